This design comes from an exercise in tuning for small area on the open sky130 flow, not from production work. Function was checked by simulation only, so behaviour that the tests miss may differ from the original. Runs are listed by start time; runs that overlapped did not see each other's results, and the first one shown may already differ from the original design. Some runs may be left out. An edit can pass the tests and still lose a function that they never use. The clock cells of runs 6 to 12 come from the design's own scripts or RTL, not from TritonCTS. The flow treats the clock pin as an ideal source. Dropping or thinning the clock tree relies on that and would not hold on a real chip.

## run.sh

```bash
#!/bin/bash
# synth_recipe.tcl (not shown) runs the flow's synth.tcl, then flattens the netlist and writes it again
# the make line also repeats each setting of config.mk as NAME=value (left out here)
make -C /OpenROAD-flow-scripts/flow DESIGN_CONFIG=/design/flow/config.mk WORK_HOME=/design/flow/orfs CLKGATE_MAP_FILE= SYNTH_SCRIPT=/design/flow/synth_recipe.tcl finish
```

## config.mk

```make
export PLATFORM = sky130hd
export DESIGN_NAME = cpu_top
export DESIGN_NICKNAME = cpu_top
export VERILOG_FILES = /design/flow/design.v
export SDC_FILE = /design/flow/constraint.sdc
export NUM_CORES = 4
export LEC_CHECK = 0
export CAP_MARGIN = 20
export CELL_PAD_IN_SITES_DETAIL_PLACEMENT = 2
export CELL_PAD_IN_SITES_GLOBAL_PLACEMENT = 2
export CORE_MARGIN = 2
export CORE_UTILIZATION = 30
export SLEW_MARGIN = 20
```

## constraint.sdc

```tcl
create_clock -name core_clock -period 11.0 [get_ports {clock}]
set_input_delay 2.2000 -clock core_clock [delete_from_list [all_inputs] [get_ports {clock}]]
set_output_delay 2.2000 -clock core_clock [all_outputs]
set_load 0.01 [all_outputs]
```

## design.v

```verilog
`timescale 1ns/100ps
package cpu_pkg;
    typedef logic [31:0] word_t;
    typedef logic [4:0]  reg_index_t;
    typedef enum logic [1:0] {
        SIZE_BYTE = 2'd0,
        SIZE_HALF = 2'd1,
        SIZE_WORD = 2'd2
    } mem_size_t;
    typedef enum logic [4:0] {
        OPC_LOAD   = 5'b00000,
        OPC_OP_IMM = 5'b00100,
        OPC_AUIPC  = 5'b00101,
        OPC_STORE  = 5'b01000,
        OPC_OP     = 5'b01100,
        OPC_LUI    = 5'b01101,
        OPC_BRANCH = 5'b11000,
        OPC_JALR   = 5'b11001,
        OPC_JAL    = 5'b11011
    } opcode_t;
    typedef enum logic [3:0] {
        ALU_ADD, ALU_SUB, ALU_SLT, ALU_SLTU, ALU_XOR,
        ALU_OR, ALU_AND, ALU_SLL, ALU_SRL, ALU_SRA
    } alu_op_t;
    typedef enum logic [2:0] {
        BR_EQ  = 3'b000,
        BR_NE  = 3'b001,
        BR_LT  = 3'b100,
        BR_GE  = 3'b101,
        BR_LTU = 3'b110,
        BR_GEU = 3'b111
    } branch_cond_t;
    typedef enum logic [3:0] {
        CLASS_ALU_REG, CLASS_ALU_IMM, CLASS_LUI, CLASS_AUIPC, CLASS_BRANCH,
        CLASS_JAL, CLASS_JALR, CLASS_LOAD, CLASS_STORE, CLASS_SKIP
    } instr_class_t;
    localparam word_t INSTR_BYTES = 32'd4;
endpackage
`timescale 1ns/100ps
`timescale 1ns/100ps
module register_file (
    input  logic       clock,
    input  logic       clear,         
    input  logic       write_enable,
    input  logic [4:0] rd,
    input  logic       rd_bit,
    input  logic [4:0] rs1,
    input  logic [4:0] rs2,
    output logic       rs1_bit,
    output logic       rs2_bit
);
    logic [31:0] taps;
    logic        wbit;
    assign taps[0] = 1'b0;
    assign wbit    = rd_bit & !clear;
    for (genvar r = 1; r < 32; r++) begin : g_reg
        logic [31:0] bits;
        logic        sel;
        assign sel = clear || (write_enable && rd == 5'(r));
        always_ff @(posedge clock) begin
            bits <= {sel ? wbit : bits[0], bits[31:1]};
        end
        assign taps[r] = bits[0];
    end
    assign rs1_bit = taps[rs1];
    assign rs2_bit = taps[rs2];
endmodule
`timescale 1ns/100ps
`timescale 1ns/100ps
`timescale 1ns/100ps
`timescale 1ns/100ps
module cpu_top #(
    parameter cpu_pkg::word_t RESET_ADDRESS = 32'h0
) (
    input  logic               clock,
    input  logic               reset,
    output cpu_pkg::word_t     memory_address,
    input  cpu_pkg::word_t     memory_data_in,
    output cpu_pkg::word_t     memory_data_out,
    output cpu_pkg::mem_size_t memory_data_size,
    output logic               memory_enable,
    output logic               memory_operation,  
    input  logic               memory_ready
);
    typedef enum logic [3:0] {
        S_CLR,     
        S_FADDR,   
        S_FREQ,    
        S_FWAIT,   
        S_E1,      
        S_ROT,     
        S_E2,      
        S_M2,      
        S_LWAIT,   
        S_LE2,     
        S_SREQ,    
        S_SWAIT    
    } state_t;
    state_t      st;
    logic [4:0]  cnt;
    logic        first;
    logic        last;
    assign first = (cnt == 5'd0);
    assign last  = (cnt == 5'd31);
    cpu_pkg::word_t ins;
    logic [4:0] opc;
    logic [2:0] f3;
    logic       valid;
    logic       is_opimm, is_op, is_alu, is_lui, is_auipc, is_jal, is_jalr;
    logic       is_br, is_load, is_store, is_mem;
    logic       alu_shift, alu_slt, alu_plain;
    logic       sll, sra;
    assign ins       = memory_data_in;
    assign opc       = ins[6:2];
    assign f3        = ins[14:12];
    assign valid     = (ins[1:0] == 2'b11);
    assign is_opimm  = valid && opc == 5'b00100;
    assign is_op     = valid && opc == 5'b01100;
    assign is_alu    = is_opimm || is_op;
    assign is_lui    = valid && opc == 5'b01101;
    assign is_auipc  = valid && opc == 5'b00101;
    assign is_jal    = valid && opc == 5'b11011;
    assign is_jalr   = valid && opc == 5'b11001;
    assign is_br     = valid && opc == 5'b11000 && f3[2:1] != 2'b01;
    assign is_load   = valid && opc == 5'b00000 && f3[1:0] != 2'b11 && f3 != 3'b110;
    assign is_store  = valid && opc == 5'b01000 && !f3[2] && f3[1:0] != 2'b11;
    assign is_mem    = is_load || is_store;
    assign alu_shift = is_alu && f3[1:0] == 2'b01;
    assign alu_slt   = is_alu && f3[2:1] == 2'b01;
    assign alu_plain = is_alu && !alu_shift && !alu_slt;
    assign sll       = !f3[2];
    assign sra       = ins[30];
    cpu_pkg::word_t pc_q;        
    cpu_pkg::word_t dout_q;      
    logic [4:0]     sidx;        
    logic           lu;          
    logic           flag;        
    logic           carry_a;
    logic           carry_b;
    assign memory_data_out = dout_q;
    logic       pcb;
    logic       r1b, r2b;
    logic [4:0] rs2_idx, rd_idx;
    logic       we, wd, clear;
    assign pcb     = pc_q[0];
    assign rs2_idx = (st == S_M2) ? sidx : ins[24:20];
    assign rd_idx  = (st == S_LE2) ? sidx : ins[11:7];
    assign clear   = (st == S_CLR);
    register_file u_register_file (
        .clock, .clear, .write_enable(we), .rd(rd_idx), .rd_bit(wd),
        .rs1(ins[19:15]), .rs2(rs2_idx), .rs1_bit(r1b), .rs2_bit(r2b)
    );
    logic [4:0] mi;      
    logic       mz;      
    logic       beyond;
    logic       immb;
    always_comb begin
        beyond = 1'b0;
        mz     = 1'b0;
        mi     = 5'd31;
        if (st == S_LE2) begin
            case (memory_data_size)
                cpu_pkg::SIZE_BYTE: beyond = (cnt[4:3] != 2'b00);
                cpu_pkg::SIZE_HALF: beyond = cnt[4];
                default:            beyond = 1'b0;
            endcase
            mi = beyond ? {1'b0, memory_data_size[0], 3'b111} : cnt;
            mz = beyond && lu;
        end else if (is_lui || is_auipc) begin
            mi = cnt;
            mz = (cnt < 5'd12);
        end else if (is_jal) begin
            mz = first;
            if (cnt < 5'd11)      mi = cnt + 5'd20;
            else if (cnt == 5'd11) mi = 5'd20;
            else if (cnt < 5'd20) mi = cnt;
            else                  mi = 5'd31;
        end else if (is_store) begin
            if (cnt < 5'd5)       mi = cnt + 5'd7;
            else if (cnt < 5'd11) mi = cnt + 5'd20;
            else                  mi = 5'd31;
        end else if (is_br) begin
            mz = first;
            if (cnt < 5'd5)        mi = cnt + 5'd7;
            else if (cnt < 5'd11)  mi = cnt + 5'd20;
            else if (cnt == 5'd11) mi = 5'd7;
            else                   mi = 5'd31;
        end else begin
            if (cnt < 5'd11)      mi = cnt + 5'd20;
            else                  mi = 5'd31;
        end
    end
    assign immb = memory_data_in[mi] && !mz;
    logic a, b, bb, binv, cin_b, sum_b, cin_a, sum_a, k2;
    logic use_pc, use_r2;
    logic eq_in, lt_s, lt_u, uns, cond;
    assign use_pc = is_auipc || is_jal || (is_br && st == S_E2);
    assign use_r2 = is_op || (is_br && st == S_E1);
    assign a      = use_pc ? pcb : r1b;
    assign b      = use_r2 ? r2b : immb;
    assign binv   = (st == S_E1) &&
                    ((is_op && f3 == 3'b000 && ins[30]) || alu_slt || is_br);
    assign bb     = b ^ binv;
    assign cin_b  = first ? binv : carry_b;
    assign sum_b  = a ^ bb ^ cin_b;
    assign k2     = (cnt == 5'd2);
    assign cin_a  = first ? 1'b0 : carry_a;
    assign sum_a  = pcb ^ k2 ^ cin_a;
    always_ff @(posedge clock) begin
        carry_b <= (a & bb) | (a & cin_b) | (bb & cin_b);
        carry_a <= (pcb & k2) | (pcb & cin_a) | (k2 & cin_a);
    end
    assign eq_in = (first || flag) && (a == b);
    assign lt_s  = (a != b) ? a : sum_b;
    assign lt_u  = (a != b) ? b : sum_b;
    assign uns   = is_br ? f3[1] : f3[0];
    assign cond  = ((is_br && !f3[2]) ? eq_in : (uns ? lt_u : lt_s)) ^ (is_br && f3[0]);
    always_ff @(posedge clock) begin
        if (st == S_E1) flag <= last ? cond : eq_in;
    end
    logic below_shamt;
    assign below_shamt = (cnt < sidx);
    always_comb begin
        we = 1'b0;
        wd = 1'b0;
        case (st)
            S_E1: begin
                if (alu_plain) begin
                    we = 1'b1;
                    case (f3)
                        3'b100:  wd = a ^ b;
                        3'b110:  wd = a | b;
                        3'b111:  wd = a & b;
                        default: wd = sum_b;
                    endcase
                end else if (is_lui) begin
                    we = 1'b1;
                    wd = immb;
                end else if (is_auipc) begin
                    we = 1'b1;
                    wd = sum_b;
                end else if (is_jal || is_jalr) begin
                    we = 1'b1;
                    wd = sum_a;
                end
            end
            S_E2: begin
                if (alu_slt) begin
                    we = 1'b1;
                    wd = first && flag;
                end else if (alu_shift) begin
                    we = 1'b1;
                    wd = dout_q[0] && !(sll && below_shamt);
                end
            end
            S_LE2: begin
                we = 1'b1;
                wd = immb;
            end
            default: ;
        endcase
    end
    logic pc_in;
    always_comb begin
        case (st)
            S_CLR: pc_in = RESET_ADDRESS[cnt];
            S_E1: begin
                if (is_jal || is_jalr || is_mem) pc_in = sum_b && !(is_jalr && first);
                else if (alu_shift || alu_slt || is_br) pc_in = pcb;
                else pc_in = sum_a;
            end
            S_E2:    pc_in = (is_br && flag) ? sum_b : sum_a;
            S_M2:    pc_in = dout_q[0];
            default: pc_in = pcb;
        endcase
    end
    always_ff @(posedge clock) begin
        pc_q <= {pc_in, pc_q[31:1]};
    end
    logic dsh, din, fill, in_size;
    assign fill = sll ? dout_q[0] : (sra && dout_q[31]);
    always_comb begin
        case (memory_data_size)
            cpu_pkg::SIZE_BYTE: in_size = (cnt[4:3] == 2'b00);
            cpu_pkg::SIZE_HALF: in_size = !cnt[4];
            default:            in_size = 1'b1;
        endcase
    end
    always_comb begin
        dsh = 1'b0;
        din = fill;
        case (st)
            S_E1: begin
                if (is_mem) begin
                    dsh = 1'b1;
                    din = sum_a;
                end else if (alu_shift) begin
                    dsh = 1'b1;
                    din = r1b;
                end
            end
            S_ROT: dsh = sll ? !below_shamt : below_shamt;
            S_E2:  dsh = alu_shift;
            S_M2: begin
                dsh = 1'b1;
                din = r2b && in_size;
            end
            default: ;
        endcase
    end
    always_ff @(posedge clock) begin
        if (dsh) dout_q <= {din, dout_q[31:1]};
    end
    always_ff @(posedge clock) begin
        if (st == S_E1 && alu_shift && cnt < 5'd5) sidx <= {b, sidx[4:1]};
        else if (st == S_E1 && last && is_mem) sidx <= is_store ? ins[24:20] : ins[11:7];
    end
    always_ff @(posedge clock) begin
        if ((st == S_FADDR || st == S_M2) && first) memory_address <= pc_q;
        if (st == S_FADDR && first) begin
            memory_operation <= 1'b0;
            memory_data_size <= cpu_pkg::SIZE_WORD;
        end else if (st == S_E1 && last && is_mem) begin
            memory_operation <= is_store;
            memory_data_size <= cpu_pkg::mem_size_t'(f3[1:0]);
            lu               <= f3[2];
        end
    end
    always_ff @(posedge clock or posedge reset) begin
        if (reset) begin
            st            <= S_CLR;
            cnt           <= 5'd0;
            memory_enable <= 1'b0;
        end else begin
            cnt <= cnt + 5'd1;
            case (st)
                S_CLR: if (last) st <= S_FADDR;
                S_FADDR: if (first) st <= S_FREQ;
                S_FREQ: begin
                    if (!memory_ready) begin
                        memory_enable <= 1'b1;
                        st            <= S_FWAIT;
                    end
                end
                S_FWAIT: if (memory_ready && last) st <= S_E1;
                S_E1: begin
                    if (last) begin
                        if (is_mem) begin
                            memory_enable <= 1'b0;
                            st            <= S_M2;
                        end else if (alu_shift) begin
                            st <= S_ROT;
                        end else if (alu_slt || is_br) begin
                            st <= S_E2;
                        end else begin
                            memory_enable <= 1'b0;
                            st            <= S_FADDR;
                        end
                    end
                end
                S_ROT: if (last) st <= S_E2;
                S_E2: begin
                    if (last) begin
                        memory_enable <= 1'b0;
                        st            <= S_FADDR;
                    end
                end
                S_M2: begin
                    if (!memory_operation && !memory_enable && !memory_ready)
                        memory_enable <= 1'b1;
                    if (last) begin
                        if (memory_operation) st <= S_SREQ;
                        else if (memory_enable && memory_ready) st <= S_LE2;
                        else st <= S_LWAIT;
                    end
                end
                S_LWAIT: begin
                    if (!memory_enable && !memory_ready) memory_enable <= 1'b1;
                    if (memory_enable && memory_ready && last) st <= S_LE2;
                end
                S_LE2: begin
                    if (last) begin
                        memory_enable <= 1'b0;
                        st            <= S_FADDR;
                    end
                end
                S_SREQ: begin
                    if (!memory_ready) begin
                        memory_enable <= 1'b1;
                        st            <= S_SWAIT;
                    end
                end
                S_SWAIT: begin
                    if (memory_ready) begin
                        memory_enable <= 1'b0;
                        st            <= S_FADDR;
                    end
                end
                default: st <= S_CLR;
            endcase
        end
    end
endmodule
```

==> results.ini, run 1 <==
[critical_path]
worstSetupEndpointType = flip-flop
cp.arrival_ns = 9.04
critPathKind = in2reg
r2r_cells = 19
startpoint = memory_data_in[14]
r2r_end = u_register_file.g_reg[31].bits[31]$_DFF_P_
r2r_start = st[1]$_DFFE_PP0P_
path_max_fanout = 31
worst_ep_required_time_ns = 11.58
cp-start-kind = primary input
r2r_setup_slack_ns = 4.03

[floorplan]
core_region_area_um2 = 88650
die-area_um2 = 92170
die_h_um = 303.6
std_cell_rows = 109
initial_core_util = 0.3038
io_pins = 103
fp.dieW_um = 303.6

[routing]
drc = 0
wl_per_cell_um = 18.63
via_per_inst = 4.136
routed_wl_um = 58410
drt_iter0_markers = 586
vias = 12970
antenna_left = 0
drt_pass1_iterations = 4

[logic_synthesis]
netlist_instances = 1702
yosysTopAreaCell = dfxtp_1
synth_top_area_share = 0.7650
synth.most_common_cell = dfxtp_1
yosysUniqueCellTypes = 85
ys_top_cells_by_area = dfxtp_1 (76%), edfxtp_1 (7.9%), mux4_2 (1.3%)
synth_edf_count = 71
synthTopCellsByCount = dfxtp_1 (1029), nand2_1 (72), edfxtp_1 (71)
ys_ff_latch = 1110
yosysWarnings = 2
synth_async_sr_flop_share = 0.009009
syn_area_um2 = 26930
syn_avg_cell_area_um2 = 15.82
synth_fp_nets = 1753
ys.flop_type = dfxtp_1
ys_seq_area_frac = 0.8535

[sta]
fmax_mhz = 118.2
clock-skew-final_ns = 0.03703
rsz0062_at_grt = no
final-max-slew-violation-count = 0
worst_slew_pin_slew_ns = 1.036
final.setup.tns_ns = 0
setup_slack_ns = 2.542
setup_viol = 0
fin_crit_ns = 8.458
slew_headroom = 0.3046
period_share = 0.7689
hold_viol_final = 0

[place]
io_buffers = 102
placed_area_um2 = 29270
dp_hpwl_um = 36790
dpl_worst_slack_ns = 1.836
gp_routability_congestion = 0.8232

[finish]
multiInputGateArea_um2 = 3647
final_nets = 1932
area_delta_synth_final_pct = 22.75
regArea_um2 = 22980
final_area_um2 = 33050
fillCellCount = 8709
drive_above_1_share = 0.1295

[clocking]
cts_hold_buf = 0
cts-root-buf = clkbuf_16
cts_tree = built
clock-sinks = 1110
cts.repair.resized = 0
numCtsBuffers = 105
worstSkewPairLatency_ns = 0.69
max-clock-path-buffers = 3
clk_pin_slew_ns = 0.06
htreeDepth = 3
cts_setup_buffers = 0

[global_route]
grt_overflow = 0
grt_pass1_vias = 14623
grt_max_degree = 33
antenna_found_initial = 3
grt_use_total = 0.1287
grt_pass1_wl_um = 91220

[worst_hold_path]
min_from = u_register_file.g_reg[14].bits[19]$_DFF_P_
hp-class = reg2reg
min_to = u_register_file.g_reg[14].bits[18]$_DFF_P_
holdPathStages = 0

[run_status]
status = timing/DRC/antenna clean

[run]
maxCapViolCount = 0

-- per-layer routing --
| layer | wire length [um] | GRT usage | up-vias |
|---|---|---|---|
| li1 | - | - | 6115 |
| met1 | 26720 | 0.1654 | 6458 |
| met2 | 27410 | 0.2120 | 289 |
| met3 | 2661 | 0.03073 | 108 |
| met4 | 1619 | 0.04478 | 0 |
| met5 | 0 | 0 | - |
-- logic make-up (layout without fill, tap and decap cells) --
group                    count (synthesis)  after routing  synth area share
flip-flops                            1110           1110            0.8535
AND/OR/NAND/NOR                        273            273           0.05186
other                                    0              2                 0
multiplexers                            35             35           0.02161
AO/OA/AOI/OAI                          199            199           0.05232
buffers and inverters                   66            333           0.01180
XOR/XNOR                                 3              3         0.0009759
adder cells (fa/ha/maj)                 16             16          0.007992
-- how the worst max path moves through the flow --
stage,depth (start not counted),endpoint,slack [ns]
floorplan,20,u_register_file.g_reg[11].bits[31]$_DFF_P_,4.78
global placement,20,u_register_file.g_reg[31].bits[31]$_DFF_P_,2.04
detailed placement,20,u_register_file.g_reg[31].bits[31]$_DFF_P_,1.84
CTS,20,u_register_file.g_reg[31].bits[31]$_DFF_P_,2.58
global route,20,u_register_file.g_reg[31].bits[31]$_DFF_P_,2.01
finish,20,u_register_file.g_reg[31].bits[31]$_DFF_P_,2.54
-- flip-flops by register name, summed over array words and instances, names as in the netlist, 2 cells and up --
signal / flops
cnt: 5
dout_q: 32
memory_address: 32
memory_data_size: 2
pc_q: 32
sidx: 5
st: 4
u_register_file.g.bits: 992
-- critical path: stages --
cell and delay, ns:
clkdlybuf4s50_1 0.71, nand2b_1 0.44, o221ai_2 0.35, nor4_1 0.11
o21ai_1 0.82, nand2_1 0.53, a2111oi_0 0.58, a31oi_1 0.11
a31oi_1 0.32, o31a_1 0.21, inv_1 0.10, xnor2_1 0.15
fa_1 0.68, a21oi_1 0.07, nor4b_1 0.47, nand2_1 0.14
a311oi_2 0.36, nor3_4 0.05, buf_4 0.30, o21ai_0 0.29
-- cells in the final DEF, fill, tap and decap left out, drive strengths merged, types with 17 or more instances in the layout --
| cell type | count |
|---|---|
| a21oi | 47 |
| clkbuf | 150 |
| clkdlybuf4s50 | 102 |
| clkinv | 25 |
| dfxtp | 1029 |
| edfxtp | 71 |
| inv | 31 |
| mux2i | 17 |
| nand2 | 73 |
| nand2b | 19 |
| nand3 | 51 |
| nor2 | 48 |
| nor3 | 18 |
| o21ai | 75 |
-- per-stage QoR --
stage               hold slack (ns)  std cells    util
floorplan                    0.3096       1702       -
detailed placement           0.3132       2939  0.3302
global route                 0.3053       3134  0.3728
global placement             0.3097       2939  0.3302
finish                       0.3005       3136  0.3729
CTS                          0.2987       3134  0.3728
-- final cells by class --
cell class                 instances  share of cell area
sequential                      1110              0.6953
multi-input combinational        526              0.1103
clock buffer                     150             0.09380
tap                             1165             0.04410
timing repair buffer             110             0.03271
clock inverter                    45             0.02044
inverter                          28            0.003180
antenna                            2           0.0001514
Power of run 1 is not shown: the default activity estimate is doubtful for this run.
==> run 2: changes to the inputs <==
--- a/config.mk
+++ b/config.mk
@@ -12,2 +12,3 @@
 export CORE_UTILIZATION = 30
+export CTS_BUF_LIST = sky130_fd_sc_hd__clkbuf_8 sky130_fd_sc_hd__clkbuf_4
 export SLEW_MARGIN = 20
==> run 2 against run 1 <==
Net effect: still clean; die area is the same; largest cell class unchanged; critical path depth is the same; via count grew 2.1%.
==> results.ini, run 2 <==
[finish]
top_register = u_register_file.g.bits
final_common_cell = dfxtp_1
largest_reg_flops = 992  ; unchanged
layout_common_cells = dfxtp_1 (1029), clkbuf_8 (213), clkdlybuf4s50_1 (102), nand2_1 (72), edfxtp_1 (71)
area_delta_synth_final_pct = 22.52
final_nets = 1995  ; +3.3%
drive_above_1_share = 0.1826  ; +0.05306
fillCellCount = 8739  ; +0.34%
final_area_um2 = 32990  ; -0.19%

[clocking]
clk_pin_slew_ns = 0.06  ; about the same
max-clock-path-buffers = 3  ; unchanged
cts.repair.resized = 0  ; unchanged
htreeDepth = 4  ; +1
cts_tree = built
worstSkewPairLatency_ns = 0.81  ; +0.12 ns
cts_setup_buffers = 0  ; unchanged
cts_hold_buf = 0  ; unchanged
cts-root-buf = clkbuf_8
clock-sinks = 1110  ; unchanged
numCtsBuffers = 168  ; +60%

[global_route]
grt_pass1_wl_um = 88780  ; -2.7%
grt_pass1_vias = 14878  ; +1.7%
grt_max_degree = 33  ; unchanged
grt_overflow = 0  ; unchanged
antenna_found_initial = 5  ; +2
grt_use_total = 0.1260  ; -0.002664

[place]
placed_area_um2 = 29270  ; unchanged
io_buffers = 102  ; unchanged
gp_routability_congestion = 0.8232  ; unchanged
dp_hpwl_um = 36790  ; unchanged

[logic_synthesis]
synth_async_sr_flop_share = 0.009009  ; unchanged
synth_top_area_share = 0.7650  ; unchanged
yosysUniqueCellTypes = 85  ; unchanged
ys_top_cells_by_area = dfxtp_1 (76%), edfxtp_1 (7.9%), mux4_2 (1.3%)
syn_avg_cell_area_um2 = 15.82  ; unchanged
yosysWarnings = 2  ; unchanged
yosysTopAreaCell = dfxtp_1
syn_area_um2 = 26930  ; unchanged
ys.flop_type = dfxtp_1
synthTopCellsByCount = dfxtp_1 (1029), nand2_1 (72), edfxtp_1 (71)
synth_edf_count = 71  ; unchanged
synth.most_common_cell = dfxtp_1
ys_ff_latch = 1110  ; unchanged
netlist_instances = 1702  ; unchanged
ys_seq_area_frac = 0.8535  ; unchanged
synth_fp_nets = 1753  ; unchanged

[routing]
drc = 0  ; unchanged
drt_iter0_markers = 510  ; -13%
drt_pass1_iterations = 4  ; unchanged
vias = 13248  ; +2.1%
antenna_left = 0  ; unchanged
routed_wl_um = 56850  ; -2.7%
via_per_inst = 4.085  ; -1.2%
wl_per_cell_um = 17.53  ; -5.9%

[sta]
clock-skew-final_ns = 0.05327  ; +0.01624 ns
setup_viol = 0  ; unchanged
fmax_mhz = 121.3  ; +2.6%
rsz0062_at_grt = no
period_share = 0.7497  ; -0.01919
slew_headroom = 0.2890  ; -0.01556
worst_slew_pin_slew_ns = 1.059  ; +0.02319 ns
final-max-slew-violation-count = 0  ; unchanged
fin_crit_ns = 8.247  ; -0.2111 ns
hold_viol_final = 0  ; unchanged
final.setup.tns_ns = 0  ; unchanged

[critical_path]
critPathKind = in2reg
critPathMostFrequentCell = nand2_1
cp_slowest_cell = o21ai_1
cp.arrival_ns = 8.93  ; -0.11 ns
path_max_fanout = 31  ; unchanged
cp_num_buf_inv = 3  ; unchanged
cp_top_family = compound AO/OA/AOI/OAI gates
worstSetupEndpointType = flip-flop
r2r_cells = 19  ; unchanged
r2r_setup_slack_ns = 4.11  ; +0.08 ns
r2r_start = st[3]$_DFFE_PP0P_
r2r_end = u_register_file.g_reg[31].bits[31]$_DFF_P_
slowest_delay_ns = 0.83  ; about the same
cp-start-kind = primary input
path_cells = clkdlybuf4s50_1 -> nand2b_1 -> o221ai_2 -> nor4_1 -> o21ai_1 -> nand2_1 -> a2111oi_0 -> o41ai_2 -> o211ai_2 -> o31a_1 -> inv_1 -> xnor2_1 -> fa_1 -> a21oi_1 -> nor4b_1 -> nand2_1 -> a311oi_2 -> nor3_4 -> buf_4 -> o21ai_0
worst_ep_required_time_ns = 11.69  ; +0.11 ns

[worst_hold_path]
min_to = u_register_file.g_reg[14].bits[18]$_DFF_P_
hp-class = reg2reg
min_from = u_register_file.g_reg[14].bits[19]$_DFF_P_
holdPathStages = 0  ; unchanged

[floorplan]
core_region_area_um2 = 88650  ; unchanged
die_h_um = 303.6  ; unchanged
io_pins = 103  ; unchanged
fp.dieW_um = 303.6  ; unchanged
std_cell_rows = 109  ; unchanged
initial_core_util = 0.3038  ; unchanged
die-area_um2 = 92170  ; unchanged

[run_status]
status = timing/DRC/antenna clean

[run]
maxCapViolCount = 0  ; unchanged

-- run 2: cell counts after synthesis --
No cell type changed its count.
-- run 2: kinds of logic (layout without fill, tap and decap cells) --
logic type | count (synthesis) | after routing | synth area share
muxes | 35 | 35 | 0.02161
adders and majority gates | 16 | 16 | 0.007992
AOI/OAI and AO/OA | 199 | 199 | 0.05232
other | 0 | 2 | 0
DFF | 1110 | 1110 | 0.8535
xor gates and xnor gates | 3 | 3 | 0.0009759
and+or+nand+nor | 273 | 273 | 0.05186
buffers and inverters | 66 | 440 | 0.01180
-- run 2: layer usage --
layer,GRT usage,part of all wire
met4,0.05820,0.031
met3,0.04384,0.058
met5,0,0.00023
met2,0.1965,0.45
met1,0.1570,0.46
-- run 2: final cells by class --
type	instances	area (um2)	area share
diodes	2	5.005	0.0001517
clock buffers	261	3292	0.09978
clock inverters	41	422.9	0.01282
inverters	28	105.1	0.003186
multi-input cells	526	3647	0.1105
flip-flops and latches	1110	22980	0.6966
well taps	1165	1458	0.04418
repair buffers	110	1081	0.03277
-- run 2: worst register-to-register path: cells and delay by family (launching register included) --
kind | cells | cell delay [ns]
AO/OA/AOI/OAI | 9 | 2.81
XOR/XNOR | 1 | 0.15
adder cells (fa/ha/maj) | 1 | 0.69
buffers and inverters | 2 | 0.39
flip-flops | 1 | 0.75
AND/OR/NAND/NOR | 6 | 2.03
-- run 2: how the worst max path moves through the flow --
stage / startpoint / endpoint / slack (ns) / cells after the start
global placement: memory_data_in[14] / u_register_file.g_reg[31].bits[31]$_DFF_P_ / 2.04 / 20
floorplan: memory_data_in[6] / u_register_file.g_reg[11].bits[31]$_DFF_P_ / 4.78 / 20
finish: memory_data_in[14] / u_register_file.g_reg[31].bits[31]$_DFF_P_ / 2.75 / 20
CTS: memory_data_in[14] / u_register_file.g_reg[31].bits[31]$_DFF_P_ / 2.78 / 20
detailed placement: memory_data_in[14] / u_register_file.g_reg[31].bits[31]$_DFF_P_ / 1.84 / 20
global route: memory_data_in[14] / u_register_file.g_reg[31].bits[31]$_DFF_P_ / 2.16 / 20
-- run 2: through the flow --
stage	cells	util	setup slack (ns)	hold slack, ns
finish	3243	0.3722	2.753	0.3057
global route	3243	0.3722	2.158	0.3101
CTS	3241	0.3721	2.780	0.2968
detailed placement	2939	0.3302	1.836	0.3132
global placement	2939	0.3302	2.041	0.3097
floorplan	1702	-	4.781	0.3096
Power of run 2 is not shown: the default activity estimate is doubtful for this run.
==> run 3: changes to the inputs <==
==> config.mk (replaced) <==
export PLATFORM = sky130hd
export DESIGN_NAME = cpu_top
export DESIGN_NICKNAME = cpu_top
export VERILOG_FILES = /design/flow/design.v
export SDC_FILE = /design/flow/constraint.sdc
export NUM_CORES = 4
export LEC_CHECK = 0
export CAP_MARGIN = 20
export CORE_MARGIN = 2
export CORE_UTILIZATION = 50
export CTS_BUF_LIST = sky130_fd_sc_hd__clkbuf_4 sky130_fd_sc_hd__clkbuf_2
export CTS_CLUSTER_SIZE = 20
export SLEW_MARGIN = 20
==> run 3 against run 2 <==
Net effect: still clean; design area decreased by 3.5%; count of clock-buffer cells in the layout increased by 124; setup slack improved by 0.76 ns; utilization increased by 22 points; wire length decreased by 19%; critical endpoint is now u_register_file.g_reg[23].bits[31]$_DFF_P_.
==> results.ini, run 3 <==
[critical_path]
cp_top_family = compound AO/OA/AOI/OAI gates
cp_num_buf_inv = 3  ; unchanged
cp.depth = 20  ; unchanged
path_max_fanout = 31  ; unchanged
path_cells = clkdlybuf4s50_1 -> nand2b_1 -> o221a_2 -> nand3_2 -> a21oi_4 -> nand2_1 -> a2111oi_0 -> a31oi_1 -> a31oi_1 -> o31a_1 -> inv_1 -> xnor2_1 -> fa_1 -> a21oi_1 -> nor4b_1 -> nand2_1 -> a311oi_2 -> nor3_4 -> buf_4 -> o21ai_2
critPathKind = in2reg
cp-start-kind = primary input
worstSetupEndpointType = flip-flop
r2r_cells = 19  ; unchanged
cp_slowest_cell = clkdlybuf4s50_1
cp.arrival_ns = 8.39  ; -0.54 ns
worst_ep_required_time_ns = 11.90  ; +0.21 ns
slowest_delay_ns = 0.86  ; +0.03 ns

[logic_synthesis]
ys_top_cells_by_area = dfxtp_1 (76%), edfxtp_1 (7.9%), mux4_2 (1.3%)
yosysWarnings = 2  ; unchanged
synth_edf_count = 71  ; unchanged
synth_top_area_share = 0.7650  ; unchanged
synth_fp_nets = 1753  ; unchanged
yosysTopAreaCell = dfxtp_1
ys.flop_type = dfxtp_1
synth.most_common_cell = dfxtp_1
ys_seq_area_frac = 0.8535  ; unchanged
ys_ff_latch = 1110  ; unchanged
yosysUniqueCellTypes = 85  ; unchanged
synthTopCellsByCount = dfxtp_1 (1029), nand2_1 (72), edfxtp_1 (71)
synth_async_sr_flop_share = 0.009009  ; unchanged
netlist_instances = 1702  ; unchanged
syn_avg_cell_area_um2 = 15.82  ; unchanged
syn_area_um2 = 26930  ; unchanged

[sta]
fin_crit_ns = 7.488  ; -0.7595 ns
setup_viol = 0  ; unchanged
fmax_mhz = 133.6  ; +10%
rsz0062_at_grt = no
period_share = 0.6807  ; -0.06905
final-max-slew-violation-count = 0  ; unchanged
hold_viol_final = 0  ; unchanged
clock-skew-final_ns = 0.09034  ; +0.03707 ns
slew_headroom = 0.2528  ; -0.03616
worst_slew_pin_slew_ns = 1.111  ; +0.05210 ns
final.setup.tns_ns = 0  ; unchanged

[global_route]
grt_max_degree = 33  ; unchanged
grt_pass1_wl_um = 74710  ; -16%
grt_use_total = 0.1755  ; +0.04946
grt_overflow = 0  ; unchanged
antenna_found_initial = 3  ; -2
grt_pass1_vias = 13763  ; -7.5%

[floorplan]
initial_core_util = 0.5034  ; +0.1996
std_cell_rows = 85  ; -22%
die-area_um2 = 55730  ; -40%
die_h_um = 236.1  ; -22%
core_region_area_um2 = 53500  ; -40%
fp.dieW_um = 236.1  ; -22%
io_pins = 103  ; unchanged

[routing]
vias = 13228  ; -0.15%
drt_pass1_iterations = 5  ; +1
drc = 0  ; unchanged
dr.max_layer_used = met5
routed_wl_um = 46330  ; -19%
wl_per_cell_um = 15.99  ; -8.8%
drt_iter0_markers = 535  ; +4.9%
wl_met3_um = 2179  ; -34%
routed-wl-met2_um = 20070  ; -22%
antenna_left = 0  ; unchanged
drt-met1-wl_um = 23010  ; -11%
via_per_inst = 4.565  ; +12%

[clocking]
clock-sinks = 1110  ; unchanged
htreeDepth = 4  ; unchanged
clk_pin_slew_ns = 0.06  ; about the same
max-clock-path-buffers = 3  ; unchanged
cts_tree = built
cts.repair.resized = 0  ; unchanged
worstSkewPairLatency_ns = 1.04  ; +0.23 ns
cts_setup_buffers = 0  ; unchanged
numCtsBuffers = 239  ; +42%
cts-root-buf = clkbuf_4
cts_hold_buf = 0  ; unchanged

[finish]
final_nets = 2064  ; +3.5%
fillCellCount = 4193  ; -52%
area_delta_synth_final_pct = 18.28
largest_reg_flops = 992  ; unchanged
final_cell_count_no_fill = 2898  ; -11%
final_common_cell = dfxtp_1
drive_above_1_share = 0.2195  ; +0.03698
layout_common_cells = dfxtp_1 (1029), clkbuf_4 (385), clkdlybuf4s50_1 (102), nand2_1 (71), edfxtp_1 (71)
top_register = u_register_file.g.bits

[worst_hold_path]
holdPathStages = 0  ; unchanged
hp-class = reg2reg

[place]
io_buffers = 102  ; unchanged
dp_cells = 2468  ; -16%
gp_routability_congestion = 0.8104  ; -1.6%
dp_hpwl_um = 29390  ; -20%

[run_status]
status = timing/DRC/antenna clean

[run]
maxCapViolCount = 0  ; unchanged

[run 3: metal layers]
metal | global-route usage | up-vias
met2 | 0.2555 | 284
met5 | 0 | -
met3 | 0.06050 | 79
li1 | - | 6568
met4 | 0.07334 | 2
met1 | 0.2397 | 6295
[run 3: cell families (layout without fill, tap and decap cells)]
group,Yosys count,in the layout,share of synthesized area
flops,1110,1110,0.8535
simple gates,273,273,0.05186
compound gates,199,199,0.05232
buf+inv,66,564,0.01180
mux,35,35,0.02161
fa+ha+maj,16,16,0.007992
xor+xnor,3,3,0.0009759
other cells,0,2,0
[run 3: metrics by stage]
step	hold WS [ns]	setup WS [ns]	util	cell area [um2]
after CTS	0.2560	3.722	0.5953	31840
after global placement	0.3100	2.649	0.5360	28670
after detailed placement	0.3121	2.610	0.5360	28670
after floorplan	0.3096	4.781	-	26930
final	0.2724	3.512	0.5954	31850
after global routing	0.2866	3.142	0.5954	31850
[run 3: path summary, 6_finish.rpt]
kind | start | endpoint | slack [ns]
max reg2reg | st[2]$_DFFE_PP0P_ | u_register_file.g_reg[23].bits[31]$_DFF_P_ | 4.65
max in group asynchronous | reset | cnt[2]$_DFF_PP0_ | 8.95
min | u_register_file.g_reg[8].bits[1]$_DFF_P_ | u_register_file.g_reg[8].bits[0]$_DFF_P_ | 0.27
min in group asynchronous | reset | st[2]$_DFFE_PP0P_ | 1.57
min reg2reg | u_register_file.g_reg[8].bits[1]$_DFF_P_ | u_register_file.g_reg[8].bits[0]$_DFF_P_ | 0.27
max | memory_data_in[14] | u_register_file.g_reg[23].bits[31]$_DFF_P_ | 3.51
[run 3: cell type report]
class,count,area (um2),area share
Antenna cell,2,5.005,0.0001571
Clock inverter,43,281.5,0.008839
Clock buffer,385,2890,0.09074
Inverter,28,105.1,0.003300
Tap cell,696,870.8,0.02734
Timing Repair Buffer,108,1066,0.03347
Sequential cell,1110,22980,0.7216
Multi-Input combinational cell,526,3650,0.1146
Power of run 3 is not shown: the default activity estimate is doubtful for this run.
==> run 4: changes to the inputs <==
--- a/design.v
+++ b/design.v
@@ -46,6 +46,4 @@
     input  logic       rd_bit,
-    input  logic [4:0] rs1,
-    input  logic [4:0] rs2,
-    output logic       rs1_bit,
-    output logic       rs2_bit
+    input  logic [4:0] rs,
+    output logic       rs_bit
 );
@@ -53,4 +51,12 @@
     logic        wbit;
+    logic [3:0]  sel_hi;    
+    logic [7:0]  sel_lo;    
     assign taps[0] = 1'b0;
-    assign wbit    = rd_bit & !clear;
+    assign wbit    = rd_bit && !clear;
+    for (genvar j = 0; j < 4; j++) begin : g_hi
+        assign sel_hi[j] = clear || (write_enable && rd[4:3] == 2'(j));
+    end
+    for (genvar i = 0; i < 8; i++) begin : g_lo
+        assign sel_lo[i] = clear || rd[2:0] == 3'(i);
+    end
     for (genvar r = 1; r < 32; r++) begin : g_reg
@@ -58,3 +64,3 @@
         logic        sel;
-        assign sel = clear || (write_enable && rd == 5'(r));
+        assign sel = sel_hi[r / 8] && sel_lo[r % 8];
         always_ff @(posedge clock) begin
@@ -64,4 +70,3 @@
     end
-    assign rs1_bit = taps[rs1];
-    assign rs2_bit = taps[rs2];
+    assign rs_bit = taps[rs];
 endmodule
@@ -89,2 +94,3 @@
         S_FWAIT,   
+        S_R2,      
         S_E1,      
@@ -141,7 +147,7 @@
     logic       pcb;
-    logic       r1b, r2b;
-    logic [4:0] rs2_idx, rd_idx;
+    logic       rb;        
+    logic [4:0] rs_idx, rd_idx;
     logic       we, wd, clear;
     assign pcb     = pc_q[0];
-    assign rs2_idx = (st == S_M2) ? sidx : ins[24:20];
+    assign rs_idx  = (st == S_R2) ? ins[24:20] : (st == S_M2) ? sidx : ins[19:15];
     assign rd_idx  = (st == S_LE2) ? sidx : ins[11:7];
@@ -150,45 +156,41 @@
         .clock, .clear, .write_enable(we), .rd(rd_idx), .rd_bit(wd),
-        .rs1(ins[19:15]), .rs2(rs2_idx), .rs1_bit(r1b), .rs2_bit(r2b)
+        .rs(rs_idx), .rs_bit(rb)
     );
-    logic [4:0] mi;      
-    logic       mz;      
-    logic       beyond;
-    logic       immb;
+    logic        m_all;    
+    logic        m_hi;     
+    logic        m_lo;     
+    logic [15:0] hi_bits;
+    logic [7:0]  lo_bits;
+    logic        sign;
+    logic        lim;      
+    logic        immb;
+    assign m_all   = memory_data_in[cnt];
+    assign hi_bits = {{4{ins[31]}}, ins[31:20]};
+    assign m_hi    = hi_bits[cnt[3:0]];
+    assign lo_bits = {3'b000, ins[11:7]};
+    assign m_lo    = lo_bits[cnt[2:0]];
+    assign sign    = ins[31];
     always_comb begin
-        beyond = 1'b0;
-        mz     = 1'b0;
-        mi     = 5'd31;
-        if (st == S_LE2) begin
-            case (memory_data_size)
-                cpu_pkg::SIZE_BYTE: beyond = (cnt[4:3] != 2'b00);
-                cpu_pkg::SIZE_HALF: beyond = cnt[4];
-                default:            beyond = 1'b0;
-            endcase
-            mi = beyond ? {1'b0, memory_data_size[0], 3'b111} : cnt;
-            mz = beyond && lu;
-        end else if (is_lui || is_auipc) begin
-            mi = cnt;
-            mz = (cnt < 5'd12);
-        end else if (is_jal) begin
-            mz = first;
-            if (cnt < 5'd11)      mi = cnt + 5'd20;
-            else if (cnt == 5'd11) mi = 5'd20;
-            else if (cnt < 5'd20) mi = cnt;
-            else                  mi = 5'd31;
-        end else if (is_store) begin
-            if (cnt < 5'd5)       mi = cnt + 5'd7;
-            else if (cnt < 5'd11) mi = cnt + 5'd20;
-            else                  mi = 5'd31;
-        end else if (is_br) begin
-            mz = first;
-            if (cnt < 5'd5)        mi = cnt + 5'd7;
-            else if (cnt < 5'd11)  mi = cnt + 5'd20;
-            else if (cnt == 5'd11) mi = 5'd7;
-            else                   mi = 5'd31;
-        end else begin
-            if (cnt < 5'd11)      mi = cnt + 5'd20;
-            else                  mi = 5'd31;
-        end
+        case (memory_data_size)
+            cpu_pkg::SIZE_BYTE: lim = (cnt[4:3] == 2'b00);
+            cpu_pkg::SIZE_HALF: lim = !cnt[4];
+            default:            lim = 1'b1;
+        endcase
+    end
+    always_comb begin
+        if (st == S_LE2)
+            immb = lim ? m_all : (!lu && (memory_data_size[0] ? ins[15] : ins[7]));
+        else if (is_lui || is_auipc)
+            immb = (cnt >= 5'd12) && m_all;
+        else if (is_jal)
+            immb = first ? 1'b0 : (cnt < 5'd11) ? m_hi : (cnt == 5'd11) ? ins[20] :
+                   (cnt < 5'd20) ? m_all : sign;
+        else if (is_store)
+            immb = (cnt < 5'd5) ? m_lo : (cnt < 5'd16) ? m_hi : sign;
+        else if (is_br)
+            immb = first ? 1'b0 : (cnt < 5'd5) ? m_lo : (cnt < 5'd11) ? m_hi :
+                   (cnt == 5'd11) ? ins[7] : sign;
+        else
+            immb = cnt[4] ? sign : m_hi;
     end
-    assign immb = memory_data_in[mi] && !mz;
     logic a, b, bb, binv, cin_b, sum_b, cin_a, sum_a, k2;
@@ -198,4 +200,4 @@
     assign use_r2 = is_op || (is_br && st == S_E1);
-    assign a      = use_pc ? pcb : r1b;
-    assign b      = use_r2 ? r2b : immb;
+    assign a      = use_pc ? pcb : rb;
+    assign b      = use_r2 ? dout_q[0] : immb;
     assign binv   = (st == S_E1) &&
@@ -279,12 +281,5 @@
     end
-    logic dsh, din, fill, in_size;
+    logic dsh, din, fill;
     assign fill = sll ? dout_q[0] : (sra && dout_q[31]);
     always_comb begin
-        case (memory_data_size)
-            cpu_pkg::SIZE_BYTE: in_size = (cnt[4:3] == 2'b00);
-            cpu_pkg::SIZE_HALF: in_size = !cnt[4];
-            default:            in_size = 1'b1;
-        endcase
-    end
-    always_comb begin
         dsh = 1'b0;
@@ -296,7 +291,11 @@
                     din = sum_a;
-                end else if (alu_shift) begin
+                end else if (alu_shift || use_r2) begin
                     dsh = 1'b1;
-                    din = r1b;
+                    din = rb;
                 end
             end
+            S_R2: begin
+                dsh = 1'b1;
+                din = rb;
+            end
             S_ROT: dsh = sll ? !below_shamt : below_shamt;
@@ -305,3 +304,3 @@
                 dsh = 1'b1;
-                din = r2b && in_size;
+                din = rb && lim;
             end
@@ -344,3 +343,4 @@
                 end
-                S_FWAIT: if (memory_ready && last) st <= S_E1;
+                S_FWAIT: if (memory_ready && last) st <= (is_op || is_br) ? S_R2 : S_E1;
+                S_R2: if (last) st <= S_E1;
                 S_E1: begin
==> flow/run.sh (new file) <==
#!/bin/bash
# The standard ORFS layout with three changes in how the layout is made:
#  - ABC maps the logic with an area-recovery script (flow/abc_area.script)
#    in place of ORFS's abc_area.script; registers are untouched.
#  - every port still gets a buffer, of the smallest buffer cell;
#  - the clock tree uses clkbuf_16 leaf buffers, no dummy loads.
# Each step's log is in orfs/logs; make's output is in standard.log.
set -o pipefail
rm -rf scripts_area
cp -r "$FLOW_HOME/scripts" scripts_area
cp flow/abc_area.script scripts_area/abc_area.script
export BUFFER_PORTS_ARGS="-buffer_cell sky130_fd_sc_hd__buf_1"
export CTS_ARGS="-sink_clustering_enable -repair_clock_nets -dont_use_dummy_load -buf_list {sky130_fd_sc_hd__clkbuf_16} -sink_clustering_size 30 -sink_clustering_max_diameter 70"
bash standard.sh SCRIPTS_DIR="$PWD/scripts_area" finish > standard.log 2>&1
==> flow/abc_area.script (new file) <==
strash
&get -n
&deepsyn -T 60
&put
dch -f
amap
topo
==> standard.sh (new file) <==
#!/bin/bash
# synth_recipe.tcl (not shown) runs the flow's synth.tcl, then flattens the netlist and writes it again
# the make line also repeats each setting of config.mk as NAME=value (left out here)
make -C /OpenROAD-flow-scripts/flow DESIGN_CONFIG=/design/flow/config.mk WORK_HOME=/design/flow/orfs CLKGATE_MAP_FILE= SYNTH_SCRIPT=/design/flow/synth_recipe.tcl "${@:-finish}"
--- a/config.mk
+++ b/config.mk
@@ -7,7 +7,6 @@
 export LEC_CHECK = 0
+export ABC_AREA = 1
 export CAP_MARGIN = 20
 export CORE_MARGIN = 2
-export CORE_UTILIZATION = 50
-export CTS_BUF_LIST = sky130_fd_sc_hd__clkbuf_4 sky130_fd_sc_hd__clkbuf_2
-export CTS_CLUSTER_SIZE = 20
+export CORE_UTILIZATION = 55
 export SLEW_MARGIN = 20
removed: run.sh
==> run 4 against run 3 <==
Net effect: sequential share of layout area increased by 10 points; global-route usage decreased by 0.83 points; area after synthesis decreased by 5.3%; synthesized cell count decreased by 5.8%; count of clock-buffer cells in the layout decreased by 339; register-to-register slack got worse by 0.09 ns; final cell count decreased by 19%; non-clock buffer count increased by 1; critical path type unchanged; worst hold slack improved by 0.012 ns.
==> results.ini, run 4 <==
[run_status]
status = timing/DRC/antenna clean

[clocking]
clk_pin_slew_ns = 0.10  ; +0.04 ns
cts_setup_buffers = 0  ; unchanged
cts-root-buf = clkbuf_16
htreeDepth = 2  ; -2
clock-sinks = 1110  ; unchanged
numCtsBuffers = 46  ; -81%
max-clock-path-buffers = 3  ; unchanged
cts_hold_buf = 0  ; unchanged
cts_tree = built
cts.repair.resized = 0  ; unchanged
worstSkewPairLatency_ns = 0.60  ; -0.44 ns

[sta]
period_share = 0.6245  ; -0.05618
fmax_mhz = 145.6  ; +9.0%
clock-skew-final_ns = 0.07898  ; -0.01137 ns
holdWs_ns = 0.2845  ; +0.01214 ns
final-max-slew-violation-count = 0  ; unchanged
final.setup.tns_ns = 0  ; unchanged
worst_slew_pin_slew_ns = 0.8591  ; -0.2524 ns
slew_headroom = 0.4125  ; +0.1596
fin_crit_ns = 6.870  ; -0.6180 ns
hold_viol_final = 0  ; unchanged
setup_viol = 0  ; unchanged
rsz0062_at_grt = no

[routing]
routed_wl_um = 39450  ; -15%
drt_iter0_markers = 689  ; +29%
vias = 11166  ; -16%
via_per_inst = 4.733  ; +3.7%
drt_pass1_iterations = 5  ; unchanged
wl_per_cell_um = 16.72  ; +4.6%
drc = 0  ; unchanged
antenna_left = 0  ; unchanged

[finish]
fillCellCount = 3417  ; -19%
area_delta_synth_final_pct = 9.236
final_nets = 1808  ; -12%
drive_above_1_share = 0.03185  ; -0.1877
final_common_cell = dfxtp_1
largest_reg_flops = 992  ; unchanged
layout_common_cells = dfxtp_1 (1029), nor2_1 (166), buf_1 (102), clkinv_1 (74), edfxtp_1 (71)
final_util = 0.6114  ; +0.01601
top_register = u_register_file.g.bits

[run]
maxCapViolCount = 0  ; unchanged

[critical_path]
r2r_cells = 21  ; +2
r2r_start = st[2]$_DFFE_PP0P_
r2r_setup_slack_ns = 4.56  ; -0.09 ns
cp-start-kind = primary input
worst_ep_required_time_ns = 11.47  ; -0.43 ns
worstSetupEndpointType = flip-flop
r2r_end = u_register_file.g_reg[9].bits[31]$_DFF_P_
path_max_fanout = 31  ; unchanged
critPathKind = in2reg
cp.arrival_ns = 7.34  ; -1.05 ns

[logic_synthesis]
yosysTopAreaCell = dfxtp_1
synth_top_area_share = 0.8075  ; +0.04255
synth_fp_nets = 1651  ; -5.8%
ys_seq_area_frac = 0.9009  ; +0.04747
synthTopCellsByCount = dfxtp_1 (1029), nor2_1 (166), clkinv_1 (74)
yosysUniqueCellTypes = 41  ; -52%
synth_edf_count = 71  ; unchanged
yosysWarnings = 2  ; unchanged
syn_avg_cell_area_um2 = 15.91  ; +0.58%
ys.flop_type = dfxtp_1
synth_async_sr_flop_share = 0.009009  ; unchanged
synth.most_common_cell = dfxtp_1
syn_area_um2 = 25510  ; -5.3%
ys_ff_latch = 1110  ; unchanged
netlist_instances = 1603  ; -5.8%
ys_top_cells_by_area = dfxtp_1 (81%), edfxtp_1 (8.4%), nor2_1 (2.4%)

[global_route]
antenna_found_initial = 0  ; -3
grtUsageMet3 = 0.02647  ; -0.03403
grt_use_total = 0.1672  ; -0.008338
grt_overflow = 0  ; unchanged
grt_pass1_vias = 11018  ; -20%
grt_most_used_layer = met2
grt_use_met2 = 0.2587  ; +0.003200
grt_max_degree = 34  ; +3.0%
met1_usage = 0.2371  ; -0.002618
grt_pass1_wl_um = 61010  ; -18%

[worst_hold_path]
hp-class = reg2reg
min_from = u_register_file.g_reg[3].bits[13]$_DFF_P_
min_to = u_register_file.g_reg[3].bits[12]$_DFF_P_
holdPathStages = 0  ; unchanged

[place]
dp_hpwl_um = 26600  ; -9.5%
io_buffers = 102  ; unchanged
gp_routability_congestion = 0.9066  ; +12%

[floorplan]
std_cell_rows = 78  ; -8.2%
die_h_um = 219.4  ; -7.1%
die-area_um2 = 48120  ; -14%
core_region_area_um2 = 45580  ; -15%
initial_core_util = 0.5597  ; +0.05633
io_pins = 103  ; unchanged
fp.dieW_um = 219.4  ; -7.1%

-- run 4: stage by stage --
stage               area [um2]  instances  setup slack, ns
floorplan                25510       1603            3.766
global placement         26710       2312            3.581
detailed placement       26710       2312            3.590
CTS                      27860       2358            4.198
global route             27860       2358            3.622
finish                   27870       2359            4.130
-- run 4: layer usage --
| metal | wire [um] | up-vias | part of all wire |
|---|---|---|---|
| met1 | 19690 | 5333 | 0.50 |
| met2 | 16870 | 228 | 0.43 |
| met5 | 0 | - | 0 |
| met3 | 1547 | 84 | 0.039 |
| li1 | - | 5521 | - |
| met4 | 1340 | 0 | 0.034 |
-- run 4: how the worst max path moves through the flow --
stage                        from                                         end  slack, ns  cells past startpoint
2_1_floorplan  memory_data_in[14]   u_register_file.g_reg[1].bits[31]$_DFF_P_       3.77                     18
3_3_place_gp   memory_data_in[14]   u_register_file.g_reg[1].bits[31]$_DFF_P_       3.58                     21
3_5_place_dp   memory_data_in[14]  u_register_file.g_reg[12].bits[31]$_DFF_P_       3.59                     21
4_1_cts        memory_data_in[14]   u_register_file.g_reg[9].bits[31]$_DFF_P_       4.20                     21
5_1_grt        memory_data_in[14]  u_register_file.g_reg[17].bits[31]$_DFF_P_       3.62                     21
6_report       memory_data_in[14]   u_register_file.g_reg[9].bits[31]$_DFF_P_       4.13                     21
-- run 4: cell families (layout without fill, tap and decap cells) --
kind of cell    after synthesis  in the layout  share of synthesized area
flops                      1110           1110                     0.9009
simple gates                231            231                    0.03654
compound gates              175            175                    0.04468
buf+inv                      74            229                    0.01089
fa+ha+maj                    13             13                   0.006965
other cells                   0              1                          0
-- run 4: worst max-delay path: stages --
cell       delay, ns
buf_1           0.15
clkinv_1        0.17
nand2_1         0.10
a2111oi_0       0.78
clkinv_1        0.24
nor2_1          0.34
clkinv_1        0.20
a21oi_1         0.23
clkinv_1        0.08
o221ai_1        0.19
a31oi_1         0.10
o32ai_1         0.24
buf_4           0.20
clkinv_1        0.10
o21ai_0         0.26
fa_1            0.58
o221ai_1        0.27
o2111ai_1       0.17
a31oi_2         0.25
buf_4           0.35
a21oi_1         0.13
-- run 4: area by class of cell --
cell class	instances	area, um2	share of cell area
antenna	1	2.502	0.00008980
clock buffer	46	1151	0.04131
inverter	74	277.8	0.009968
multi-input combinational	419	2266	0.08132
sequential	1110	22980	0.8247
tap	600	750.7	0.02694
timing repair buffer	109	435.4	0.01563
Power of run 4 is not shown: the default activity estimate is doubtful for this run.
==> run 5: changes to the inputs <==
==> flow/abc_area.script (replaced) <==
strash
dc2
dch -f
amap
topo
==> run 5 against run 4 <==
Net effect: wire length rose by 6.6%; sequential cell count stayed put; area after synthesis rose by 0.71%; worst hold slack got worse by 0.023 ns; final cell count up 1.4%; sequential share of layout area decreased by 0.55 points; non-clock buffer count fell by 2; synthesized cell count up 1.9%; utilization decreased by 0.63 points; die area up 0.70%.
==> results.ini, run 5 <==
[floorplan]
std_cell_rows = 79  ; +1.3%
die-area_um2 = 48460  ; +0.70%
core_region_area_um2 = 46360  ; +1.7%
die_h_um = 220.1  ; +0.35%
initial_core_util = 0.5542  ; -0.005528
io_pins = 103  ; unchanged
fp.dieW_um = 220.1  ; +0.35%

[worst_hold_path]
min_to = u_register_file.g_reg[7].bits[25]$_DFF_P_
hp-class = reg2reg
min_from = u_register_file.g_reg[7].bits[26]$_DFF_P_
holdPathStages = 0  ; unchanged

[logic_synthesis]
syn_area_um2 = 25690  ; +0.71%
synth_fp_nets = 1681  ; +1.8%
yosysUniqueCellTypes = 37  ; -9.8%
synth_comb_area_leader = compound AO/OA/AOI/OAI gates
synthMuxAreaShare = 0  ; unchanged
ys_ff_latch = 1110  ; unchanged
netlist_instances = 1633  ; +1.9%
synth_top_area_share = 0.8018  ; -0.005703
yosysTopAreaCell = dfxtp_1
yosys.area_share.simple = 0.03575  ; -0.0007938
synth.most_common_cell = dfxtp_1
ys_top_cells_by_area = dfxtp_1 (80%), edfxtp_1 (8.3%), nor2_1 (2.0%)
synth_edf_count = 71  ; unchanged
synth_xor_area_frac = 0  ; unchanged
synth_compound_area_frac = 0.05094  ; +0.006259
yosysWarnings = 2  ; unchanged
synthTopCellsByCount = dfxtp_1 (1029), nor2_1 (140), clkinv_1 (81)
syn_avg_cell_area_um2 = 15.73  ; -1.1%
ys_seq_area_frac = 0.8946  ; -0.006362
ys.flop_type = dfxtp_1
synth_async_sr_flop_share = 0.009009  ; unchanged
synth_fa_ha_area_frac = 0.006916  ; -0.00004918

[critical_path]
slowest_delay_ns = 0.62  ; -0.16 ns
path_max_fanout = 31  ; unchanged
path_cells = buf_1 -> clkinv_1 -> nor3_1 -> nand3_1 -> nor2_1 -> o21ai_0 -> o221ai_1 -> o311a_1 -> nor2_1 -> o31ai_1 -> o21ai_0 -> o21ai_0 -> nand2_1 -> o21ai_0 -> clkinv_1 -> o21ai_0 -> fa_1 -> clkinv_1 -> o22ai_1 -> o21ai_0 -> nand3_1 -> o211ai_1 -> o311a_2 -> a21oi_1
r2r_setup_slack_ns = 4.40  ; -0.16 ns
cp_num_buf_inv = 4  ; -4
r2r_cells = 21  ; unchanged
cp_top_family = compound AO/OA/AOI/OAI gates
critPathMostFrequentCell = o21ai_0
worstSetupEndpointType = flip-flop
cp-start-kind = primary input
worst_ep_required_time_ns = 11.46  ; about the same
cp.arrival_ns = 7.28  ; -0.06 ns
r2r_end = u_register_file.g_reg[14].bits[31]$_DFF_P_
critPathKind = in2reg
cp_slowest_cell = nor2_1
r2r_start = st[3]$_DFFE_PP0P_

[finish]
drive_above_1_share = 0.03080  ; -0.001059
fillCellCount = 3460  ; +1.3%
largest_reg_flops = 992  ; unchanged
top_register = u_register_file.g.bits
diodes = 0  ; -1
multiInputGateArea_um2 = 2436  ; +7.5%
area_delta_synth_final_pct = 9.195  ; about the same
final_util = 0.6051  ; -0.006265
regArea_um2 = 22980  ; unchanged
layout_common_cells = dfxtp_1 (1029), nor2_1 (140), buf_1 (102), clkinv_1 (81), edfxtp_1 (71)
final_area_um2 = 28050  ; +0.67%
final_nets = 1836  ; +1.5%
final_common_cell = dfxtp_1

[sta]
final.setup.tns_ns = 0  ; unchanged
rsz0062_at_grt = no
setup_viol = 0  ; unchanged
clock-skew-final_ns = 0.1358  ; +0.05682 ns
period_share = 0.6204  ; -0.004131
fmax_mhz = 146.5  ; +0.67%
final-max-slew-violation-count = 0  ; unchanged
slew_headroom = 0.3508  ; -0.06164
worst_slew_pin_slew_ns = 0.9702  ; +0.1111 ns
hold_viol_final = 0  ; unchanged
fin_crit_ns = 6.824  ; -0.04544 ns

[place]
io_buffers = 102  ; unchanged
dp_hpwl_um = 28210  ; +6.1%
placed_area_um2 = 26900  ; +0.71%
gp_routability_congestion = 0.8623  ; -4.9%

[routing]
via_per_inst = 4.780  ; +0.99%
drc = 0  ; unchanged
drt_iter0_markers = 583  ; -15%
vias = 11439  ; +2.4%
drt_pass1_iterations = 5  ; unchanged
wl_per_cell_um = 17.58  ; +5.1%
antenna_left = 0  ; unchanged
routed_wl_um = 42060  ; +6.6%

[global_route]
antenna_found_initial = 1  ; +1
grt_max_degree = 33  ; -2.9%
grt_overflow = 0  ; unchanged
grt_use_total = 0.1743  ; +0.007147
grt_pass1_wl_um = 63140  ; +3.5%
grt_pass1_vias = 11084  ; +0.60%

[clocking]
cts.repair.resized = 0  ; unchanged
cts-root-buf = clkbuf_16
cts_tree = built
clk_pin_slew_ns = 0.10  ; about the same
worstSkewPairLatency_ns = 0.63  ; +0.03 ns
cts_hold_buf = 0  ; unchanged
cts_setup_buffers = 0  ; unchanged
max-clock-path-buffers = 3  ; unchanged
numCtsBuffers = 46  ; unchanged
clock-sinks = 1110  ; unchanged
htreeDepth = 2  ; unchanged

[run_status]
status = timing/DRC/antenna clean

[run]
maxCapViolCount = 0  ; unchanged

[run 5: worst max-delay path by stage]
stage | startpoint | endpoint | slack (ns) | cells past startpoint
floorplan | memory_data_in[17] | u_register_file.g_reg[1].bits[31]$_DFF_P_ | 4.08 | 17
global placement | memory_data_in[17] | u_register_file.g_reg[1].bits[31]$_DFF_P_ | 3.16 | 18
detailed placement | memory_data_in[3] | u_register_file.g_reg[27].bits[31]$_DFF_P_ | 3.27 | 23
CTS | memory_data_in[3] | u_register_file.g_reg[14].bits[31]$_DFF_P_ | 3.92 | 23
global route | memory_data_in[3] | u_register_file.g_reg[15].bits[31]$_DFF_P_ | 3.74 | 23
finish | memory_data_in[5] | u_register_file.g_reg[14].bits[31]$_DFF_P_ | 4.18 | 24
[run 5: layout make-up]
type                            instances  area share
Clock buffer                           46     0.04103
Inverter                               81     0.01084
Multi-Input combinational cell        442     0.08684
Sequential cell                      1110      0.8192
Tap cell                              607     0.02707
Timing Repair Buffer                  107     0.01499
[run 5: worst reg2reg max path, delay by kind of cell, from the launching register on]
family	cells	cell delay, ns
AOI/OAI and AO/OA	10	3.02
adders and majority gates	1	0.59
buffers and inverters	4	1.37
DFF	1	0.49
and+or+nand+nor	6	1.02
[run 5: cells by family (layout without fill, tap and decap cells)]
family                   count (synthesis)  after routing
AO/OA/AOI/OAI                          206            206
adder cells (fa/ha/maj)                 13             13
AND/OR/NAND/NOR                        223            223
buffers and inverters                   81            234
flip-flops                            1110           1110
[run 5: per-stage QoR]
stage / worst slack, ns / hold WS, ns / cells
after floorplan: 4.083 / 0.3096 / 1633
after detailed placement: 3.273 / 0.3121 / 2347
final: 4.176 / 0.2617 / 2393
after global placement: 3.165 / 0.3098 / 2347
after global routing: 3.736 / 0.2683 / 2393
after CTS: 3.923 / 0.2573 / 2393
[run 5: metal layers]
metal,share of wire,vias up,global-route usage,wire length (um)
met5,0,-,0,0
met4,0.038,0,0.07875,1582
met3,0.051,96,0.03216,2142
met2,0.42,282,0.2570,17540
met1,0.49,5394,0.2524,20800
li1,-,5667,-,-
Power of run 5 is not shown: the default activity estimate is doubtful for this run.
==> run 6: changes to the inputs <==
==> flow/run.sh (replaced) <==
#!/bin/bash
# The standard ORFS layout with these changes in how the layout is made:
#  - ABC maps the logic with an area-recovery script (flow/abc_area.script)
#    in place of ORFS's abc_area.script; registers are untouched;
#  - every port still gets a buffer, of the smallest buffer cell;
#  - the clock tree is a two-level tree built by flow/custom_cts.tcl (one root
#    buffer, one leaf buffer per compact cluster of at most 30 flip-flops)
#    in place of TritonCTS; the rest of ORFS's CTS step (legalisation,
#    timing repair) runs unchanged.
# Each step's log is in orfs/logs; make's output is in standard.log.
set -o pipefail
rm -rf scripts_area
cp -r "$FLOW_HOME/scripts" scripts_area
cp flow/abc_area.script scripts_area/abc_area.script
sed -i "s|^log_cmd clock_tree_synthesis {\*}\$cts_args|source $PWD/flow/custom_cts.tcl\ncustom_cts clock sky130_fd_sc_hd__clkbuf_16 sky130_fd_sc_hd__clkbuf_16 30|" scripts_area/cts.tcl
grep -q "^custom_cts clock" scripts_area/cts.tcl || { echo "cts.tcl patch failed"; exit 1; }
export BUFFER_PORTS_ARGS="-buffer_cell sky130_fd_sc_hd__buf_1"
bash standard.sh SCRIPTS_DIR="$PWD/scripts_area" finish > standard.log 2>&1
==> flow/custom_cts.tcl (new file) <==
# Two-level clock tree: the clock port drives one root buffer, which drives
# one leaf buffer per cluster of flip-flops. Clusters come from recursive
# bisection of the sink locations, so each cluster is compact and holds at
# most max_sinks clock pins. Every flip-flop sees the same two buffers.

proc cts_split {items k} {
  # items: list of {x y iterm}; k: number of clusters wanted
  if {$k <= 1} { return [list $items] }
  set xs {}; set ys {}
  foreach it $items { lappend xs [lindex $it 0]; lappend ys [lindex $it 1] }
  set xs [lsort -integer $xs]; set ys [lsort -integer $ys]
  set dx [expr {[lindex $xs end] - [lindex $xs 0]}]
  set dy [expr {[lindex $ys end] - [lindex $ys 0]}]
  set axis [expr {$dx >= $dy ? 0 : 1}]
  set sorted [lsort -integer -index $axis $items]
  set k1 [expr {$k / 2}]
  set n [llength $sorted]
  set n1 [expr {int(round(double($n) * $k1 / $k))}]
  set a [lrange $sorted 0 [expr {$n1 - 1}]]
  set b [lrange $sorted $n1 end]
  return [concat [cts_split $a $k1] [cts_split $b [expr {$k - $k1}]]]
}

proc custom_cts {clk_port leaf_cell root_cell max_sinks} {
  set db [ord::get_db]
  set block [ord::get_db_block]
  set clk_net [$block findNet $clk_port]
  set leaf_master [$db findMaster $leaf_cell]
  set root_master [$db findMaster $root_cell]

  set items {}
  foreach it [$clk_net getITerms] {
    set inst [$it getInst]
    set box [$inst getBBox]
    set x [expr {([$box xMin] + [$box xMax]) / 2}]
    set y [expr {([$box yMin] + [$box yMax]) / 2}]
    lappend items [list $x $y $it]
  }
  set n [llength $items]
  set k [expr {($n + $max_sinks - 1) / $max_sinks}]
  puts "custom_cts: $n sinks, $k leaf buffers of $leaf_cell"
  set clusters [cts_split $items $k]

  set root_net [odb::dbNet_create $block "clk_root"]
  $root_net setSigType CLOCK
  set root [odb::dbInst_create $block $root_master "clkbuf_root"]
  set sx 0; set sy 0
  set i 0
  foreach cl $clusters {
    set cx 0; set cy 0
    foreach it $cl { incr cx [lindex $it 0]; incr cy [lindex $it 1] }
    set m [llength $cl]
    set cx [expr {$cx / $m}]; set cy [expr {$cy / $m}]
    incr sx $cx; incr sy $cy
    set net [odb::dbNet_create $block "clk_leaf_$i"]
    $net setSigType CLOCK
    set buf [odb::dbInst_create $block $leaf_master "clkbuf_leaf_$i"]
    foreach it $cl {
      set iterm [lindex $it 2]
      $iterm disconnect
      $iterm connect $net
    }
    [$buf findITerm X] connect $net
    [$buf findITerm A] connect $root_net
    $buf setLocation $cx $cy
    $buf setPlacementStatus PLACED
    incr i
  }
  [$root findITerm X] connect $root_net
  [$root findITerm A] connect $clk_net
  $root setLocation [expr {$sx / $k}] [expr {$sy / $k}]
  $root setPlacementStatus PLACED
  set_propagated_clock [all_clocks]
}
==> run 6 against run 5 <==
Net effect: worst hold slack improved by 0.063 ns; critical path depth fell by 1; area after synthesis did not move; via count fell by 0.95%; first-iteration DRC count rose by 2.9%; largest cell class unchanged.
==> results.ini, run 6 <==
[place]
io_buffers = 102  ; unchanged
placed_area_um2 = 26900  ; unchanged
dp_hpwl_um = 28210  ; unchanged
gp_routability_congestion = 0.8623  ; unchanged

[logic_synthesis]
ys_top_cells_by_area = dfxtp_1 (80%), edfxtp_1 (8.3%), nor2_1 (2.0%)
synth_comb_area_leader = compound AO/OA/AOI/OAI gates
synthMuxAreaShare = 0  ; unchanged
ys_seq_area_frac = 0.8946  ; unchanged
synth_fa_ha_area_frac = 0.006916  ; unchanged
yosysUniqueCellTypes = 37  ; unchanged
ys_ff_latch = 1110  ; unchanged
synth_xor_area_frac = 0  ; unchanged
synth_async_sr_flop_share = 0.009009  ; unchanged
yosys.area_share.simple = 0.03575  ; unchanged
netlist_instances = 1633  ; unchanged
synth_top_area_share = 0.8018  ; unchanged
yosysWarnings = 2  ; unchanged
synth_edf_count = 71  ; unchanged
synthTopCellsByCount = dfxtp_1 (1029), nor2_1 (140), clkinv_1 (81)
yosysTopAreaCell = dfxtp_1
synth.most_common_cell = dfxtp_1
syn_area_um2 = 25690  ; unchanged
synth_fp_nets = 1681  ; unchanged
syn_avg_cell_area_um2 = 15.73  ; unchanged
synth_compound_area_frac = 0.05094  ; unchanged
ys.flop_type = dfxtp_1

[global_route]
grt_max_degree = 38  ; +15%
grt_overflow = 0  ; unchanged
antenna_found_initial = 2  ; +1
grt_use_total = 0.1673  ; -0.007059
grt_pass1_vias = 10811  ; -2.5%
grt_pass1_wl_um = 62170  ; -1.5%

[routing]
via_per_inst = 4.751  ; -0.62%
drc = 0  ; unchanged
drt_pass1_iterations = 5  ; unchanged
drt-met1-wl_um = 21050  ; +1.2%
wl_per_cell_um = 17.46  ; -0.66%
dr.max_layer_used = met4
drt_iter0_markers = 600  ; +2.9%
vias = 11330  ; -0.95%
antenna_left = 0  ; unchanged
routed_wl_um = 41650  ; -0.99%
wl_met3_um = 1798  ; -16%
routed-wl-met2_um = 17510  ; -0.17%

[finish]
multiInputGateArea_um2 = 2436  ; unchanged
final_common_cell = dfxtp_1
area_delta_synth_final_pct = 8.416
final_nets = 1828  ; -0.44%
layout_common_cells = dfxtp_1 (1029), nor2_1 (140), buf_1 (102), clkinv_1 (81), edfxtp_1 (71)
fillCellCount = 3464  ; +0.12%
regArea_um2 = 22980  ; unchanged
final_area_um2 = 27850  ; -0.71%
final_util = 0.6008  ; -0.004319
largest_reg_flops = 992  ; unchanged
diodes = 0  ; unchanged
drive_above_1_share = 0.02643  ; -0.004361
top_register = u_register_file.g.bits

[sta]
fin_crit_ns = 6.677  ; -0.1475 ns
final-max-slew-violation-count = 0  ; unchanged
setup_viol = 0  ; unchanged
clock-skew-final_ns = 0.01716  ; -0.1186 ns
worst_slew_pin_slew_ns = 0.9857  ; +0.01554 ns
rsz0062_at_grt = no
hold_viol_final = 0  ; unchanged
slew_headroom = 0.3404  ; -0.01040
final.setup.tns_ns = 0  ; unchanged
fmax_mhz = 149.8  ; +2.2%
period_share = 0.6070  ; -0.01341

[floorplan]
initial_core_util = 0.5542  ; unchanged
fp.dieW_um = 220.1  ; unchanged
io_pins = 103  ; unchanged
die_h_um = 220.1  ; unchanged
std_cell_rows = 79  ; unchanged
die-area_um2 = 48460  ; unchanged
core_region_area_um2 = 46360  ; unchanged

[critical_path]
cp.arrival_ns = 7.25  ; -0.03 ns
cp-start-kind = primary input
critPathKind = in2reg
worstSetupEndpointType = flip-flop
path_max_fanout = 31  ; unchanged
worst_ep_required_time_ns = 11.57  ; +0.11 ns

[run]
maxCapViolCount = 0  ; unchanged

[clocking]
worstSkewPairLatency_ns = 0.72  ; +0.09 ns
clk_pin_slew_ns = 0.11  ; about the same
cts.repair.resized = 0  ; unchanged
cts_setup_buffers = 0  ; unchanged
cts_hold_buf = 0  ; unchanged

[run_status]
status = timing/DRC/antenna clean

[worst_hold_path]
hp-class = reg2reg

[run 6: cell count changes in the layout (fill, tap and decap cells not counted)]
cell | previous run | this run
clkbuf_16 | 46 | 38
[run 6: kinds of logic after synthesis]
group | count (synthesis)
AOI/OAI and AO/OA | 206
adders and majority gates | 13
and+or+nand+nor | 223
buffers and inverters | 81
DFF | 1110
[run 6: routing by layer]
| metal | GRT usage | up-vias |
|---|---|---|
| li1 | - | 5651 |
| met1 | 0.2534 | 5358 |
| met2 | 0.2557 | 242 |
| met3 | 0.01932 | 79 |
| met4 | 0.04787 | 0 |
| met5 | 0 | - |
[run 6: final timing paths]
kind                                                                 from                                    endpoint  slack [ns]  cells after the start
worst max-delay path                                    memory_data_in[3]  u_register_file.g_reg[27].bits[31]$_DFF_P_        4.32                     23
worst min-delay path            u_register_file.g_reg[7].bits[15]$_DFF_P_   u_register_file.g_reg[7].bits[14]$_DFF_P_        0.32                      0
worst max register to register                          st[3]$_DFFE_PP0P_  u_register_file.g_reg[27].bits[31]$_DFF_P_        4.38                     21
worst min register to register  u_register_file.g_reg[7].bits[15]$_DFF_P_   u_register_file.g_reg[7].bits[14]$_DFF_P_        0.32                      0
max in group asynchronous                                           reset                           st[3]$_DFFE_PP0P_        9.38                      2
min in group asynchronous                                           reset                            cnt[3]$_DFF_PP0_        1.37                      2
[run 6: worst max-delay path, stage by stage]
cell,delay [ns]
buf_1,0.17
or3_1,0.44
or3_1,0.41
nor2_1,0.35
clkinv_1,0.33
o221ai_1,0.14
o311a_1,0.18
nor2_1,0.04
o31ai_1,0.08
o21ai_0,0.12
o21ai_0,0.26
nand2_1,0.08
o21ai_0,0.24
clkinv_1,0.22
o21ai_0,0.28
fa_1,0.52
clkinv_1,0.09
o22ai_1,0.07
o21ai_0,0.07
nand3_1,0.10
o211ai_1,0.09
o311a_2,0.60
a21oi_1,0.17
[run 6: per-stage QoR]
stage	instances	hold slack [ns]	worst slack (ns)
3_3_place_gp	2347	0.3098	3.165
5_1_grt	2385	0.3281	3.831
2_1_floorplan	1633	0.3096	4.083
4_1_cts	2385	0.3209	4.023
3_5_place_dp	2347	0.3121	3.273
6_report	2385	0.3248	4.323
[run 6: cell type report]
type,instances,area share
multi-input combinational,442,0.08746
buffer,38,0.03414
sequential,1110,0.8251
inverter,81,0.01092
timing repair buffer,107,0.01509
tap,607,0.02727
Power of run 6 is not shown: the default activity estimate is doubtful for this run.
==> run 7: changes to the inputs <==
--- a/design.v
+++ b/design.v
@@ -100,5 +100,3 @@
         S_LWAIT,   
-        S_LE2,     
-        S_SREQ,    
-        S_SWAIT    
+        S_LE2      
     } state_t;
@@ -343,3 +341,10 @@
                 end
-                S_FWAIT: if (memory_ready && last) st <= (is_op || is_br) ? S_R2 : S_E1;
+                S_FWAIT: begin
+                    if (memory_operation) begin
+                        if (memory_ready) begin
+                            memory_enable <= 1'b0;
+                            st            <= S_FADDR;
+                        end
+                    end else if (memory_ready && last) st <= (is_op || is_br) ? S_R2 : S_E1;
+                end
                 S_R2: if (last) st <= S_E1;
@@ -371,3 +376,3 @@
                     if (last) begin
-                        if (memory_operation) st <= S_SREQ;
+                        if (memory_operation) st <= S_FREQ;
                         else if (memory_enable && memory_ready) st <= S_LE2;
@@ -383,14 +388,2 @@
                         memory_enable <= 1'b0;
-                        st            <= S_FADDR;
-                    end
-                end
-                S_SREQ: begin
-                    if (!memory_ready) begin
-                        memory_enable <= 1'b1;
-                        st            <= S_SWAIT;
-                    end
-                end
-                S_SWAIT: begin
-                    if (memory_ready) begin
-                        memory_enable <= 1'b0;
                         st            <= S_FADDR;
==> flow/run.sh (replaced) <==
#!/bin/bash
# The standard ORFS layout with these changes in how the layout is made:
#  - ABC maps the logic with an area-recovery script (flow/abc_area.script)
#    in place of ORFS's abc_area.script; registers are untouched;
#  - every port still gets a buffer, of the smallest buffer cell;
#  - the clock tree is built by flow/custom_cts.tcl in place of TritonCTS:
#    clock port -> one inv_4 -> clkbuf_8 cells (6 leaves each) -> one inv_16
#    per compact cluster of at most 32 flip-flops, so every flip-flop's clock
#    passes the same three levels; the rest of ORFS's CTS step
#    (legalisation, timing repair) runs unchanged.
# Each step's log is in orfs/logs; make's output is in standard.log.
set -o pipefail
rm -rf scripts_area
cp -r "$FLOW_HOME/scripts" scripts_area
cp flow/abc_area.script scripts_area/abc_area.script
sed -i "s|^log_cmd clock_tree_synthesis {\*}\$cts_args|source $PWD/flow/custom_cts.tcl\ncustom_cts clock sky130_fd_sc_hd__inv_4 sky130_fd_sc_hd__clkbuf_8 6 sky130_fd_sc_hd__inv_16 32|" scripts_area/cts.tcl
grep -q "^custom_cts clock" scripts_area/cts.tcl || { echo "cts.tcl patch failed"; exit 1; }
export BUFFER_PORTS_ARGS="-buffer_cell sky130_fd_sc_hd__buf_1"
bash standard.sh SCRIPTS_DIR="$PWD/scripts_area" finish > standard.log 2>&1
==> flow/abc_area.script (replaced) <==
strash
&get -n
&deepsyn -T 60
&put
dch -f
amap
topo
==> flow/custom_cts.tcl (replaced) <==
# Clock tree built by hand: the clock port drives one root cell, which drives
# (optionally) a level of middle cells, which drive one leaf cell per cluster
# of flip-flops. Clusters come from recursive bisection of the locations, so
# each is compact; every flip-flop sees the same number of cells of the same
# kinds on its clock path. With inverting cells the number of inverting levels
# must be even.

proc cts_split {items k} {
  # items: list of {x y object}; k: number of clusters wanted
  if {$k <= 1} { return [list $items] }
  set xs {}; set ys {}
  foreach it $items { lappend xs [lindex $it 0]; lappend ys [lindex $it 1] }
  set xs [lsort -integer $xs]; set ys [lsort -integer $ys]
  set dx [expr {[lindex $xs end] - [lindex $xs 0]}]
  set dy [expr {[lindex $ys end] - [lindex $ys 0]}]
  set axis [expr {$dx >= $dy ? 0 : 1}]
  set sorted [lsort -integer -index $axis $items]
  set k1 [expr {$k / 2}]
  set n [llength $sorted]
  set n1 [expr {int(round(double($n) * $k1 / $k))}]
  set a [lrange $sorted 0 [expr {$n1 - 1}]]
  set b [lrange $sorted $n1 end]
  return [concat [cts_split $a $k1] [cts_split $b [expr {$k - $k1}]]]
}

proc cts_pin {master dir} {
  foreach mt [$master getMTerms] {
    if {[$mt getSigType] ne "SIGNAL"} { continue }
    if {[$mt getIoType] eq $dir} { return [$mt getName] }
  }
  error "no $dir pin on [$master getName]"
}

# Drive the objects in each cluster from a new cell at the cluster's centre.
# objects are ITerms; returns a list of {x y input-ITerm} for the new cells.
proc cts_level {clusters master prefix} {
  set block [ord::get_db_block]
  set in_pin [cts_pin $master INPUT]
  set out_pin [cts_pin $master OUTPUT]
  set result {}
  set i 0
  foreach cl $clusters {
    set cx 0; set cy 0
    foreach it $cl { incr cx [lindex $it 0]; incr cy [lindex $it 1] }
    set m [llength $cl]
    set cx [expr {$cx / $m}]; set cy [expr {$cy / $m}]
    set net [odb::dbNet_create $block "${prefix}_net_$i"]
    $net setSigType CLOCK
    set inst [odb::dbInst_create $block $master "${prefix}_$i"]
    foreach it $cl {
      set iterm [lindex $it 2]
      $iterm disconnect
      $iterm connect $net
    }
    [$inst findITerm $out_pin] connect $net
    $inst setLocation $cx $cy
    $inst setPlacementStatus PLACED
    lappend result [list $cx $cy [$inst findITerm $in_pin]]
    incr i
  }
  return $result
}

proc custom_cts {clk_port root_cell mid_cell mid_fanout leaf_cell leaf_fanout} {
  set db [ord::get_db]
  set block [ord::get_db_block]
  set clk_net [$block findNet $clk_port]

  set items {}
  foreach it [$clk_net getITerms] {
    set box [[$it getInst] getBBox]
    lappend items [list [expr {([$box xMin] + [$box xMax]) / 2}] \
                        [expr {([$box yMin] + [$box yMax]) / 2}] $it]
  }
  set n [llength $items]
  set k [expr {($n + $leaf_fanout - 1) / $leaf_fanout}]
  puts "custom_cts: $n sinks, $k leaf cells $leaf_cell"
  set level [cts_level [cts_split $items $k] [$db findMaster $leaf_cell] clk_leaf]
  if {$mid_cell ne ""} {
    set km [expr {([llength $level] + $mid_fanout - 1) / $mid_fanout}]
    puts "custom_cts: $km middle cells $mid_cell"
    set level [cts_level [cts_split $level $km] [$db findMaster $mid_cell] clk_mid]
  }
  set level [cts_level [list $level] [$db findMaster $root_cell] clk_root]
  [lindex $level 0 2] connect $clk_net
  set_propagated_clock [all_clocks]
}
==> run 7 against run 6 <==
Net effect: still clean; utilization up 0.26 points; synthesized cell count decreased by 2.1%; global-route usage down 0.73 points; sequential share of layout area increased by 1.0 points; setup slack worse by 0.32 ns; critical endpoint is now u_register_file.g_reg[28].bits[31]$_DFF_P_.
==> results.ini, run 7 <==
[run_status]
status = timing/DRC/antenna clean

[run]
maxCapViolCount = 0  ; unchanged

[sta]
period_share = 0.6363  ; +0.02934
setup_viol = 0  ; unchanged
holdWs_ns = 0.3053  ; -0.01953 ns
slew_headroom = 0.5307  ; +0.1902
fin_crit_ns = 6.999  ; +0.3228 ns
final-max-slew-violation-count = 0  ; unchanged
final.setup.tns_ns = 0  ; unchanged
rsz0062_at_grt = no
hold_viol_final = 0  ; unchanged
clock-skew-final_ns = 0.05821  ; +0.04104 ns
fmax_mhz = 142.9  ; -4.6%
worst_slew_pin_slew_ns = 0.6986  ; -0.2871 ns

[critical_path]
worst_ep_required_time_ns = 11.48  ; -0.09 ns
critPathKind = in2reg
cp_top_family = compound AO/OA/AOI/OAI gates
cp.arrival_ns = 7.48  ; +0.23 ns
cp_num_buf_inv = 5  ; +1
worstSetupEndpointType = flip-flop
cp_slowest_cell = a21oi_1
cp-start-kind = primary input
slowest_delay_ns = 0.51  ; -0.09 ns
path_max_fanout = 31  ; unchanged

[floorplan]
std_cell_rows = 78  ; -1.3%
die-area_um2 = 48150  ; -0.63%
io_pins = 103  ; unchanged
core_region_area_um2 = 45580  ; -1.7%
die_h_um = 219.4  ; -0.32%
fp.dieW_um = 219.4  ; -0.32%
initial_core_util = 0.5601  ; +0.005885

[routing]
drt_pass1_iterations = 5  ; unchanged
vias = 11041  ; -2.6%
antenna_left = 0  ; unchanged
drc = 0  ; unchanged
via_per_inst = 4.698  ; -1.1%
wl_per_cell_um = 16.39  ; -6.1%
routed_wl_um = 38520  ; -7.5%
drt_iter0_markers = 593  ; -1.2%

[global_route]
grt_use_total = 0.1600  ; -0.007301
met1_usage = 0.2384  ; -0.01499
grt_most_used_layer = met2
grt_pass1_vias = 10792  ; -0.18%
grt_pass1_wl_um = 60220  ; -3.1%
grtUsageMet3 = 0.01843  ; -0.0008899
grt_use_met2 = 0.2508  ; -0.004872
antenna_found_initial = 0  ; -2
grt_max_degree = 33  ; -13%
grt_overflow = 0  ; unchanged

[finish]
final_common_cell = dfxtp_1
final_util = 0.6035  ; +0.002650
layout_common_cells = dfxtp_1 (1029), nor2_1 (145), buf_1 (102), clkinv_1 (74), edfxtp_1 (71)
area_delta_synth_final_pct = 7.750
fillCellCount = 3504  ; +1.2%
final_nets = 1798  ; -1.6%
drive_above_1_share = 0.02860  ; +0.002170
top_register = u_register_file.g.bits
largest_reg_flops = 992  ; unchanged

[logic_synthesis]
ys_top_cells_by_area = dfxtp_1 (81%), edfxtp_1 (8.4%), nor2_1 (2.1%)
ys_ff_latch = 1110  ; unchanged
yosysTopAreaCell = dfxtp_1
ys_seq_area_frac = 0.9003  ; +0.005788
synthTopCellsByCount = dfxtp_1 (1029), nor2_1 (145), clkinv_1 (74)
syn_avg_cell_area_um2 = 15.96  ; +1.5%
synth_top_area_share = 0.8070  ; +0.005188
yosysWarnings = 2  ; unchanged
synth_fp_nets = 1647  ; -2.0%
synth.most_common_cell = dfxtp_1
yosysUniqueCellTypes = 43  ; +16%
syn_area_um2 = 25530  ; -0.64%
ys.flop_type = dfxtp_1
netlist_instances = 1599  ; -2.1%
synth_edf_count = 71  ; unchanged
synth_async_sr_flop_share = 0.009009  ; unchanged

[place]
io_buffers = 102  ; unchanged
dp_hpwl_um = 26430  ; -6.3%
gp_routability_congestion = 0.8586  ; -0.43%

[clocking]
clk_pin_slew_ns = 0.11  ; about the same
cts_setup_buffers = 0  ; unchanged
cts_hold_buf = 0  ; unchanged
worstSkewPairLatency_ns = 0.60  ; -0.12 ns
cts.repair.resized = 0  ; unchanged

[worst_hold_path]
hp-class = reg2reg

[run 7: cell types whose count changed after synthesis, sizes merged, moves of 7 or more]
cell,change
clkinv,-7
o21ai,-16
a31oi,-7
o21a,+14
o221ai,-13
[run 7: final timing paths]
path                       slack (ns)                                          to                                       start  cells after the start
max                              4.00  u_register_file.g_reg[28].bits[31]$_DFF_P_                           memory_data_in[3]                     27
min                              0.31  u_register_file.g_reg[26].bits[10]$_DFF_P_  u_register_file.g_reg[26].bits[11]$_DFF_P_                      0
max reg2reg                      4.90  u_register_file.g_reg[28].bits[31]$_DFF_P_                           st[0]$_DFFE_PP0P_                     25
min reg2reg                      0.31  u_register_file.g_reg[26].bits[10]$_DFF_P_  u_register_file.g_reg[26].bits[11]$_DFF_P_                      0
max in group asynchronous        9.24                           st[1]$_DFFE_PP0P_                                       reset                      2
min in group asynchronous        1.51                            cnt[1]$_DFF_PP0_                                       reset                      2
[run 7: through the flow]
step / std cells / cell area (um2) / setup slack (ns)
floorplan: 1599 / 25530 / 3.383
global placement: 2306 / 26710 / 3.433
detailed placement: 2306 / 26710 / 3.413
CTS: 2348 / 27500 / 4.062
global route: 2348 / 27500 / 3.445
finish: 2350 / 27500 / 4.001
[run 7: cell families after synthesis]
group                      synth area share
DFF                                  0.9003
and+or+nand+nor                     0.03598
AOI/OAI and AO/OA                   0.04583
buffers and inverters               0.01088
adders and majority gates          0.006960
[run 7: layout make-up]
cell class | count | area (um2) | share of cell area
Timing Repair Buffer | 107 | 420.4 | 0.01529
Inverter | 110 | 984.7 | 0.03580
Tap cell | 600 | 750.7 | 0.02730
Buffer | 6 | 82.58 | 0.003002
Sequential cell | 1110 | 22980 | 0.8356
Multi-Input combinational cell | 415 | 2278 | 0.08284
Antenna cell | 2 | 5.005 | 0.0001820
[run 7: metal layers]
layer	vias to the layer above	share of wire	wire length, um
met5	-	0	0
met4	0	0.027	1051
met3	72	0.045	1748
met2	227	0.42	16210
met1	5234	0.51	19510
li1	5508	-	-
Power of run 7 is not shown: the default activity estimate is doubtful for this run.
==> run 8: changes to the inputs <==
==> flow/run.sh (replaced) <==
#!/bin/bash
# The standard ORFS layout with these changes in how the layout is made:
#  - ABC maps the logic with an area-recovery script (flow/abc_area.script)
#    in place of ORFS's abc_area.script; registers are untouched;
#  - every port still gets a buffer, of the smallest buffer cell;
#  - the clock tree is built by flow/custom_cts.tcl in place of TritonCTS:
#    clock port -> one inv_4 -> clkbuf_16 cells (about 6 leaves each) -> one
#    inv_16 per compact cluster of at most 34 flip-flops, so every
#    flip-flop's clock passes the same three levels; a cluster whose
#    estimated clock-pin slew is above 118 ps is split in two. The rest of
#    ORFS's CTS step (legalisation, timing repair) runs unchanged.
# Each step's log is in orfs/logs; make's output is in standard.log.
set -o pipefail
rm -rf scripts_area
cp -r "$FLOW_HOME/scripts" scripts_area
cp flow/abc_area.script scripts_area/abc_area.script
sed -i "s|^log_cmd clock_tree_synthesis {\*}\$cts_args|source $PWD/flow/custom_cts.tcl\ncustom_cts clock sky130_fd_sc_hd__inv_4 sky130_fd_sc_hd__clkbuf_16 6 sky130_fd_sc_hd__inv_16 34\ncts_fix_leaves 0.118 8|" scripts_area/cts.tcl
grep -q "^custom_cts clock" scripts_area/cts.tcl || { echo "cts.tcl patch failed"; exit 1; }
export BUFFER_PORTS_ARGS="-buffer_cell sky130_fd_sc_hd__buf_1"
bash standard.sh SCRIPTS_DIR="$PWD/scripts_area" finish > standard.log 2>&1
--- a/flow/custom_cts.tcl
+++ b/flow/custom_cts.tcl
@@ -87 +87,58 @@
 }
+
+# Worst slew over the input pins on a net, from the current parasitics.
+proc cts_net_worst_slew {net_name} {
+  set worst 0
+  foreach pin [get_pins -of_objects [get_nets $net_name]] {
+    if {[get_property $pin direction] ne "input"} { continue }
+    set s [expr {max([get_property $pin slew_max_rise], [get_property $pin slew_max_fall])}]
+    if {$s > $worst} { set worst $s }
+  }
+  return $worst
+}
+
+# Split every leaf cluster whose worst clock-pin slew is above target (in the
+# library's time unit) into two, each driven by its own leaf cell at the same
+# parent, until none is above target.
+proc cts_fix_leaves {target max_iter} {
+  set block [ord::get_db_block]
+  set n_new 0
+  for {set iter 0} {$iter < $max_iter} {incr iter} {
+    detailed_placement
+    estimate_parasitics -placement
+    set bad {}
+    foreach inst [$block getInsts] {
+      if {![string match "clk_leaf_*" [$inst getName]]} { continue }
+      set master [$inst getMaster]
+      set out [$inst findITerm [cts_pin $master OUTPUT]]
+      set net [$out getNet]
+      set w [cts_net_worst_slew [$net getName]]
+      if {$w > $target} { lappend bad $inst }
+    }
+    puts "cts_fix_leaves: pass $iter, [llength $bad] leaf clusters above $target"
+    if {[llength $bad] == 0} { return }
+    foreach inst $bad {
+      set master [$inst getMaster]
+      set in [$inst findITerm [cts_pin $master INPUT]]
+      set out [$inst findITerm [cts_pin $master OUTPUT]]
+      set parent [$in getNet]
+      set net [$out getNet]
+      set items {}
+      foreach it [$net getITerms] {
+        if {[$it getInst] eq $inst} { continue }
+        set box [[$it getInst] getBBox]
+        lappend items [list [expr {([$box xMin] + [$box xMax]) / 2}] \
+                            [expr {([$box yMin] + [$box yMax]) / 2}] $it]
+      }
+      set halves [cts_split $items 2]
+      set new [cts_level [list [lindex $halves 1]] $master "clk_leaf_x$n_new"]
+      [lindex $new 0 2] connect $parent
+      # move the kept leaf cell to the centre of its half
+      set cx 0; set cy 0
+      foreach it [lindex $halves 0] { incr cx [lindex $it 0]; incr cy [lindex $it 1] }
+      set m [llength [lindex $halves 0]]
+      $inst setLocation [expr {$cx / $m}] [expr {$cy / $m}]
+      incr n_new
+    }
+  }
+}
==> run 8 against run 7 <==
Net effect: clock skew decreased by 0.016 ns; critical endpoint is now u_register_file.g_reg[1].bits[31]$_DFF_P_; sequential cell count unchanged; maximum frequency decreased by 2.8%; final cell count decreased by 0.30%; first-iteration DRC count increased by 27%; critical path type unchanged; design area increased by 0.12%.
==> results.ini, run 8 <==
[finish]
diodes = 0  ; -2
largest_reg_flops = 992  ; unchanged
area_delta_synth_final_pct = 7.940
layout_common_cells = dfxtp_1 (1029), nor2_1 (140), buf_1 (102), clkinv_1 (80), edfxtp_1 (71)
fillCellCount = 3510  ; +0.17%
final_common_cell = dfxtp_1
top_register = u_register_file.g.bits
final_nets = 1793  ; -0.28%
drive_above_1_share = 0.02754  ; -0.001065

[sta]
clock-skew-final_ns = 0.04207  ; -0.01614 ns
fmax_mhz = 138.8  ; -2.8%
hold_viol_final = 0  ; unchanged
final.setup.tns_ns = 0  ; unchanged
final-max-slew-violation-count = 0  ; unchanged
period_share = 0.6549  ; +0.01860
worst_slew_pin_slew_ns = 1.146  ; +0.4474 ns
holdWs_ns = 0.3050  ; -0.0003080 ns
fin_crit_ns = 7.204  ; +0.2047 ns
rsz0062_at_grt = no
setup_viol = 0  ; unchanged
slew_headroom = 0.2279  ; -0.3028

[routing]
routed_wl_um = 39100  ; +1.5%
via_per_inst = 4.685  ; -0.29%
antenna_left = 0  ; unchanged
wl_per_cell_um = 16.69  ; +1.8%
drt_pass1_iterations = 8  ; +3
drt_iter0_markers = 756  ; +27%
drc = 0  ; unchanged
vias = 10976  ; -0.59%

[logic_synthesis]
synth_top_area_share = 0.8075  ; about the same
netlist_instances = 1596  ; -0.19%
syn_area_um2 = 25510  ; about the same
synth.most_common_cell = dfxtp_1
ys.flop_type = dfxtp_1
syn_avg_cell_area_um2 = 15.98  ; +0.13%
ys_seq_area_frac = 0.9008  ; about the same
yosysUniqueCellTypes = 41  ; -4.7%
synth_edf_count = 71  ; unchanged
ys_ff_latch = 1110  ; unchanged
yosysWarnings = 2  ; unchanged
ys_top_cells_by_area = dfxtp_1 (81%), edfxtp_1 (8.4%), nor2_1 (2.1%)
synthTopCellsByCount = dfxtp_1 (1029), nor2_1 (140), clkinv_1 (80)
synth_async_sr_flop_share = 0.009009  ; unchanged
yosysTopAreaCell = dfxtp_1
synth_fp_nets = 1644  ; -0.18%

[critical_path]
cp_num_buf_inv = 5  ; unchanged
cp-start-kind = primary input
critPathMostFrequentCell = nor2_1
worstSetupEndpointType = flip-flop
worst_ep_required_time_ns = 11.41  ; -0.07 ns
path_cells = buf_1 -> clkinv_1 -> or3_1 -> nor2_1 -> o21ai_0 -> clkinv_1 -> a211oi_1 -> a21oi_1 -> o22a_1 -> nor2_1 -> nor2_1 -> nor2_1 -> or3b_1 -> o21ai_0 -> clkinv_1 -> o21ai_0 -> fa_1 -> nor2_1 -> a31oi_1 -> a222oi_1 -> nor2_1 -> a311oi_4 -> buf_4 -> a21oi_1
cp.arrival_ns = 7.62  ; +0.14 ns
path_max_fanout = 31  ; unchanged
cp_slowest_cell = fa_1
slowest_delay_ns = 0.53  ; +0.02 ns
critPathKind = in2reg
cp_top_family = compound AO/OA/AOI/OAI gates

[floorplan]
die_h_um = 219.4  ; about the same
std_cell_rows = 78  ; unchanged
core_region_area_um2 = 45580  ; unchanged
initial_core_util = 0.5598  ; about the same
fp.dieW_um = 219.4  ; about the same
io_pins = 103  ; unchanged
die-area_um2 = 48120  ; about the same

[place]
io_buffers = 102  ; unchanged
dp_hpwl_um = 26280  ; -0.55%
gp_routability_congestion = 0.8471  ; -1.3%

[clocking]
worstSkewPairLatency_ns = 0.53  ; -0.07 ns
cts_setup_buffers = 0  ; unchanged
cts.repair.resized = 0  ; unchanged
clk_pin_slew_ns = 0.10  ; about the same
cts_hold_buf = 0  ; unchanged

[global_route]
grt_max_degree = 35  ; +6.1%
grt_pass1_vias = 10659  ; -1.2%
grt_use_total = 0.1602  ; +0.0002363
grt_overflow = 0  ; unchanged
antenna_found_initial = 1  ; +1
grt_pass1_wl_um = 60000  ; -0.37%

[run]
maxCapViolCount = 0  ; unchanged

[worst_hold_path]
hp-class = reg2reg

[run_status]
status = timing/DRC/antenna clean

[run 8: cell types whose count changed after synthesis, sizes merged, moves of 4 or more]
| cell | before | now |
|---|---|---|
| nor2 | 145 | 140 |
| o21ai | 21 | 39 |
| nand3 | 8 | 12 |
| nor3 | 19 | 8 |
| clkinv | 74 | 80 |
| a221oi | 4 | 11 |
| o22ai | 21 | 17 |
| a21oi | 59 | 49 |
[run 8: kinds of logic (layout without fill, tap and decap cells)]
group,count (synthesis),count (layout),share of synthesized area
compound gates,188,188,0.04806
flops,1110,1110,0.9008
fa+ha+maj,13,13,0.006964
simple gates,205,205,0.03237
buf+inv,80,227,0.01177
[run 8: metrics by stage]
step             util  setup slack (ns)  cells  cell area, um2
3_5_place_dp   0.5858             3.296   2302           26700
3_3_place_gp   0.5858             3.412   2302           26700
4_1_cts        0.6042             3.874   2343           27540
5_1_grt        0.6042             3.454   2343           27540
6_report       0.6042             3.796   2343           27540
2_1_floorplan       -             3.350   1596           25510
[run 8: final timing paths]
| check | endpoint | from | slack [ns] | cells after the start |
|---|---|---|---|---|
| max reg2reg | u_register_file.g_reg[1].bits[31]$_DFF_P_ | st[2]$_DFFE_PP0P_ | 4.21 | 24 |
| min | u_register_file.g_reg[15].bits[8]$_DFF_P_ | u_register_file.g_reg[15].bits[9]$_DFF_P_ | 0.30 | 0 |
| min reg2reg | u_register_file.g_reg[15].bits[8]$_DFF_P_ | u_register_file.g_reg[15].bits[9]$_DFF_P_ | 0.30 | 0 |
| max | u_register_file.g_reg[1].bits[31]$_DFF_P_ | memory_data_in[5] | 3.80 | 24 |
| max in group asynchronous | cnt[0]$_DFF_PP0_ | reset | 9.12 | 2 |
| min in group asynchronous | cnt[4]$_DFF_PP0_ | reset | 1.60 | 2 |
[run 8: cell type report]
type,count,area [um2],area share
multi-input combinational,406,2255,0.08188
tap,600,750.7,0.02726
buffer,6,150.1,0.005452
sequential,1110,22980,0.8346
timing repair buffer,106,412.9,0.01499
inverter,115,987.2,0.03585
[run 8: routing by layer]
metal	wire length, um	up-vias	GRT usage
met2	16360	224	0.2457
met1	20120	5188	0.2457
met3	1674	63	0.01843
met5	0	-	0
li1	-	5501	-
met4	950	0	0.03536
Power of run 8 is not shown: the default activity estimate is doubtful for this run.
==> run 9: changes to the inputs <==
--- a/flow/run.sh
+++ b/flow/run.sh
@@ -7,3 +7,3 @@
 #    clock port -> one inv_4 -> clkbuf_16 cells (about 6 leaves each) -> one
-#    inv_16 per compact cluster of at most 34 flip-flops, so every
+#    inv_16 per compact cluster of at most 40 flip-flops, so every
 #    flip-flop's clock passes the same three levels; a cluster whose
@@ -16,3 +16,3 @@
 cp flow/abc_area.script scripts_area/abc_area.script
-sed -i "s|^log_cmd clock_tree_synthesis {\*}\$cts_args|source $PWD/flow/custom_cts.tcl\ncustom_cts clock sky130_fd_sc_hd__inv_4 sky130_fd_sc_hd__clkbuf_16 6 sky130_fd_sc_hd__inv_16 34\ncts_fix_leaves 0.118 8|" scripts_area/cts.tcl
+sed -i "s|^log_cmd clock_tree_synthesis {\*}\$cts_args|source $PWD/flow/custom_cts.tcl\ncustom_cts clock sky130_fd_sc_hd__inv_4 sky130_fd_sc_hd__clkbuf_16 6 sky130_fd_sc_hd__inv_16 40\ncts_fix_leaves 0.118 8|" scripts_area/cts.tcl
 grep -q "^custom_cts clock" scripts_area/cts.tcl || { echo "cts.tcl patch failed"; exit 1; }
--- a/config.mk
+++ b/config.mk
@@ -10,3 +10,3 @@
 export CORE_MARGIN = 2
-export CORE_UTILIZATION = 55
+export CORE_UTILIZATION = 65
 export SLEW_MARGIN = 20
==> run 9 against run 8 <==
Net effect: still clean on timing, DRC and antenna; die area shrank 15%; synthesized cell count is the same; design area is essentially flat; register-to-register slack lost 0.14 ns; critical path type unchanged; critical endpoint is now u_register_file.g_reg[24].bits[31]$_DFF_P_; highest routed layer unchanged.
==> results.ini, run 9 <==
[clocking]
worstSkewPairLatency_ns = 0.64  ; +0.11 ns
clk_pin_slew_ns = 0.11  ; about the same
cts_hold_buf = 0  ; unchanged
cts_setup_buffers = 0  ; unchanged
cts.repair.resized = 0  ; unchanged

[critical_path]
r2r_setup_slack_ns = 4.07  ; -0.14 ns
cp-start-kind = primary input
worstSetupEndpointType = flip-flop
r2r_start = st[0]$_DFFE_PP0P_
startpoint = memory_data_in[13]
r2r_end = u_register_file.g_reg[24].bits[31]$_DFF_P_
worst_ep_required_time_ns = 11.36  ; -0.05 ns
critPathKind = in2reg
cp.arrival_ns = 7.45  ; -0.17 ns
path_max_fanout = 31  ; unchanged
cp-endpoint = u_register_file.g_reg[24].bits[31]$_DFF_P_
r2r_cells = 24  ; unchanged

[logic_synthesis]
ys_top_cells_by_area = dfxtp_1 (81%), edfxtp_1 (8.4%), nor2_1 (2.1%)
yosysTopAreaCell = dfxtp_1
netlist_instances = 1596  ; unchanged
yosysWarnings = 2  ; unchanged
ys.flop_type = dfxtp_1
yosysUniqueCellTypes = 41  ; unchanged
ys_seq_area_frac = 0.9008  ; unchanged
synth_async_sr_flop_share = 0.009009  ; unchanged
synthTopCellsByCount = dfxtp_1 (1029), nor2_1 (140), clkinv_1 (80)
synth_top_area_share = 0.8075  ; unchanged
synth.most_common_cell = dfxtp_1
synth_fp_nets = 1644  ; unchanged
synth_edf_count = 71  ; unchanged
ys_ff_latch = 1110  ; unchanged
syn_avg_cell_area_um2 = 15.98  ; unchanged
syn_area_um2 = 25510  ; unchanged

[floorplan]
die-area_um2 = 40850  ; -15%
std_cell_rows = 72  ; -7.7%
core_region_area_um2 = 38740  ; -15%
die_h_um = 202.1  ; -7.9%
fp.dieW_um = 202.1  ; -7.9%
io_pins = 103  ; unchanged
initial_core_util = 0.6586  ; +0.09883

[routing]
wl_per_cell_um = 20.49  ; +23%
vias = 11396  ; +3.8%
routed_wl_um = 46440  ; +19%
drt_iter0_markers = 977  ; +29%
antenna_left = 0  ; unchanged
drt_pass1_iterations = 5  ; -3
via_per_inst = 5.027  ; +7.3%
drc = 0  ; unchanged

[sta]
final-max-slew-violation-count = 0  ; unchanged
fmax_mhz = 141.1  ; +1.6%
hold_viol_final = 0  ; unchanged
worst_slew_pin_slew_ns = 1.125  ; -0.02107 ns
period_share = 0.6444  ; -0.01052
rsz0062_at_grt = no
clock-skew-final_ns = 0.1490  ; +0.1070 ns
final.setup.tns_ns = 0  ; unchanged
fin_crit_ns = 7.088  ; -0.1157 ns
setup_viol = 0  ; unchanged
slew_headroom = 0.2421  ; +0.01419

[finish]
final_common_cell = dfxtp_1
drive_above_1_share = 0.03032  ; +0.002782
largest_reg_flops = 992  ; unchanged
final_nets = 1798  ; +0.28%
area_delta_synth_final_pct = 7.921  ; about the same
top_register = u_register_file.g.bits
layout_common_cells = dfxtp_1 (1029), nor2_1 (140), buf_1 (102), clkinv_1 (80), edfxtp_1 (71)
fillCellCount = 2344  ; -33%

[global_route]
grt_overflow = 0  ; unchanged
grt_pass1_wl_um = 70520  ; +18%
grt_max_degree = 41  ; +17%
grt_pass1_vias = 11729  ; +10%
grt_use_total = 0.2267  ; +0.06650
antenna_found_initial = 0  ; -1

[run_status]
status = timing/DRC/antenna clean

[place]
io_buffers = 102  ; unchanged
dp_hpwl_um = 27900  ; +6.1%
gp_routability_congestion = 0.9183  ; +8.4%

[run]
maxCapViolCount = 0  ; unchanged

[worst_hold_path]
hp-class = reg2reg

## run 9: cell counts after synthesis
No cell type changed its count.
## run 9: area by class of cell
class / instances / area (um2) / area share
antenna: 1 / 2.502 / 0.00009089
buffer: 5 / 125.1 / 0.004544
inverter: 121 / 1107 / 0.04022
multi-input combinational: 406 / 2255 / 0.08189
sequential: 1110 / 22980 / 0.8347
tap: 518 / 648.1 / 0.02354
timing repair buffer: 106 / 412.9 / 0.01500
## run 9: how the worst min path moves through the flow
stage	from	endpoint	depth (start not counted)
finish	u_register_file.g_reg[31].bits[7]$_DFF_P_	u_register_file.g_reg[31].bits[6]$_DFF_P_	0
global route	u_register_file.g_reg[17].bits[4]$_DFF_P_	u_register_file.g_reg[17].bits[3]$_DFF_P_	0
CTS	u_register_file.g_reg[17].bits[4]$_DFF_P_	u_register_file.g_reg[17].bits[3]$_DFF_P_	0
detailed placement	u_register_file.g_reg[25].bits[1]$_DFF_P_	u_register_file.g_reg[25].bits[0]$_DFF_P_	0
global placement	u_register_file.g_reg[25].bits[23]$_DFF_P_	u_register_file.g_reg[25].bits[22]$_DFF_P_	0
floorplan	u_register_file.g_reg[10].bits[1]$_DFF_P_	u_register_file.g_reg[10].bits[0]$_DFF_P_	0
## run 9: cell families after synthesis
group	after synthesis	share of synthesized area
adder cells (fa/ha/maj)	13	0.006964
AO/OA/AOI/OAI	188	0.04806
buffers and inverters	80	0.01177
flip-flops	1110	0.9008
AND/OR/NAND/NOR	205	0.03237
## run 9: critical path, stage by stage
cell      delay [ns]
buf_1           0.23
clkinv_1        0.26
o21ai_0         0.94
clkinv_1        0.46
a211oi_1        0.33
a21oi_1         0.07
o22a_1          0.22
nor2_1          0.09
nor2_1          0.06
nor2_1          0.09
or3b_1          0.10
o21ai_0         0.14
clkinv_1        0.16
nand2_1         0.06
o21ai_0         0.11
fa_1            0.51
nor2_1          0.13
a31oi_1         0.06
a222oi_1        0.31
nor2_1          0.11
a311oi_4        0.24
buf_4           0.39
a21oi_1         0.14
## run 9: layer usage
layer  GRT usage  share of wire
met5           0              0
met4     0.05448          0.027
met3     0.02515          0.048
met2      0.3776           0.47
met1      0.3243           0.45
## run 9: stage by stage
stage	cells	util	area (um2)	worst slack, ns	hold WS (ns)
after floorplan	1596	-	25510	3.350	0.3096
after global placement	2220	0.6866	26600	3.611	0.3103
after detailed placement	2220	0.6866	26600	3.522	0.3121
after CTS	2266	0.7107	27530	4.049	0.2075
after global routing	2266	0.7107	27530	3.576	0.2194
final	2267	0.7108	27530	3.912	0.2014
Power of run 9 is not shown: the default activity estimate is doubtful for this run.
==> run 10: changes to the inputs <==
--- a/design.v
+++ b/design.v
@@ -311,4 +311,4 @@
     always_ff @(posedge clock) begin
-        if (st == S_E1 && alu_shift && cnt < 5'd5) sidx <= {b, sidx[4:1]};
-        else if (st == S_E1 && last && is_mem) sidx <= is_store ? ins[24:20] : ins[11:7];
+        if (st == S_E1 && (alu_shift || is_mem) && cnt < 5'd5)
+            sidx <= {alu_shift ? b : is_store ? m_hi : m_lo, sidx[4:1]};
     end
--- a/flow/run.sh
+++ b/flow/run.sh
@@ -7,3 +7,3 @@
 #    clock port -> one inv_4 -> clkbuf_16 cells (about 6 leaves each) -> one
-#    inv_16 per compact cluster of at most 40 flip-flops, so every
+#    inv_16 per compact cluster of at most 34 flip-flops, so every
 #    flip-flop's clock passes the same three levels; a cluster whose
@@ -16,3 +16,3 @@
 cp flow/abc_area.script scripts_area/abc_area.script
-sed -i "s|^log_cmd clock_tree_synthesis {\*}\$cts_args|source $PWD/flow/custom_cts.tcl\ncustom_cts clock sky130_fd_sc_hd__inv_4 sky130_fd_sc_hd__clkbuf_16 6 sky130_fd_sc_hd__inv_16 40\ncts_fix_leaves 0.118 8|" scripts_area/cts.tcl
+sed -i "s|^log_cmd clock_tree_synthesis {\*}\$cts_args|source $PWD/flow/custom_cts.tcl\ncustom_cts clock sky130_fd_sc_hd__inv_4 sky130_fd_sc_hd__clkbuf_16 6 sky130_fd_sc_hd__inv_16 34\ncts_fix_leaves 0.118 8|" scripts_area/cts.tcl
 grep -q "^custom_cts clock" scripts_area/cts.tcl || { echo "cts.tcl patch failed"; exit 1; }
--- a/config.mk
+++ b/config.mk
@@ -10,3 +10,3 @@
 export CORE_MARGIN = 2
-export CORE_UTILIZATION = 65
+export CORE_UTILIZATION = 55
 export SLEW_MARGIN = 20
==> run 10 against run 9 <==
Net effect: register-to-register slack gained 0.26 ns; worst hold slack better by 0.10 ns; via count down 4.8%; maximum frequency up 4.1%; clock skew down 0.11 ns.
==> results.ini, run 10 <==
[logic_synthesis]
ys_top_cells_by_area = dfxtp_1 (81%), edfxtp_1 (8.4%), nor2_1 (2.2%)
synthTopCellsByCount = dfxtp_1 (1029), nor2_1 (148), edfxtp_1 (71)
synth.most_common_cell = dfxtp_1
netlist_instances = 1579  ; -1.1%
yosysUniqueCellTypes = 40  ; -2.4%
synth_edf_count = 71  ; unchanged
ys.flop_type = dfxtp_1
synth_async_sr_flop_share = 0.009009  ; unchanged
yosysWarnings = 2  ; unchanged
synth_fp_nets = 1626  ; -1.1%
synth_top_area_share = 0.8109  ; +0.003420
ys_ff_latch = 1110  ; unchanged
yosysTopAreaCell = dfxtp_1
syn_avg_cell_area_um2 = 16.09  ; +0.65%
syn_area_um2 = 25400  ; -0.42%
ys_seq_area_frac = 0.9046  ; +0.003816

[routing]
antenna_left = 0  ; unchanged
drc = 0  ; unchanged
routed_wl_um = 39080  ; -16%
via_per_inst = 4.662  ; -7.3%
wl_per_cell_um = 16.79  ; -18%
drt_iter0_markers = 608  ; -38%
drt_pass1_iterations = 5  ; unchanged
vias = 10853  ; -4.8%

[sta]
fmax_mhz = 146.8  ; +4.1%
setup_viol = 0  ; unchanged
final.setup.tns_ns = 0  ; unchanged
period_share = 0.6193  ; -0.02512
rsz0062_at_grt = no
hold_viol_final = 0  ; unchanged
final-max-slew-violation-count = 0  ; unchanged
slew_headroom = 0.4137  ; +0.1716
clock-skew-final_ns = 0.03689  ; -0.1121 ns
worst_slew_pin_slew_ns = 0.8794  ; -0.2455 ns
fin_crit_ns = 6.812  ; -0.2763 ns

[critical_path]
worst_ep_required_time_ns = 11.39  ; +0.03 ns
cp.arrival_ns = 7.20  ; -0.25 ns
worstSetupEndpointType = flip-flop
path_max_fanout = 31  ; unchanged
cp-start-kind = primary input
critPathKind = in2reg

[floorplan]
die_h_um = 218.9  ; +8.3%
initial_core_util = 0.5586  ; -0.09999
std_cell_rows = 78  ; +8.3%
io_pins = 103  ; unchanged
fp.dieW_um = 218.9  ; +8.3%
die-area_um2 = 47930  ; +17%
core_region_area_um2 = 45480  ; +17%

[finish]
top_register = u_register_file.g.bits
area_delta_synth_final_pct = 7.880  ; about the same
largest_reg_flops = 992  ; unchanged
drive_above_1_share = 0.02725  ; -0.003074
final_common_cell = dfxtp_1
layout_common_cells = dfxtp_1 (1029), nor2_1 (148), buf_1 (102), edfxtp_1 (71), clkinv_1 (70)
final_nets = 1774  ; -1.3%

[global_route]
grt_overflow = 0  ; unchanged
met1_usage = 0.2390  ; -0.08530
antenna_found_initial = 0  ; unchanged
grt_pass1_vias = 10666  ; -9.1%
grtUsageMet3 = 0.02024  ; -0.004918
grt_pass1_wl_um = 60350  ; -14%
grt_use_met2 = 0.2542  ; -0.1234
grt_use_total = 0.1621  ; -0.06457
grt_max_degree = 35  ; -15%
grt_most_used_layer = met2

[place]
gp_routability_congestion = 0.9206  ; +0.25%
dp_hpwl_um = 26840  ; -3.8%
io_buffers = 102  ; unchanged

[clocking]
cts_setup_buffers = 0  ; unchanged
clk_pin_slew_ns = 0.11  ; about the same
worstSkewPairLatency_ns = 0.54  ; -0.10 ns
cts.repair.resized = 0  ; unchanged
cts_hold_buf = 0  ; unchanged

[run]
maxCapViolCount = 0  ; unchanged

[worst_hold_path]
hp-class = reg2reg

[run_status]
status = timing/DRC/antenna clean

run 10: metal layers:
metal | wire [um] | share of wire
met1 | 19340 | 0.49
met2 | 16420 | 0.42
met3 | 2006 | 0.051
met4 | 1316 | 0.034
met5 | 0 | 0
run 10: final timing paths:
kind / start / endpoint / slack [ns] / depth (start not counted)
min reg2reg: u_register_file.g_reg[11].bits[2]$_DFF_P_ / u_register_file.g_reg[11].bits[1]$_DFF_P_ / 0.30 / 0
min in group asynchronous: reset / st[1]$_DFFE_PP0P_ / 1.58 / 2
max in group asynchronous: reset / cnt[0]$_DFF_PP0_ / 9.15 / 2
min: u_register_file.g_reg[11].bits[2]$_DFF_P_ / u_register_file.g_reg[11].bits[1]$_DFF_P_ / 0.30 / 0
max: memory_data_in[12] / u_register_file.g_reg[27].bits[31]$_DFF_P_ / 4.19 / 23
max reg2reg: st[2]$_DFFE_PP0P_ / u_register_file.g_reg[27].bits[31]$_DFF_P_ / 4.33 / 24
run 10: final cells by class:
cell class	instances	area, um2
timing repair buffer	106	412.9
antenna	3	7.507
buffer	6	150.1
multi-input combinational	399	2173
sequential	1110	22980
fill	3499	18070
tap	600	750.7
inverter	104	929.6
run 10: worst max-delay path, stage by stage:
cell and delay (ns):
buf_1 0.27, clkinv_1 0.24, a2111oi_0 0.49, nor4_1 0.13, o32ai_1 0.29, o221a_1 0.29
o311a_1 0.16, a211oi_1 0.05, nor3_1 0.15, a21oi_1 0.07, nor2_1 0.16, o21ai_0 0.09
o21ai_0 0.18, clkinv_1 0.21, o21ai_0 0.26, fa_1 0.53, o2111ai_1 0.23, o21ai_0 0.11
a311oi_1 0.25, o41ai_1 0.15, a31oi_2 0.21, buf_4 0.35, a21oi_1 0.12
run 10: cell families (layout without fill, tap and decap cells):
kind of cell / count (synthesis) / in the layout / synth area share
AOI/OAI and AO/OA: 171 / 171 / 0.04374
and+or+nand+nor: 216 / 216 / 0.03477
adders and majority gates: 12 / 12 / 0.006501
buffers and inverters: 70 / 216 / 0.01034
DFF: 1110 / 1110 / 0.9046
other: 0 / 3 / 0
run 10: stage by stage:
step                cell area [um2]  hold WS (ns)  worst slack [ns]  utilization  instances
floorplan                     25400        0.3096             3.830            -       1579
global placement              26570        0.3101             3.761       0.5843       2284
detailed placement            26570        0.3121             3.690       0.5843       2284
CTS                           27390        0.2980             4.233       0.6023       2324
global route                  27400        0.3031             3.676       0.6025       2325
finish                        27410        0.3048             4.188       0.6026       2328
Power of run 10 is not shown: the default activity estimate is doubtful for this run.
==> run 11: changes to the inputs <==
--- a/flow/run.sh
+++ b/flow/run.sh
@@ -6,3 +6,3 @@
 #  - the clock tree is built by flow/custom_cts.tcl in place of TritonCTS:
-#    clock port -> one inv_4 -> clkbuf_16 cells (about 6 leaves each) -> one
+#    clock port -> one clkbuf_8 -> inv_12 cells (about 6 leaves each) -> one
 #    inv_16 per compact cluster of at most 34 flip-flops, so every
@@ -16,3 +16,3 @@
 cp flow/abc_area.script scripts_area/abc_area.script
-sed -i "s|^log_cmd clock_tree_synthesis {\*}\$cts_args|source $PWD/flow/custom_cts.tcl\ncustom_cts clock sky130_fd_sc_hd__inv_4 sky130_fd_sc_hd__clkbuf_16 6 sky130_fd_sc_hd__inv_16 34\ncts_fix_leaves 0.118 8|" scripts_area/cts.tcl
+sed -i "s|^log_cmd clock_tree_synthesis {\*}\$cts_args|source $PWD/flow/custom_cts.tcl\ncustom_cts clock sky130_fd_sc_hd__clkbuf_8 sky130_fd_sc_hd__inv_12 6 sky130_fd_sc_hd__inv_16 34\ncts_fix_leaves 0.118 8|" scripts_area/cts.tcl
 grep -q "^custom_cts clock" scripts_area/cts.tcl || { echo "cts.tcl patch failed"; exit 1; }
==> run 11 against run 10 <==
Net effect: highest routed layer unchanged; still clean on timing, DRC and antenna; maximum frequency rose by 2.1%; first-iteration DRC count grew 14%; design area fell by 0.16%; wire length barely moved; register-to-register slack improved by 0.02 ns; synthesized cell count unchanged.
==> results.ini, run 11 <==
[finish]
final_nets = 1774  ; unchanged
drive_above_1_share = 0.02725  ; unchanged
final_common_cell = dfxtp_1
fillCellCount = 3502  ; +0.086%
area_delta_synth_final_pct = 7.703
largest_reg_flops = 992  ; unchanged
top_register = u_register_file.g.bits
layout_common_cells = dfxtp_1 (1029), nor2_1 (148), buf_1 (102), edfxtp_1 (71), clkinv_1 (70)

[worst_hold_path]
hp-class = reg2reg

[logic_synthesis]
synth_fp_nets = 1626  ; unchanged
syn_area_um2 = 25400  ; unchanged
synth_async_sr_flop_share = 0.009009  ; unchanged
syn_avg_cell_area_um2 = 16.09  ; unchanged
ys_ff_latch = 1110  ; unchanged
synthTopCellsByCount = dfxtp_1 (1029), nor2_1 (148), edfxtp_1 (71)
yosysWarnings = 2  ; unchanged
yosysUniqueCellTypes = 40  ; unchanged
netlist_instances = 1579  ; unchanged
yosysTopAreaCell = dfxtp_1
ys_top_cells_by_area = dfxtp_1 (81%), edfxtp_1 (8.4%), nor2_1 (2.2%)
ys_seq_area_frac = 0.9046  ; unchanged
synth_top_area_share = 0.8109  ; unchanged
ys.flop_type = dfxtp_1
synth_edf_count = 71  ; unchanged
synth.most_common_cell = dfxtp_1

[routing]
routed_wl_um = 39050  ; about the same
via_per_inst = 4.669  ; +0.16%
drt-met1-wl_um = 19420  ; +0.41%
drt_iter0_markers = 694  ; +14%
routed-wl-met2_um = 16310  ; -0.64%
dr.max_layer_used = met4
drt_pass1_iterations = 6  ; +1
wl_per_cell_um = 16.77  ; about the same
drc = 0  ; unchanged
antenna_left = 0  ; unchanged
vias = 10870  ; +0.16%
wl_met3_um = 1930  ; -3.8%

[sta]
slew_headroom = 0.4105  ; -0.003222
final-max-slew-violation-count = 0  ; unchanged
final.setup.tns_ns = 0  ; unchanged
fmax_mhz = 149.9  ; +2.1%
period_share = 0.6065  ; -0.01279
hold_viol_final = 0  ; unchanged
setup_viol = 0  ; unchanged
clock-skew-final_ns = 0.03452  ; -0.002370 ns
worst_slew_pin_slew_ns = 0.8843  ; +0.004833 ns
rsz0062_at_grt = no
fin_crit_ns = 6.671  ; -0.1406 ns

[floorplan]
core_region_area_um2 = 45480  ; unchanged
die_h_um = 218.9  ; unchanged
std_cell_rows = 78  ; unchanged
die-area_um2 = 47930  ; unchanged
fp.dieW_um = 218.9  ; unchanged
io_pins = 103  ; unchanged
initial_core_util = 0.5586  ; unchanged

[global_route]
grt_use_total = 0.1618  ; -0.0003210
grt_pass1_wl_um = 60290  ; -0.10%
grt_overflow = 0  ; unchanged
grt_max_degree = 35  ; unchanged
grt_pass1_vias = 10663  ; -0.028%
antenna_found_initial = 0  ; unchanged

[critical_path]
critPathKind = in2reg
path_max_fanout = 31  ; unchanged
cp_top_family = compound AO/OA/AOI/OAI gates
cp_slowest_cell = fa_1
worst_ep_required_time_ns = 11.57  ; +0.18 ns
path_cells = buf_1 -> clkinv_1 -> a2111oi_0 -> nor4_1 -> o32ai_1 -> o221a_1 -> o311a_1 -> a211oi_1 -> nor3_1 -> a21oi_1 -> nor2_1 -> o21ai_0 -> o21ai_0 -> clkinv_1 -> o21ai_0 -> fa_1 -> o2111ai_1 -> o21ai_0 -> a311oi_1 -> o41ai_1 -> a31oi_2 -> buf_4 -> a21oi_1
cp_num_buf_inv = 4  ; unchanged
critPathMostFrequentCell = o21ai_0
slowest_delay_ns = 0.53  ; about the same
worstSetupEndpointType = flip-flop
cp.arrival_ns = 7.24  ; +0.04 ns
cp-start-kind = primary input

[clocking]
cts_setup_buffers = 0  ; unchanged
cts_hold_buf = 0  ; unchanged
clk_pin_slew_ns = 0.11  ; about the same
cts.repair.resized = 0  ; unchanged
worstSkewPairLatency_ns = 0.70  ; +0.16 ns

[place]
gp_routability_congestion = 0.9206  ; unchanged
io_buffers = 102  ; unchanged
dp_hpwl_um = 26840  ; unchanged

[run]
maxCapViolCount = 0  ; unchanged

[run_status]
status = timing/DRC/antenna clean

==> run 11: metal layers <==
| metal | vias up | track usage |
|---|---|---|
| li1 | 5439 | - |
| met1 | 5075 | 0.2390 |
| met2 | 274 | 0.2519 |
| met3 | 82 | 0.02010 |
| met4 | 0 | 0.04932 |
| met5 | - | 0 |
==> run 11: final cells by class <==
| type | count | area [um2] | area share |
|---|---|---|---|
| well taps | 600 | 750.7 | 0.02744 |
| plain buffers | 1 | 13.76 | 0.0005030 |
| repair buffers | 106 | 412.9 | 0.01509 |
| multi-input cells | 399 | 2173 | 0.07943 |
| inverters | 109 | 1021 | 0.03731 |
| diodes | 3 | 7.507 | 0.0002744 |
| flip-flops and latches | 1110 | 22980 | 0.8399 |
==> run 11: logic make-up after synthesis <==
| family | count (synthesis) | synth area share |
|---|---|---|
| AO/OA/AOI/OAI | 171 | 0.04374 |
| adder cells (fa/ha/maj) | 12 | 0.006501 |
| buffers and inverters | 70 | 0.01034 |
| flip-flops | 1110 | 0.9046 |
| AND/OR/NAND/NOR | 216 | 0.03477 |
==> run 11: worst paths after layout <==
kind / start / to / slack (ns) / cells past startpoint
hold / removal: u_register_file.g_reg[11].bits[2]$_DFF_P_ / u_register_file.g_reg[11].bits[1]$_DFF_P_ / 0.31 / 0
setup reg to reg: st[2]$_DFFE_PP0P_ / u_register_file.g_reg[10].bits[31]$_DFF_P_ / 4.35 / 24
max in group asynchronous: reset / cnt[0]$_DFF_PP0_ / 9.32 / 2
hold reg to reg: u_register_file.g_reg[11].bits[2]$_DFF_P_ / u_register_file.g_reg[11].bits[1]$_DFF_P_ / 0.31 / 0
min in group asynchronous: reset / st[1]$_DFFE_PP0P_ / 1.41 / 2
setup / recovery: memory_data_in[12] / u_register_file.g_reg[10].bits[31]$_DFF_P_ / 4.33 / 23
==> run 11: per-stage QoR <==
stage	setup slack (ns)	cells	utilization	area, um2	hold WS, ns
final	4.329	2328	0.6016	27360	0.3062
after global routing	3.761	2325	0.6015	27350	0.3049
after CTS	4.404	2324	0.6013	27350	0.2978
after detailed placement	3.690	2284	0.5843	26570	0.3121
after global placement	3.761	2284	0.5843	26570	0.3101
after floorplan	3.830	1579	-	25400	0.3096
Power of run 11 is not shown: the default activity estimate is doubtful for this run.
==> run 12: changes to the inputs <==
--- a/flow/run.sh
+++ b/flow/run.sh
@@ -7,3 +7,3 @@
 #    clock port -> one clkbuf_8 -> inv_12 cells (about 6 leaves each) -> one
-#    inv_16 per compact cluster of at most 34 flip-flops, so every
+#    inv_16 per compact cluster of at most 36 flip-flops, so every
 #    flip-flop's clock passes the same three levels; a cluster whose
@@ -16,3 +16,3 @@
 cp flow/abc_area.script scripts_area/abc_area.script
-sed -i "s|^log_cmd clock_tree_synthesis {\*}\$cts_args|source $PWD/flow/custom_cts.tcl\ncustom_cts clock sky130_fd_sc_hd__clkbuf_8 sky130_fd_sc_hd__inv_12 6 sky130_fd_sc_hd__inv_16 34\ncts_fix_leaves 0.118 8|" scripts_area/cts.tcl
+sed -i "s|^log_cmd clock_tree_synthesis {\*}\$cts_args|source $PWD/flow/custom_cts.tcl\ncustom_cts clock sky130_fd_sc_hd__clkbuf_8 sky130_fd_sc_hd__inv_12 6 sky130_fd_sc_hd__inv_16 36\ncts_fix_leaves 0.118 8|" scripts_area/cts.tcl
 grep -q "^custom_cts clock" scripts_area/cts.tcl || { echo "cts.tcl patch failed"; exit 1; }
==> flow/abc_area.script (replaced) <==
strash
&get -n
&deepsyn -T 60
&put
dch -f
amap -m
topo
==> run 12 against run 11 <==
Net effect: worst hold slack worse by 0.0023 ns; via count is 0.11% higher; still clean on timing, DRC and antenna; wire length decreased by 1.0%; critical path depth stayed put; utilization shrank 0.088 points; synthesized cell count is essentially flat; sequential cell count stayed put.
==> results.ini, run 12 <==
[routing]
drc = 0  ; unchanged
wl_per_cell_um = 16.64  ; -0.79%
vias = 10882  ; +0.11%
routed_wl_um = 38660  ; -1.0%
drt_iter0_markers = 692  ; -0.29%
via_per_inst = 4.684  ; +0.33%
antenna_left = 0  ; unchanged
drt_pass1_iterations = 5  ; -1

[global_route]
grt_max_degree = 37  ; +5.7%
grt_pass1_wl_um = 58420  ; -3.1%
grt_use_total = 0.1570  ; -0.004851
antenna_found_initial = 1  ; +1
grt_overflow = 0  ; unchanged
grt_pass1_vias = 10429  ; -2.2%

[logic_synthesis]
synth_xor_area_frac = 0  ; unchanged
synth.most_common_cell = dfxtp_1
synthMuxAreaShare = 0  ; unchanged
synthTopCellsByCount = dfxtp_1 (1029), nor2_1 (138), edfxtp_1 (71)
synth_compound_area_frac = 0.04285  ; -0.0008886
yosysUniqueCellTypes = 42  ; +5.0%
ys_seq_area_frac = 0.9046  ; about the same
synth_comb_area_leader = compound AO/OA/AOI/OAI gates
yosysTopAreaCell = dfxtp_1
synth_async_sr_flop_share = 0.009009  ; unchanged
synth_top_area_share = 0.8108  ; about the same
ys.flop_type = dfxtp_1
yosysWarnings = 2  ; unchanged
synth_fp_nets = 1625  ; -0.062%
netlist_instances = 1578  ; -0.063%
syn_avg_cell_area_um2 = 16.10  ; about the same
ys_ff_latch = 1110  ; unchanged
yosys.area_share.simple = 0.03615  ; +0.001377
ys_top_cells_by_area = dfxtp_1 (81%), edfxtp_1 (8.4%), nor2_1 (2.0%)
syn_area_um2 = 25410  ; about the same
synth_fa_ha_area_frac = 0.006501  ; about the same
synth_edf_count = 71  ; unchanged

[finish]
layout_common_cells = dfxtp_1 (1029), nor2_1 (138), buf_1 (102), edfxtp_1 (71), clkinv_1 (67)
diodes = 0  ; -3
final_util = 0.6007  ; -0.0008810
largest_reg_flops = 992  ; unchanged
final_common_cell = dfxtp_1
fillCellCount = 3494  ; -0.23%
final_nets = 1772  ; -0.11%
top_register = u_register_file.g.bits
final_area_um2 = 27320  ; -0.15%
drive_above_1_share = 0.02670  ; -0.0005488
area_delta_synth_final_pct = 7.540

[critical_path]
r2r_setup_slack_ns = 4.26  ; -0.09 ns
cp_num_buf_inv = 3  ; -1
r2r_end = u_register_file.g_reg[14].bits[31]$_DFF_P_
cp-start-kind = primary input
r2r_cells = 25  ; +4.2%
r2r_start = st[2]$_DFFE_PP0P_
critPathKind = in2reg
cp_slowest_cell = o32ai_1
startpoint = memory_data_in[2]
path_cells = buf_1 -> or3_1 -> or3_1 -> a21oi_1 -> clkinv_1 -> nor2_1 -> nand2_1 -> nand3_1 -> nand2_1 -> o21ai_0 -> a31oi_1 -> nor2_1 -> nor2_1 -> o32ai_1 -> o21ai_0 -> fa_1 -> o2111ai_1 -> o21ai_0 -> nor3_1 -> o21ai_0 -> a31oi_2 -> buf_4 -> a21oi_1
path_max_fanout = 31  ; unchanged
cp.arrival_ns = 7.36  ; +0.12 ns
slowest_delay_ns = 0.60  ; +0.07 ns
critPathMostFrequentCell = o21ai_0
worstSetupEndpointType = flip-flop
cp_top_family = compound AO/OA/AOI/OAI gates
worst_ep_required_time_ns = 11.57  ; about the same

[place]
dp_hpwl_um = 26390  ; -1.7%
gp_routability_congestion = 0.8626  ; -6.3%
dpl_worst_slack_ns = 3.522  ; -0.1677 ns
io_buffers = 102  ; unchanged
placed_area_um2 = 26580  ; about the same

[sta]
final-max-slew-violation-count = 0  ; unchanged
clock-skew-final_ns = 0.03717  ; +0.002646 ns
rsz0062_at_grt = no
slew_headroom = 0.4099  ; -0.0005470
setup_viol = 0  ; unchanged
fin_crit_ns = 6.787  ; +0.1160 ns
period_share = 0.6170  ; +0.01055
final.setup.tns_ns = 0  ; unchanged
hold_viol_final = 0  ; unchanged
setup_slack_ns = 4.213  ; -0.1160 ns
fmax_mhz = 147.3  ; -1.7%
worst_slew_pin_slew_ns = 0.8829  ; -0.001407 ns

[run_status]
status = timing/DRC/antenna clean

[run]
maxCapViolCount = 0  ; unchanged

[floorplan]
core_region_area_um2 = 45480  ; unchanged
die-area_um2 = 47930  ; about the same
io_pins = 103  ; unchanged
std_cell_rows = 78  ; unchanged
initial_core_util = 0.5586  ; about the same
die_h_um = 218.9  ; about the same
fp.dieW_um = 218.9  ; about the same

[clocking]
clk_pin_slew_ns = 0.11  ; about the same
cts.repair.resized = 0  ; unchanged
cts_setup_buffers = 0  ; unchanged
cts_hold_buf = 0  ; unchanged
worstSkewPairLatency_ns = 0.71  ; about the same

[worst_hold_path]
min_to = u_register_file.g_reg[12].bits[3]$_DFF_P_
min_from = u_register_file.g_reg[12].bits[4]$_DFF_P_
holdPathStages = 0  ; unchanged
hp-class = reg2reg

run 12: cell count changes after synthesis, moves of 3 or more:
| cell | before | now |
|---|---|---|
| a311oi_1 | 3 | 0 |
| clkinv_1 | 70 | 67 |
| nor2_1 | 148 | 138 |
| nand2_1 | 24 | 28 |
run 12: worst max-delay path by stage:
stage / slack [ns] / depth (start not counted) / to
2_1_floorplan: 3.72 / 21 / u_register_file.g_reg[1].bits[31]$_DFF_P_
3_5_place_dp: 3.52 / 21 / u_register_file.g_reg[23].bits[31]$_DFF_P_
5_1_grt: 3.62 / 23 / u_register_file.g_reg[15].bits[31]$_DFF_P_
4_1_cts: 4.20 / 25 / u_register_file.g_reg[13].bits[31]$_DFF_P_
3_3_place_gp: 3.64 / 23 / u_register_file.g_reg[8].bits[31]$_DFF_P_
6_report: 4.21 / 23 / u_register_file.g_reg[14].bits[31]$_DFF_P_
run 12: area by class of cell:
class | count | area, um2 | area share
multi-input combinational | 401 | 2187 | 0.08005
timing repair buffer | 107 | 417.9 | 0.01530
tap | 600 | 750.7 | 0.02748
buffer | 1 | 13.76 | 0.0005038
inverter | 104 | 969.7 | 0.03549
sequential | 1110 | 22980 | 0.8412
run 12: kinds of logic (layout without fill, tap and decap cells):
family,count (synthesis),after routing
AOI/OAI and AO/OA,170,170
adders and majority gates,12,12
buffers and inverters,67,212
DFF,1110,1110
and+or+nand+nor,219,219
run 12: layer usage:
layer / track usage / up-vias / part of all wire
met5: 0 / - / 0
met4: 0.04437 / 0 / 0.031
met3: 0.01566 / 72 / 0.039
met2: 0.2377 / 226 / 0.41
met1: 0.2418 / 5152 / 0.52
li1: - / 5432 / -
run 12: through the flow:
step / hold slack (ns) / instances
after floorplan: 0.3096 / 1578
after detailed placement: 0.3121 / 2284
after global placement: 0.3104 / 2284
after CTS: 0.3009 / 2322
after global routing: 0.3070 / 2323
final: 0.3039 / 2323
Power of run 12 is not shown: the default activity estimate is doubtful for this run.

[separate check: timing with driven ports]
How much do the figures lean on ideal ports? The routed layouts below were timed once more, with nothing changed but the port constraints.
Step 1 sets driving cells, clkbuf_16 on the clock port and buf_2 on the other inputs (assumed; they add their load-dependent delay and slew).
Step 2 moves the port delays by t, midway between the first and last clock arrival at a register: inputs arrive t later, outputs are due t later. That takes back most of the time a late clock gives input paths.
Slacks: ideal / step 1 / step 2; pairs: ideal / step 1.
run	t, ns	slack for setup (ns)	pins driven straight from the clock port
run 1	0.725	2.542 / 2.559 / 1.834	1
run 2	0.839	2.753 / 2.771 / 1.932	1
run 3	1.048	3.512 / 3.535 / 2.487	1
run 4	0.619	4.130 / 4.152 / 3.533	1
run 5	0.614	4.176 / 4.192 / 3.578	1
run 6	0.764	4.323 / 4.347 / 3.583	1
run 7	0.620	4.001 / 4.026 / 3.406	1
run 8	0.558	3.796 / 3.810 / 3.252	1
run 9	0.610	3.912 / 3.912 / 3.302	1
run 10	0.565	4.188 / 4.198 / 3.633	1
run 11	0.726	4.329 / 4.323 / 3.598	1
run 12	0.734	4.213 / 4.230 / 3.496	1
After both steps setup and hold are still met in every run listed. For run 3, which loses most, drivers alone change the setup slack by +0.023 ns; drivers and shift together by -1.025 ns.
